This is an optimization exercise on Yosys and OpenROAD, whose aim is small area, not a production implementation.
Where RTL was checked, it was by simulation tests only, not by an equivalence proof against the original.
Order is by start time. A run may have started before the one above it ended, and the first run may already hold edits.
Not every run is shown, and edits may drop behaviour that the tests do not exercise.
No functional check of the RTL was part of runs 1 and 3.
No activity file was given, so power comes from the tool's default toggle rates.

File: flow/config.mk
export PLATFORM = sky130hd
export DESIGN_NAME = lbp_hist
export DESIGN_NICKNAME = lbp_hist
export VERILOG_FILES = /design/flow/design.v
export SDC_FILE = /design/flow/constraint.sdc
export NUM_CORES = 4
export LEC_CHECK = 0
export CAP_MARGIN = 20
export CORE_MARGIN = 2
export CORE_UTILIZATION = 25
export PLACE_DENSITY = 0.45
export SLEW_MARGIN = 20
File: flow/constraint.sdc
create_clock -name core_clock -period 10.0 [get_ports {clk}]
set_input_delay 2.0000 -clock core_clock [delete_from_list [all_inputs] [get_ports {clk}]]
set_output_delay 2.0000 -clock core_clock [all_outputs]
set_load 0.01 [all_outputs]
File: flow/design.v
package lbp_hist_pkg;
  localparam int IMG_W  = 128;
  localparam int CNT_W  = 14;
  localparam int NBINS  = 256;
  localparam int ADDR_W = 14;
  localparam int CODE_W = 8;
  typedef enum logic [1:0] {
    ACCUM = 2'd0,
    DRAIN = 2'd1,
    DONE  = 2'd2
  } state_t;
endpackage
module lbp_hist_bank #(
  parameter int CNT_W = lbp_hist_pkg::CNT_W,
  parameter int NBINS = lbp_hist_pkg::NBINS
) (
  input  logic             clk,
  input  logic             i_rst,
  input  logic             i_clr,
  input  logic             i_inc,
  input  logic [7:0]       i_inc_idx,
  input  logic [7:0]       i_rd_idx,
  output logic [CNT_W-1:0] o_rd_data
);
  localparam logic [CNT_W-1:0] MAXV = '1;
  logic [CNT_W-1:0] r_bins [NBINS];
  always_ff @(posedge clk) begin
    if (i_rst || i_clr) begin
      for (int k = 0; k < NBINS; k++) begin
        r_bins[k] <= '0;
      end
    end else if (i_inc && (r_bins[i_inc_idx] != MAXV)) begin
      r_bins[i_inc_idx] <= r_bins[i_inc_idx] + CNT_W'(1);
    end
  end
  assign o_rd_data = r_bins[i_rd_idx];
endmodule
module lbp_hist #(
  parameter int IMG_W = lbp_hist_pkg::IMG_W,
  parameter int CNT_W = lbp_hist_pkg::CNT_W
) (
  input  logic             clk,
  input  logic             reset,
  input  logic             lbp_valid,
  input  logic [13:0]      lbp_addr,
  input  logic [7:0]       lbp_data,
  input  logic             finish,
  input  logic             hist_ready,
  input  logic             hist_clear,
  output logic             hist_valid,
  output logic [7:0]       hist_addr,
  output logic [CNT_W-1:0] hist_data,
  output logic [CNT_W-1:0] sample_cnt,
  output logic             hist_done,
  output logic             late_err
);
  localparam logic [CNT_W-1:0] MAXV = '1;
  localparam logic [13:0] LAST_RC = 14'(IMG_W - 2);
  lbp_hist_pkg::state_t           r_state;
  lbp_hist_pkg::state_t           w_next;
  logic [7:0]       r_idx;
  logic [CNT_W-1:0] r_cnt;
  logic             r_late;
  logic [13:0]      w_row;
  logic [13:0]      w_col;
  logic             w_inner;
  logic             w_accept;
  logic             w_drain;
  logic             w_take;
  logic             w_clr;
  logic [CNT_W-1:0] w_rd;
  assign w_row   = lbp_addr / 14'(IMG_W);
  assign w_col   = lbp_addr % 14'(IMG_W);
  assign w_inner = (w_row >= 14'd1) && (w_row <= LAST_RC)
                && (w_col >= 14'd1) && (w_col <= LAST_RC);
  assign w_accept = (r_state == lbp_hist_pkg::ACCUM) && lbp_valid && w_inner;
  assign w_drain  = (r_state == lbp_hist_pkg::DRAIN);
  assign w_take   = w_drain && hist_ready;
  assign w_clr    = (r_state == lbp_hist_pkg::DONE) && hist_clear;
  lbp_hist_bank #(
    .CNT_W (CNT_W),
    .NBINS (lbp_hist_pkg::NBINS)
  ) u_bank (
    .clk       (clk),
    .i_rst     (reset),
    .i_clr     (w_clr),
    .i_inc     (w_accept),
    .i_inc_idx (lbp_data),
    .i_rd_idx  (r_idx),
    .o_rd_data (w_rd)
  );
  always_ff @(posedge clk) begin
    if (reset) begin
      r_state <= lbp_hist_pkg::ACCUM;
    end else begin
      r_state <= w_next;
    end
  end
  always_comb begin
    w_next = r_state;
    case (r_state)
      lbp_hist_pkg::ACCUM: if (finish) w_next = lbp_hist_pkg::DRAIN;
      lbp_hist_pkg::DRAIN: if (w_take && (r_idx == 8'hFF)) w_next = lbp_hist_pkg::DONE;
      lbp_hist_pkg::DONE:  if (hist_clear) w_next = lbp_hist_pkg::ACCUM;
      default: w_next = lbp_hist_pkg::ACCUM;
    endcase
  end
  always_ff @(posedge clk) begin
    if (reset || w_clr) begin
      r_idx <= '0;
    end else if (w_take) begin
      r_idx <= r_idx + 8'd1;
    end
  end
  always_ff @(posedge clk) begin
    if (reset || w_clr) begin
      r_cnt <= '0;
    end else if (w_accept && (r_cnt != MAXV)) begin
      r_cnt <= r_cnt + CNT_W'(1);
    end
  end
  always_ff @(posedge clk) begin
    if (reset || w_clr) begin
      r_late <= 1'b0;
    end else if (lbp_valid && (r_state != lbp_hist_pkg::ACCUM)) begin
      r_late <= 1'b1;
    end
  end
  assign hist_valid = w_drain;
  assign hist_addr  = w_drain ? r_idx : 8'd0;
  assign hist_data  = w_drain ? w_rd : '0;
  assign hist_done  = (r_state == lbp_hist_pkg::DONE);
  assign sample_cnt = r_cnt;
  assign late_err   = r_late;
endmodule
File: flow/run.sh
#!/bin/bash
# synth_recipe.tcl (not shown) runs the flow's synth.tcl, then flattens the netlist and writes it again
# the make line also repeats each setting of config.mk as NAME=value (left out here)
make -C /OpenROAD-flow-scripts/flow DESIGN_CONFIG=/design/flow/config.mk WORK_HOME=/design/flow/orfs CLKGATE_MAP_FILE= SYNTH_SCRIPT=/design/flow/synth_recipe.tcl finish
==> results of run 1 <==
[metal layers]
layer  part of all wire  up-vias  routed length (µm)  GRT usage
li1                   -    53151                   -          -
met2               0.44     9358              405000      0.339
met3               0.12     1639              107000     0.0659
met1               0.39    75553              358000      0.301
met4              0.054       46               49400      0.103
met5            0.00036        -                 327          0
[worst max-delay path, cell delays in order (launching register included)]
cell	delay, ns
sky130_fd_sc_hd__dfxtp_4	0.99
sky130_fd_sc_hd__buf_12	0.32
sky130_fd_sc_hd__buf_12	0.33
sky130_fd_sc_hd__mux4_2	0.65
sky130_fd_sc_hd__mux4_2	0.59
sky130_fd_sc_hd__mux4_2	0.75
sky130_fd_sc_hd__mux4_2	0.54
sky130_fd_sc_hd__and2_1	0.37
sky130_fd_sc_hd__clkdlybuf4s50_1	0.63
[worst paths after layout]
path                              from                    to  slack, ns  depth (start not counted)
setup / recovery              register         hist_data[10]       1.56                          8
hold reg to reg                 r_late                r_late       0.45                          2
setup reg to reg  u_bank.r_bins[47][0]  u_bank.r_bins[24][8]       3.70                         16
hold / removal                  r_late                r_late       0.45                          2
[cells in the final DEF (no fill, tap or decap), types with 240 or more instances in the layout]
cell type / instances
sky130_fd_sc_hd__nor2_1: 948
sky130_fd_sc_hd__buf_4: 617
sky130_fd_sc_hd__clkbuf_16: 421
sky130_fd_sc_hd__nor3_1: 2513
sky130_fd_sc_hd__nor4_1: 444
sky130_fd_sc_hd__a22oi_1: 342
sky130_fd_sc_hd__o41ai_2: 240
sky130_fd_sc_hd__edfxtp_1: 3584
sky130_fd_sc_hd__mux2i_1: 275
sky130_fd_sc_hd__mux4_2: 2005
sky130_fd_sc_hd__nand2_1: 368
[power groups by stage]
stage	sequential, mW	combinational (mW)	clock, mW
final	17.4	5.36	15.3
after global routing	17.4	5.37	16.0
after CTS	17.4	5.20	15.5
after detailed placement	17.7	5.19	0
after global placement	17.7	5.19	0
after floorplan	17.6	2.74	0
[cell families (layout without fill, tap and decap cells)]
family / after synthesis / count (layout) / share of synthesized area
AOI/OAI and AO/OA: 876 / 876 / 0.0429
xor gates and xnor gates: 24 / 24 / 0.00108
adders and majority gates: 3 / 3 / 0.000193
buffers and inverters: 1758 / 1630 / 0.0403
DFF: 3617 / 3617 / 0.556
muxes: 2285 / 2285 / 0.246
other: 0 / 109 / 0
and+or+nand+nor: 4543 / 4543 / 0.113
[through the flow]
| step | setup WS, ns | total power, mW | area [µm²] | std cells |
|---|---|---|---|---|
| 2_1_floorplan | 3.03 | 20.3 | 195000 | 13106 |
| 3_3_place_gp | 0.884 | 22.9 | 209000 | 22487 |
| 3_5_place_dp | 1.09 | 22.9 | 210000 | 22490 |
| 4_1_cts | 1.61 | 38.1 | 223000 | 23243 |
| 5_1_grt | 1.54 | 38.8 | 223000 | 23287 |
| 6_report | 1.56 | 38.1 | 223000 | 23356 |
[synthesized netlist by cell type (5+ instances only)]
library cell | count | area share
sky130_fd_sc_hd__a211oi_1 | 5 | 0.00019
sky130_fd_sc_hd__a22oi_1 | 342 | 0.013
sky130_fd_sc_hd__o41ai_2 | 229 | 0.019
sky130_fd_sc_hd__buf_6 | 66 | 0.0038
sky130_fd_sc_hd__nor4_1 | 451 | 0.014
sky130_fd_sc_hd__o22ai_1 | 12 | 0.00039
sky130_fd_sc_hd__xor2_1 | 17 | 0.00077
sky130_fd_sc_hd__a21oi_1 | 125 | 0.0032
sky130_fd_sc_hd__a221oi_1 | 20 | 0.00090
sky130_fd_sc_hd__nand2b_1 | 7 | 0.00023
sky130_fd_sc_hd__and3_1 | 14 | 0.00045
sky130_fd_sc_hd__nand2_1 | 395 | 0.0076
sky130_fd_sc_hd__a22o_1 | 23 | 0.0010
sky130_fd_sc_hd__o41ai_1 | 52 | 0.0023
sky130_fd_sc_hd__buf_8 | 5 | 0.00039
sky130_fd_sc_hd__dfxtp_1 | 33 | 0.0034
sky130_fd_sc_hd__buf_2 | 365 | 0.0094
sky130_fd_sc_hd__and2_1 | 27 | 0.00087
sky130_fd_sc_hd__inv_1 | 7 | 0.00014
sky130_fd_sc_hd__nand3_1 | 83 | 0.0021
sky130_fd_sc_hd__or3_1 | 12 | 0.00039
sky130_fd_sc_hd__or2_2 | 5 | 0.00016
sky130_fd_sc_hd__clkbuf_1 | 1105 | 0.021
sky130_fd_sc_hd__nor2_1 | 953 | 0.018
sky130_fd_sc_hd__o21ai_0 | 26 | 0.00067
sky130_fd_sc_hd__mux4_2 | 2005 | 0.23
sky130_fd_sc_hd__nand4_1 | 30 | 0.00096
sky130_fd_sc_hd__edfxtp_1 | 3584 | 0.55
sky130_fd_sc_hd__o211ai_1 | 6 | 0.00023
sky130_fd_sc_hd__and4_1 | 9 | 0.00041
sky130_fd_sc_hd__nor2b_1 | 15 | 0.00048
sky130_fd_sc_hd__mux2i_1 | 277 | 0.014
sky130_fd_sc_hd__nor3_1 | 2514 | 0.065
sky130_fd_sc_hd__buf_4 | 50 | 0.0019
sky130_fd_sc_hd__buf_1 | 154 | 0.0030
sky130_fd_sc_hd__xnor2_1 | 7 | 0.00032
sky130_fd_sc_hd__or4_1 | 8 | 0.00031
[state kept, by name, indices dropped and copies added, names as in the netlist, named ones only]
register       flops
r_cnt             14
r_idx              8
r_late             1
r_state            2
u_bank.r_bins   3584
[area by class of cell]
cell class | count | area share
Antenna cell | 109 | 0.00122
Clock buffer | 498 | 0.0485
Clock inverter | 255 | 0.0100
Inverter | 10 | 0.000202
Multi-Input combinational cell | 7731 | 0.357
Sequential cell | 3617 | 0.485
Tap cell | 10269 | 0.0576
Timing Repair Buffer | 867 | 0.0403
==> results.yml, run 1 <==
placed_design:
  hpwl_mm: 593
  place_congestion: 0.937
  buffers_on_ports: 66
cts:
  cts_num_sinks: 3617
  post_cts_buffers: 0
  clkLatencyLatePin_ns: 1.11
  cts_inserted_buffers: 417
  cts_root_buf: "sky130_fd_sc_hd__clkbuf_16"
  maximum_buffer_depth_of_the_clock_tree: 4
  clock_tree.htree_level_count: 5
  cts_hold_buf: 0
  clkSlewWorstSetupHoldPaths_ns: 0.06
  tritoncts_clock_tree: "done"
  cts-resized-gates: 0
routing:
  drt.antenna.violating_nets: 0
  route.detailed.wl_per_inst_um: 39.4
  routed_wirelength_mm: 920
  drc: 0
  drt-vias-per-instance: 5.98
  detail_route.first_pass.iterations: 6
  vias: 139747
  detailedRoute.firstIterationViolations: 21565
power:
  power_per_cell_area_nw_per_um2: 171
  comb_power_share: 0.141
  p_seq_frac: 0.457
  p_sw_frac: 0.284
  clkPwrFrac: 0.403
  internal-power_mw: 27.3
  p_leak_nw: 66.9
  vdd.ir_drop.worst_mv: 0.170
  netSwitchingPower_mw: 10.8
sta:
  holdWs_ns: 0.449
  fin_tns_setup_ns: 0
  total_setup_violations_reported_at_the_end_of_the_flow: 0
  min_period_over_period: 0.844
  finalCriticalPeriod_ns: 8.44
  fmax_ghz: 0.119
  clock_skew_ns: 0.0820
  grt_setup_unrepaired: "no"
  hold_viol: 0
  timing.max_slew.rel_slack: 0.0606
  tightest_slew_ns: 1.40
  finalMaxSlewViolations: 0
layout:
  fillerInstances: 77646
  synthToLayoutAreaGrowth_pct: 14.6
  drive_gt1_frac: 0.290
  area_of_combinational_cells_with_multiple_inputs_um2: 79600
  layout.nets: 12675
  seq_area_um2: 108000
  utilization: 0.287
yosys:
  avgSynthCellArea_um2: 14.8
  net_count_synth: 13137
  ys_dominant_reg_cell: "sky130_fd_sc_hd__edfxtp_1"
  ys_ff_latch: 3617
  synthesis.yosys.warnings: 2
  synthesis.instances: 13106
  async_set_reset_flop_share_out_of_synthesis: 0
  synth_cell_types: 75
  synth.yosys.seq_area_share: 0.556
  synth_area_um2: 195000
  synth_edf_count: 3584
grt:
  grt_pass1_vias: 133539
  grt_antenna_before_repair: 109
  grt.overflow.total: 0
  grt_max_degree: 161
  grt_overall_usage: 0.226
  grt_pass1_wl_mm: 1230
die:
  fp.dieArea_um2: 786000
  die_height_um: 886
  placementRows: 324
  die_w_um: 886
  core_region_area_um2: 777000
  initial_core_util: 0.250
  ios: 67
critical_path:
  path_max_fanout: 37
  cp-end-kind: "output pin"
  cp.required_ns: 8.00
  worstSetupStartpointType: "register"
  cp_data_arrival_time_ns: 6.44
  worst-setup-path-type: "reg2out"
flow_run:
  cap_viol_max_count: 0
status:
  outcome: "complete, no violations"
worst_hold_path:
  timing.hold.worst.class: "reg2reg"
==> inputs of run 2 (changes only) <==
--- a/flow/design.v
+++ b/flow/design.v
@@ -16,23 +16,34 @@
 ) (
   input  logic             clk,
-  input  logic             i_rst,
-  input  logic             i_clr,
-  input  logic             i_inc,
-  input  logic [7:0]       i_inc_idx,
-  input  logic [7:0]       i_rd_idx,
+  input  logic             i_clr,      
+  input  logic             i_inc,      
+  input  logic [7:0]       i_idx,      
   output logic [CNT_W-1:0] o_rd_data
 );
   localparam logic [CNT_W-1:0] MAXV = '1;
   logic [CNT_W-1:0] r_bins [NBINS];
-  always_ff @(posedge clk) begin
-    if (i_rst || i_clr) begin
-      for (int k = 0; k < NBINS; k++) begin
-        r_bins[k] <= '0;
-      end
-    end else if (i_inc && (r_bins[i_inc_idx] != MAXV)) begin
-      r_bins[i_inc_idx] <= r_bins[i_inc_idx] + CNT_W'(1);
+  logic [NBINS-1:0] w_sel;
+  logic [CNT_W-1:0] w_rd;
+  logic [CNT_W-1:0] w_wr;
+  always_comb begin
+    for (int k = 0; k < NBINS; k++) begin
+      w_sel[k] = (i_idx == 8'(k));
     end
   end
-  assign o_rd_data = r_bins[i_rd_idx];
+  always_comb begin
+    w_rd = '0;
+    for (int k = 0; k < NBINS; k++) begin
+      w_rd = w_rd | (r_bins[k] & {CNT_W{w_sel[k]}});
+    end
+  end
+  assign w_wr = i_clr ? '0 : ((w_rd == MAXV) ? MAXV : w_rd + CNT_W'(1));
+  for (genvar k = 0; k < NBINS; k++) begin : g_bin
+    always_ff @(posedge clk) begin
+      if (i_clr || (i_inc && w_sel[k])) begin
+        r_bins[k] <= w_wr;
+      end
+    end
+  end
+  assign o_rd_data = w_rd;
 endmodule
 module lbp_hist #(
@@ -83,9 +94,7 @@
   ) u_bank (
     .clk       (clk),
-    .i_rst     (reset),
-    .i_clr     (w_clr),
+    .i_clr     (reset || w_clr),
     .i_inc     (w_accept),
-    .i_inc_idx (lbp_data),
-    .i_rd_idx  (r_idx),
+    .i_idx     (w_drain ? r_idx : lbp_data),
     .o_rd_data (w_rd)
   );
==> run 2 against run 1 <==
  * Now fails the layout checks on negative setup slack
  * Via count down 20%
  * Synthesized area down 30%
  * Synthesized cell count down 42%
  * Setup slack worse by 1.8 ns
  * Core utilization up 3.7 points
  * Die area down 30%
  * Count of clock-buffer cells in the layout down 38
  * Total power up 13%
  * Clock skew up 0.026 ns
  * Non-clock buffer count up 844
  * Critical endpoint is now hist_data[0]
  * Largest cell class unchanged
  * Highest routed layer unchanged
==> results.yml, run 2 <==
status:
  outcome: "finished with violations"
  layout.failed_checks: "negative setup slack"
cts:
  cts_inserted_buffers: 393
  clkSlewWorstSetupHoldPaths_ns: 0.06
  maximum_buffer_depth_of_the_clock_tree: 4
  cts_num_sinks: 3609
  cts_hold_buf: 0
  clock_tree.htree_level_count: 5
  clkLatencyLatePin_ns: 1.12
  cts_root_buf: "sky130_fd_sc_hd__clkbuf_16"
  tritoncts_clock_tree: "done"
layout:
  final_common_cell: "sky130_fd_sc_hd__edfxtp_1"
  finalNonFillerCells: 17039
  seq_area_um2: 108000
  most-common-layout-cells: "sky130_fd_sc_hd__edfxtp_1, sky130_fd_sc_hd__buf_4, sky130_fd_sc_hd__a22oi_1, sky130_fd_sc_hd__a22o_1, sky130_fd_sc_hd__a221oi_1"
  largest_reg_flops: 3584
  largest_registers: "u_bank.r_bins (3584), r_cnt (14), r_idx (8)"
  synthToLayoutAreaGrowth_pct: 29.4
  utilization: 0.324
  drive_gt1_frac: 0.301
  fillerInstances: 52668
  area_of_combinational_cells_with_multiple_inputs_um2: 30200
  layout.nets: 9331
  largest-register: "u_bank.r_bins"
routing:
  route.detailed.wl_per_inst_um: 60.7
  drt.antenna.violating_nets: 0
  met2_wirelength_mm: 412
  detail_route.first_pass.iterations: 9
  detailedRoute.firstIterationViolations: 25458
  dr.max_layer_used: "met5"
  routed_wirelength_mm: 1030
  vias: 111479
  met1_length_mm: 363
  wl_met3_mm: 154
  drt-vias-per-instance: 6.54
  drc: 0
critical_path:
  worst-setup-path-type: "in2out"
  worstSetupStartpointType: "primary input"
  cp-end-kind: "output pin"
  cp_data_arrival_time_ns: 8.28
  cp.required_ns: 8.00
  ff2ff_path_depth: 28
  r2r_setup_slk_ns: 1.26
  path_max_fanout: 33
  r2r_path_start: "r_state[1]"
  reg2reg_to: "u_bank.r_bins[17][3]"
worst_hold_path:
  timing.hold.worst.class: "reg2reg"
  hold_end: "r_late"
  min_path_cells: 2
  hold_start: "r_late"
power:
  power_per_cell_area_nw_per_um2: 244
  vdd.ir_drop.worst_mv: 0.174
  p_leak_nw: 60.2
sta:
  min_period_over_period: 1.03
  clock_skew_ns: 0.108
  hold_viol: 0
  total_setup_violations_reported_at_the_end_of_the_flow: 8
  fmax_ghz: 0.0973
  tightest_slew_ns: 1.40
  holdWs_ns: 0.474
  timing.max_slew.rel_slack: 0.0589
  finalMaxSlewViolations: 0
  worst_slack_ns: -0.281
  finalCriticalPeriod_ns: 10.28
yosys:
  yosysMostFrequentCell: "sky130_fd_sc_hd__edfxtp_1"
  post_synth_most_frequent_cells: "sky130_fd_sc_hd__edfxtp_1, sky130_fd_sc_hd__a22oi_1, sky130_fd_sc_hd__a221oi_1"
  net_count_synth: 7697
  synthesis.yosys.warnings: 3
  async_set_reset_flop_share_out_of_synthesis: 0
  yosys.area.top_type_share: 0.790
  biggest_area_contributors_in_the_synthesized_netlist: "sky130_fd_sc_hd__edfxtp_1, sky130_fd_sc_hd__a22oi_1, sky130_fd_sc_hd__a221oi_1"
  synth_cell_types: 85
  ys_ff_latch: 3609
  synth_area_um2: 136000
  synth.yosys.seq_area_share: 0.794
  synthesis.instances: 7666
  synth_edf_count: 3584
  ys_dominant_reg_cell: "sky130_fd_sc_hd__edfxtp_1"
  post_synthesis_cell_type_with_the_largest_combined_area: "sky130_fd_sc_hd__edfxtp_1"
  avgSynthCellArea_um2: 17.8
grt:
  grt.overflow.total: 0
  grt_pass1_vias: 95310
  grt_overall_usage: 0.363
  grt_pass1_wl_mm: 1250
  grt_max_degree: 102
  grt_antenna_before_repair: 235
die:
  ios: 67
  placementRows: 271
  die_height_um: 742
  fp.dieArea_um2: 551000
  die_w_um: 742
  initial_core_util: 0.251
  core_region_area_um2: 544000
placed_design:
  hpwl_mm: 731
  place_congestion: 1.07
  buffers_on_ports: 66
  numPlacedInstances: 16119
flow_run:
  cap_viol_max_count: 0
run 2: changes by cell type after synthesis, moves of 438 or more:
cell / previous run / this run
sky130_fd_sc_hd__nor2_1: 953 / 132
sky130_fd_sc_hd__a221oi_1: 20 / 462
sky130_fd_sc_hd__mux4_2: 2005 / 0
sky130_fd_sc_hd__nor3_1: 2514 / 49
sky130_fd_sc_hd__a22o_1: 23 / 461
sky130_fd_sc_hd__clkbuf_1: 1105 / 208
run 2: how the worst max path moves through the flow:
stage | start | endpoint | slack, ns | depth (start not counted)
2_1_floorplan | lbp_data[1] | u_bank.r_bins[0][11] | -1.84 | 15
3_3_place_gp | lbp_data[3] | hist_data[8] | -1.64 | 18
3_5_place_dp | lbp_data[4] | hist_data[0] | -0.62 | 16
4_1_cts | lbp_data[6] | hist_data[0] | 0.004 | 17
5_1_grt | lbp_data[6] | hist_data[0] | -0.12 | 14
6_report | lbp_data[6] | hist_data[0] | -0.28 | 14
run 2: timing repair:
| item | CTS | global route |
|---|---|---|
| setup buffers | 11 | 0 |
| endpoints found under the setup margin | 9 | 3 |
| cloned | 5 | 0 |
| gates resized for setup | 39 | 12 |
| pin swaps | 11 | 5 |
run 2: report_power, final:
group	internal [mW]	total [mW]	switching, mW
logic	1.28	6.42	5.14
registers	20.8	21.8	0.963
clock network	8.14	14.9	6.74
total	30.2	43.1	12.8
run 2: cell type report:
| cell class | count | area share |
|---|---|---|
| flip-flops and latches | 3609 | 0.613 |
| multi-input cells | 3542 | 0.171 |
| repair buffers | 1711 | 0.0893 |
| clock buffers | 460 | 0.0579 |
| well taps | 7234 | 0.0514 |
| clock inverters | 263 | 0.0133 |
| diodes | 177 | 0.00251 |
| inverters | 43 | 0.000930 |
run 2: worst max-delay path: stages:
cell	delay (ns)
sky130_fd_sc_hd__clkdlybuf4s50_1	0.62
sky130_fd_sc_hd__nand2b_1	0.23
sky130_fd_sc_hd__mux2_8	0.57
sky130_fd_sc_hd__buf_4	0.33
sky130_fd_sc_hd__nor4_4	0.09
sky130_fd_sc_hd__buf_4	0.31
sky130_fd_sc_hd__a22o_1	0.34
sky130_fd_sc_hd__a221oi_1	0.46
sky130_fd_sc_hd__nand4_1	1.06
sky130_fd_sc_hd__or3_1	0.83
sky130_fd_sc_hd__nor4_2	0.36
sky130_fd_sc_hd__buf_12	0.18
sky130_fd_sc_hd__a31oi_1	0.16
sky130_fd_sc_hd__clkdlybuf4s50_1	0.58
run 2: through the flow:
stage / TNS (ns) / area (µm²) / total power [mW] / setup WS (ns)
detailed placement: -17.61 / 163000 / 28.0 / -0.620
global placement: -1975.14 / 162000 / 27.8 / -1.64
global route: -0.123 / 176000 / 43.4 / -0.123
finish: -1.33 / 176000 / 43.1 / -0.281
floorplan: -1458.99 / 136000 / 23.4 / -1.84
CTS: 0 / 176000 / 42.5 / 0.00365
run 2: logic make-up after synthesis:
logic type	after synthesis	synth area share
AOI/OAI and AO/OA	2137	0.124
xor gates and xnor gates	25	0.00161
adders and majority gates	3	0.000276
buffers and inverters	520	0.0190
DFF	3609	0.794
muxes	18	0.00173
and+or+nand+nor	1354	0.0603
run 2: routing by layer:
| layer | GRT usage | vias to the layer above |
|---|---|---|
| met5 | 0.00122 | - |
| met4 | 0.295 | 87 |
| met3 | 0.158 | 3130 |
| met2 | 0.499 | 12586 |
| met1 | 0.437 | 59322 |
| li1 | - | 36354 |
==> inputs of run 3 (changes only) <==
--- a/flow/design.v
+++ b/flow/design.v
@@ -19,5 +19,6 @@
   input  logic             i_inc,      
   input  logic [7:0]       i_idx,      
-  output logic [CNT_W-1:0] o_rd_data
+  output logic [CNT_W-1:0] o_rd_data,  
+  output logic [CNT_W-1:0] o_inc_data  
 );
   localparam logic [CNT_W-1:0] MAXV = '1;
@@ -25,4 +26,5 @@
   logic [NBINS-1:0] w_sel;
   logic [CNT_W-1:0] w_rd;
+  logic [CNT_W-1:0] w_inc;
   logic [CNT_W-1:0] w_wr;
   always_comb begin
@@ -37,5 +39,6 @@
     end
   end
-  assign w_wr = i_clr ? '0 : ((w_rd == MAXV) ? MAXV : w_rd + CNT_W'(1));
+  assign w_inc = (w_rd == MAXV) ? MAXV : w_rd + CNT_W'(1);
+  assign w_wr = i_clr ? '0 : w_inc;
   for (genvar k = 0; k < NBINS; k++) begin : g_bin
     always_ff @(posedge clk) begin
@@ -45,5 +48,6 @@
     end
   end
-  assign o_rd_data = w_rd;
+  assign o_rd_data  = w_rd;
+  assign o_inc_data = w_inc;
 endmodule
 module lbp_hist #(
@@ -73,17 +77,22 @@
   logic [CNT_W-1:0] r_cnt;
   logic             r_late;
+  logic             r_pend;        
+  logic [7:0]       r_pend_bin;
   logic [13:0]      w_row;
   logic [13:0]      w_col;
   logic             w_inner;
   logic             w_accept;
+  logic             w_accum;
   logic             w_drain;
   logic             w_take;
   logic             w_clr;
   logic [CNT_W-1:0] w_rd;
+  logic [CNT_W-1:0] w_rd_inc;
   assign w_row   = lbp_addr / 14'(IMG_W);
   assign w_col   = lbp_addr % 14'(IMG_W);
   assign w_inner = (w_row >= 14'd1) && (w_row <= LAST_RC)
                 && (w_col >= 14'd1) && (w_col <= LAST_RC);
-  assign w_accept = (r_state == lbp_hist_pkg::ACCUM) && lbp_valid && w_inner;
+  assign w_accum  = (r_state == lbp_hist_pkg::ACCUM);
+  assign w_accept = w_accum && lbp_valid && w_inner;
   assign w_drain  = (r_state == lbp_hist_pkg::DRAIN);
   assign w_take   = w_drain && hist_ready;
@@ -93,10 +102,23 @@
     .NBINS (lbp_hist_pkg::NBINS)
   ) u_bank (
-    .clk       (clk),
-    .i_clr     (reset || w_clr),
-    .i_inc     (w_accept),
-    .i_idx     (w_drain ? r_idx : lbp_data),
-    .o_rd_data (w_rd)
+    .clk        (clk),
+    .i_clr      (reset || w_clr),
+    .i_inc      (w_accum && r_pend),
+    .i_idx      (w_drain ? r_idx : r_pend_bin),
+    .o_rd_data  (w_rd),
+    .o_inc_data (w_rd_inc)
   );
+  always_ff @(posedge clk) begin
+    if (reset || w_clr) begin
+      r_pend <= 1'b0;
+    end else if (w_accum) begin
+      r_pend <= w_accept;
+    end
+  end
+  always_ff @(posedge clk) begin
+    if (w_accum) begin
+      r_pend_bin <= lbp_data;
+    end
+  end
   always_ff @(posedge clk) begin
     if (reset) begin
@@ -138,5 +160,6 @@
   assign hist_valid = w_drain;
   assign hist_addr  = w_drain ? r_idx : 8'd0;
-  assign hist_data  = w_drain ? w_rd : '0;
+  assign hist_data  = !w_drain ? '0
+                    : (r_pend && (r_pend_bin == r_idx)) ? w_rd_inc : w_rd;
   assign hist_done  = (r_state == lbp_hist_pkg::DONE);
   assign sample_cnt = r_cnt;
--- a/flow/config.mk
+++ b/flow/config.mk
@@ -6,7 +6,8 @@
 export NUM_CORES = 4
 export LEC_CHECK = 0
-export CAP_MARGIN = 20
+export CAP_MARGIN = 10
 export CORE_MARGIN = 2
-export CORE_UTILIZATION = 25
-export PLACE_DENSITY = 0.45
-export SLEW_MARGIN = 20
+export CORE_UTILIZATION = 60
+export CTS_BUF_LIST = sky130_fd_sc_hd__clkbuf_4 sky130_fd_sc_hd__clkbuf_8
+export PLACE_DENSITY = 0.7
+export SLEW_MARGIN = 10
==> run 3 against run 2 <==
  * The flow now stops in global routing (5_1_grt)
  * Synthesized area is 0.24% lower
  * Synthesized cell count grew 1.3%
==> results.yml, run 3 <==
status:
  outcome: "aborted with a tool error"
  stop_stage: "global routing (5_1_grt)"
  tool_error: "[ERROR GRT-0116] Global routing finished with congestion. Check the congestion regions in the DRC Viewer."
yosys:
  ys_dominant_reg_cell: "sky130_fd_sc_hd__edfxtp_1"
  post_synth_most_frequent_cells: "sky130_fd_sc_hd__edfxtp_1, sky130_fd_sc_hd__a22oi_1, sky130_fd_sc_hd__nand2_1"
  ys_ff_latch: 3618
  avgSynthCellArea_um2: 17.5
  net_count_synth: 7797
  synthesis.yosys.warnings: 3
  async_set_reset_flop_share_out_of_synthesis: 0
  synth_area_um2: 136000
  biggest_area_contributors_in_the_synthesized_netlist: "sky130_fd_sc_hd__edfxtp_1, sky130_fd_sc_hd__a22oi_1, sky130_fd_sc_hd__a22o_1"
  synth_edf_count: 3592
  synth.yosys.seq_area_share: 0.797
  yosysMostFrequentCell: "sky130_fd_sc_hd__edfxtp_1"
  synth_cell_types: 91
  synthesis.instances: 7766
  post_synthesis_cell_type_with_the_largest_combined_area: "sky130_fd_sc_hd__edfxtp_1"
  yosys.area.top_type_share: 0.793
die:
  placementRows: 174
  die_w_um: 480
  ios: 67
  initial_core_util: 0.604
  die_height_um: 480
grt:
  grt_pass1_wl_mm: 1190
  grt.overflow.total: 18
  grt_overall_usage: 0.815
  grt_max_degree: 179
  grt_pass1_vias: 110964
placed_design:
  place_congestion: 1.29
  buffers_on_ports: 66
  cell_area_reported_after_detailed_placement_um2: 151000
  hpwl_mm: 604
cts:
  maximum_buffer_depth_of_the_clock_tree: 4
  cts_num_sinks: 3618
  cts_root_buf: "sky130_fd_sc_hd__clkbuf_8"
  cts_inserted_buffers: 586
  clock_tree.htree_level_count: 6
==> run 3: cell count changes after synthesis, moves of 31 or more <==
cell / change
sky130_fd_sc_hd__nand2_1: +187
sky130_fd_sc_hd__a22oi_1: +150
sky130_fd_sc_hd__o21ai_0: -137
sky130_fd_sc_hd__a221oi_1: -105
sky130_fd_sc_hd__a22o_1: -95
sky130_fd_sc_hd__nor4_1: +63
sky130_fd_sc_hd__nor4_2: -51
sky130_fd_sc_hd__inv_1: -36
sky130_fd_sc_hd__a21oi_1: +33
sky130_fd_sc_hd__nand3_1: +31
==> run 3: metrics by stage <==
| stage | std cells | power (mW) | utilization | setup WS [ns] | hold WS [ns] |
|---|---|---|---|---|---|
| after CTS | 12424 | 42.2 | 0.719 | 0.0124 | 0.496 |
| after detailed placement | 11406 | 30.0 | 0.669 | -0.158 | 0.484 |
| after global placement | 11390 | 29.7 | 0.667 | -0.0165 | 0.450 |
| after floorplan | 7766 | 25.8 | - | -2.25 | 0.502 |
==> run 3: worst max-delay path by stage <==
stage                             start                   to  slack [ns]
after floorplan                r_idx[5]  u_bank.r_bins[0][5]       -2.25
after detailed placement     r_state[0]         hist_data[1]       -0.16
after CTS                 r_pend_bin[4]        hist_data[11]        0.01
after global placement       r_state[0]         hist_data[1]       -0.02
==> run 3: kinds of logic after synthesis <==
family                   share of synthesized area
flip-flops                                   0.797
XOR/XNOR                                   0.00226
buffers and inverters                       0.0158
adder cells (fa/ha/maj)                   0.000276
multiplexers                               0.00140
AND/OR/NAND/NOR                             0.0644
AO/OA/AOI/OAI                                0.118
==> run 3: per-layer routing <==
metal / overflow / global-route usage
met1: 1 / 0.838
met2: 10 / 0.893
met3: 1 / 0.755
met4: 6 / 0.745
met5: 0 / 0.586
==> run 3: what timing repair did <==
item,CTS
gates resized for setup,26
pin swaps,8
setup buffers,11
endpoints found under the setup margin,14
cloned,7
hold buffers,0
==> run 3: power by group through the flow <==
stage	Combinational (mW)	Clock, mW	Sequential, mW
2_1_floorplan	1.98	0	23.9
3_3_place_gp	6.00	0	23.7
3_5_place_dp	6.10	0	23.9
4_1_cts	6.17	12.3	23.7
==> inputs of run 4 (changes only) <==
--- a/flow/design.v
+++ b/flow/design.v
@@ -20,8 +20,11 @@
   input  logic [7:0]       i_idx,      
   output logic [CNT_W-1:0] o_rd_data,  
-  output logic [CNT_W-1:0] o_inc_data  
+  output logic [CNT_W-1:0] o_inc_data,  
+  output logic [CNT_W-1:0] o_bin0      
 );
   localparam logic [CNT_W-1:0] MAXV = '1;
   logic [CNT_W-1:0] r_bins [NBINS];
+  logic [15:0]      w_hi;
+  logic [15:0]      w_lo;
   logic [NBINS-1:0] w_sel;
   logic [CNT_W-1:0] w_rd;
@@ -29,6 +32,10 @@
   logic [CNT_W-1:0] w_wr;
   always_comb begin
+    for (int k = 0; k < 16; k++) begin
+      w_hi[k] = (i_idx[7:4] == 4'(k)) || i_clr;
+      w_lo[k] = (i_idx[3:0] == 4'(k)) || i_clr;
+    end
     for (int k = 0; k < NBINS; k++) begin
-      w_sel[k] = (i_idx == 8'(k));
+      w_sel[k] = w_hi[k / 16] && w_lo[k % 16];
     end
   end
@@ -40,8 +47,8 @@
   end
   assign w_inc = (w_rd == MAXV) ? MAXV : w_rd + CNT_W'(1);
-  assign w_wr = i_clr ? '0 : w_inc;
+  assign w_wr = i_clr ? '0 : (i_inc ? w_inc : w_rd);
   for (genvar k = 0; k < NBINS; k++) begin : g_bin
     always_ff @(posedge clk) begin
-      if (i_clr || (i_inc && w_sel[k])) begin
+      if (w_sel[k]) begin
         r_bins[k] <= w_wr;
       end
@@ -50,4 +57,5 @@
   assign o_rd_data  = w_rd;
   assign o_inc_data = w_inc;
+  assign o_bin0     = r_bins[0];
 endmodule
 module lbp_hist #(
@@ -74,9 +82,11 @@
   lbp_hist_pkg::state_t           r_state;
   lbp_hist_pkg::state_t           w_next;
-  logic [7:0]       r_idx;
+  logic [7:0]       r_ra;          
+  logic [CNT_W-1:0] r_hd;          
   logic [CNT_W-1:0] r_cnt;
   logic             r_late;
   logic             r_pend;        
-  logic [7:0]       r_pend_bin;
+  logic [7:0]       r_pend_bin;    
+  logic             r_clr_bins;    
   logic [13:0]      w_row;
   logic [13:0]      w_col;
@@ -89,4 +99,6 @@
   logic [CNT_W-1:0] w_rd;
   logic [CNT_W-1:0] w_rd_inc;
+  logic [CNT_W-1:0] w_bin0;
+  logic [CNT_W:0]   w_first;       
   assign w_row   = lbp_addr / 14'(IMG_W);
   assign w_col   = lbp_addr % 14'(IMG_W);
@@ -103,10 +115,14 @@
   ) u_bank (
     .clk        (clk),
-    .i_clr      (reset || w_clr),
+    .i_clr      (r_clr_bins),
     .i_inc      (w_accum && r_pend),
-    .i_idx      (w_drain ? r_idx : r_pend_bin),
+    .i_idx      (r_ra),
     .o_rd_data  (w_rd),
-    .o_inc_data (w_rd_inc)
+    .o_inc_data (w_rd_inc),
+    .o_bin0     (w_bin0)
   );
+  always_ff @(posedge clk) begin
+    r_clr_bins <= reset || w_clr;
+  end
   always_ff @(posedge clk) begin
     if (reset || w_clr) begin
@@ -122,4 +138,23 @@
   end
   always_ff @(posedge clk) begin
+    if (reset || w_clr) begin
+      r_ra <= '0;
+    end else if (w_accum) begin
+      r_ra <= finish ? 8'd1 : lbp_data;
+    end else if (w_take) begin
+      r_ra <= r_ra + 8'd1;
+    end
+  end
+  assign w_first = {1'b0, r_clr_bins ? '0 : w_bin0}
+                 + (CNT_W+1)'(r_pend && (r_ra == 8'd0))
+                 + (CNT_W+1)'(w_accept && (lbp_data == 8'd0));
+  always_ff @(posedge clk) begin
+    if (w_accum && finish) begin
+      r_hd <= (w_first > (CNT_W+1)'(MAXV)) ? MAXV : w_first[CNT_W-1:0];
+    end else if (w_take) begin
+      r_hd <= (r_pend && (r_pend_bin == r_ra)) ? w_rd_inc : w_rd;
+    end
+  end
+  always_ff @(posedge clk) begin
     if (reset) begin
       r_state <= lbp_hist_pkg::ACCUM;
@@ -132,15 +167,8 @@
     case (r_state)
       lbp_hist_pkg::ACCUM: if (finish) w_next = lbp_hist_pkg::DRAIN;
-      lbp_hist_pkg::DRAIN: if (w_take && (r_idx == 8'hFF)) w_next = lbp_hist_pkg::DONE;
+      lbp_hist_pkg::DRAIN: if (w_take && (r_ra == 8'h00)) w_next = lbp_hist_pkg::DONE;
       lbp_hist_pkg::DONE:  if (hist_clear) w_next = lbp_hist_pkg::ACCUM;
       default: w_next = lbp_hist_pkg::ACCUM;
     endcase
-  end
-  always_ff @(posedge clk) begin
-    if (reset || w_clr) begin
-      r_idx <= '0;
-    end else if (w_take) begin
-      r_idx <= r_idx + 8'd1;
-    end
   end
   always_ff @(posedge clk) begin
@@ -159,7 +187,6 @@
   end
   assign hist_valid = w_drain;
-  assign hist_addr  = w_drain ? r_idx : 8'd0;
-  assign hist_data  = !w_drain ? '0
-                    : (r_pend && (r_pend_bin == r_idx)) ? w_rd_inc : w_rd;
+  assign hist_addr  = w_drain ? (r_ra - 8'd1) : 8'd0;
+  assign hist_data  = w_drain ? r_hd : '0;
   assign hist_done  = (r_state == lbp_hist_pkg::DONE);
   assign sample_cnt = r_cnt;
==> flow/flow/run.sh (new file) <==
#!/bin/bash
# The standard ORFS layout (standard.sh) with two changes:
#  - synthesis is the standard synthesis script, except that ABC maps
#    the logic with flow/map.abc (one choice-based mapping pass) instead of
#    ORFS's repeated delay-driven script; everything else, the flip-flop
#    mapping included, is unchanged;
#  - clock tree synthesis builds its tree from small clock buffers in larger
#    sink clusters and adds no dummy loads.
set -euo pipefail
here=$(pwd)
flow=$here/flow

# synth.tcl with the ABC script replaced
sed 's#log_cmd abc {\*}$abc_args#lset abc_args 1 '"$flow"'/map.abc\n  log_cmd abc {*}$abc_args#' \
  "$FLOW_HOME/scripts/synth.tcl" > "$here/own_synth.tcl"
grep -q "map.abc" "$here/own_synth.tcl"
# The standard flow's synthesis script, sourcing that copy
sed 's#source $::env(SCRIPTS_DIR)/synth.tcl#source '"$here"'/own_synth.tcl#' \
  "$here/synth_recipe.tcl" > "$here/own_synth_recipe.tcl"
grep -q "own_synth.tcl" "$here/own_synth_recipe.tcl"
# standard.sh with that synthesis script
sed 's#SYNTH_SCRIPT=[^ ]*#SYNTH_SCRIPT='"$here"'/own_synth_recipe.tcl#' \
  "$here/standard.sh" > "$here/own_standard.sh"
grep -q "own_synth_recipe.tcl" "$here/own_standard.sh"

export CTS_ARGS="-sink_clustering_enable -repair_clock_nets -dont_use_dummy_load -buf_list {sky130_fd_sc_hd__clkbuf_4 sky130_fd_sc_hd__clkbuf_8} -sink_clustering_size 16 -sink_clustering_max_diameter 80"
bash "$here/own_standard.sh" finish > "$here/own_standard.log" 2>&1
==> flow/flow/map.abc (new file) <==
&get -n
&st
&dch
&nf
&put
==> flow/standard.sh (new file) <==
#!/bin/bash
# synth_recipe.tcl (not shown) runs the flow's synth.tcl, then flattens the netlist and writes it again
# the make line also repeats each setting of config.mk as NAME=value (left out here)
make -C /OpenROAD-flow-scripts/flow DESIGN_CONFIG=/design/flow/config.mk WORK_HOME=/design/flow/orfs CLKGATE_MAP_FILE= SYNTH_SCRIPT=/design/flow/synth_recipe.tcl "${@:-finish}"
--- a/flow/config.mk
+++ b/flow/config.mk
@@ -8,6 +8,5 @@
 export CAP_MARGIN = 10
 export CORE_MARGIN = 2
-export CORE_UTILIZATION = 60
-export CTS_BUF_LIST = sky130_fd_sc_hd__clkbuf_4 sky130_fd_sc_hd__clkbuf_8
-export PLACE_DENSITY = 0.7
+export CORE_UTILIZATION = 25
+export PLACE_DENSITY = 0.45
 export SLEW_MARGIN = 10
removed: flow/run.sh
==> run 4 against run 3 <==
  * The run now finishes clean
  * Synthesized area fell by 4.6%
  * Synthesized cell count is 15% lower
==> results.yml, run 4 <==
routing:
  detail_route.first_pass.iterations: 9
  drt.antenna.violating_nets: 0
  routed_wirelength_mm: 404
  drt-vias-per-instance: 4.99
  route.detailed.wl_per_inst_um: 28.3
  detailedRoute.firstIterationViolations: 8412
  drc: 0
  vias: 71280
sta:
  fmax_ghz: 0.124
  clock_skew_ns: 0.178
  grt_setup_unrepaired: "no"
  min_period_over_period: 0.805
  tightest_slew_ns: 1.29
  finalCriticalPeriod_ns: 8.05
  worst_slack_ns: 1.95
  total_setup_violations_reported_at_the_end_of_the_flow: 0
  finalMaxSlewViolations: 0
  hold_viol: 0
  timing.max_slew.rel_slack: 0.132
  fin_tns_setup_ns: 0
cts:
  post_cts_buffers: 0
  clock_tree.htree_level_count: 5
  tritoncts_clock_tree: "done"
  cts_inserted_buffers: 269
  maximum_buffer_depth_of_the_clock_tree: 4
  cts_root_buf: "sky130_fd_sc_hd__clkbuf_8"
  cts_hold_buf: 0
  clkLatencyLatePin_ns: 1.14
  cts-resized-gates: 0
  cts_num_sinks: 3633
  clkSlewWorstSetupHoldPaths_ns: 0.10
grt:
  grt_pass1_vias: 68333
  grt_overall_usage: 0.148
  grt_max_degree: 156
  grt_antenna_before_repair: 39
  grt_pass1_wl_mm: 560
  grt.overflow.total: 0
layout:
  finalNonFillerCells: 14282
  layout.nets: 7381
  largest-register: "u_bank.r_bins"
  utilization: 0.287
  final_common_cell: "sky130_fd_sc_hd__edfxtp_1"
  largest_reg_flops: 3584
  synthToLayoutAreaGrowth_pct: 14.3
  largest_registers: "u_bank.r_bins (3584), r_cnt (14), r_hd (14)"
  most-common-layout-cells: "sky130_fd_sc_hd__edfxtp_1, sky130_fd_sc_hd__a22oi_1, sky130_fd_sc_hd__nand4_1, sky130_fd_sc_hd__buf_4, sky130_fd_sc_hd__clkbuf_8"
  drive_gt1_frac: 0.133
critical_path:
  worstSetupStartpointType: "register"
  path_max_fanout: 64
  r2r_path_start: "r_ra[0]"
  ff2ff_path_depth: 20
  reg2reg_to: "u_bank.r_bins[104][8]"
  cp-end-kind: "register"
  worst-setup-path-type: "reg2reg"
  cp.required_ns: 10.71
  r2r_setup_slk_ns: 1.95
  cp_data_arrival_time_ns: 8.77
yosys:
  yosysMostFrequentCell: "sky130_fd_sc_hd__edfxtp_1"
  synth_cell_types: 42
  synth_area_um2: 130000
  ys_dominant_reg_cell: "sky130_fd_sc_hd__edfxtp_1"
  ys_ff_latch: 3633
  net_count_synth: 6649
  yosys.area.top_type_share: 0.835
  synth_edf_count: 3606
  synthesis.instances: 6613
  avgSynthCellArea_um2: 19.6
  post_synth_most_frequent_cells: "sky130_fd_sc_hd__edfxtp_1, sky130_fd_sc_hd__a22oi_1, sky130_fd_sc_hd__nand4_1"
  post_synthesis_cell_type_with_the_largest_combined_area: "sky130_fd_sc_hd__edfxtp_1"
  async_set_reset_flop_share_out_of_synthesis: 0
  synth.yosys.seq_area_share: 0.839
  biggest_area_contributors_in_the_synthesized_netlist: "sky130_fd_sc_hd__edfxtp_1, sky130_fd_sc_hd__a22oi_1, sky130_fd_sc_hd__nand4_1"
  synthesis.yosys.warnings: 3
power:
  vdd.ir_drop.worst_mv: 0.0962
  p_leak_nw: 45.9
  design_power_total_mw: 29.1
  power_per_cell_area_nw_per_um2: 196
die:
  die_w_um: 724
  core_region_area_um2: 517000
  placementRows: 264
  fp.dieArea_um2: 525000
  initial_core_util: 0.251
  ios: 67
  die_height_um: 724
worst_hold_path:
  min_path_cells: 2
  hold_end: "r_late"
  timing.hold.worst.class: "reg2reg"
  hold_start: "r_late"
status:
  outcome: "complete, no violations"
placed_design:
  buffers_on_ports: 66
  place_congestion: 0.916
  dpl_worst_slack_ns: 2.11
  numPlacedInstances: 13989
  hpwl_mm: 254
flow_run:
  cap_viol_max_count: 0
[run 4: cell count changes after synthesis, moves of 132 or more]
cell	previous run	this run
sky130_fd_sc_hd__a22o_1	366	225
sky130_fd_sc_hd__a22oi_1	749	1201
sky130_fd_sc_hd__a221oi_1	357	225
sky130_fd_sc_hd__nand2_1	565	119
sky130_fd_sc_hd__clkbuf_1	211	0
sky130_fd_sc_hd__buf_2	161	0
sky130_fd_sc_hd__nor4_1	241	104
sky130_fd_sc_hd__nand4_1	216	367
[run 4: routing by layer]
| layer | vias up | share of wire | GRT usage |
|---|---|---|---|
| met3 | 458 | 0.065 | 0.0265 |
| met2 | 2400 | 0.45 | 0.228 |
| met5 | - | 0.00018 | 0 |
| li1 | 30452 | - | - |
| met4 | 12 | 0.027 | 0.0370 |
| met1 | 37958 | 0.46 | 0.216 |
[run 4: worst max-delay path, stage by stage (launching register included)]
cell and delay [ns]:
sky130_fd_sc_hd__dfxtp_1 0.52, sky130_fd_sc_hd__clkinv_1 0.22, sky130_fd_sc_hd__ha_1 0.31, sky130_fd_sc_hd__a31oi_4 0.92, sky130_fd_sc_hd__buf_4 0.48, sky130_fd_sc_hd__nor2_2 0.19, sky130_fd_sc_hd__buf_4 0.30, sky130_fd_sc_hd__a22oi_1 0.35
sky130_fd_sc_hd__nand4_1 0.46, sky130_fd_sc_hd__nor4_1 0.78, sky130_fd_sc_hd__nand4_1 0.31, sky130_fd_sc_hd__nor2_1 0.40, sky130_fd_sc_hd__clkinv_1 0.13, sky130_fd_sc_hd__ha_1 0.22, sky130_fd_sc_hd__o21ai_0 0.15, sky130_fd_sc_hd__nor2_1 0.14
sky130_fd_sc_hd__nand3_1 0.28, sky130_fd_sc_hd__xnor2_1 0.19, sky130_fd_sc_hd__nor3_1 0.11, sky130_fd_sc_hd__nor3_4 0.48, sky130_fd_sc_hd__buf_4 0.56
[run 4: worst max-delay path by stage]
stage	cells past startpoint	start	slack [ns]	endpoint
detailed placement	20	r_ra[0]	2.11	u_bank.r_bins[101][8]
finish	20	r_ra[0]	1.95	u_bank.r_bins[104][8]
CTS	20	r_ra[0]	1.94	u_bank.r_bins[99][8]
global route	17	r_ra[2]	1.66	u_bank.r_bins[198][9]
floorplan	14	r_clr_bins	0.20	u_bank.r_bins[0][2]
global placement	20	r_ra[0]	1.83	r_hd[8]
[run 4: logic make-up (layout without fill, tap and decap cells)]
kind of cell	Yosys count	after routing	share of synthesized area
XOR/XNOR	35	35	0.00236
adder cells (fa/ha/maj)	8	8	0.000829
flip-flops	3633	3633	0.839
AO/OA/AOI/OAI	2091	2091	0.121
buffers and inverters	11	741	0.000318
other	0	23	0
AND/OR/NAND/NOR	835	835	0.0368
[run 4: final cells by class]
type                    instances  area [µm²]
diodes                         23        57.6
clock buffers                 269        3700
fillers                     50769      369000
inverters                      11        67.6
multi-input cells            2969       23000
flip-flops and latches       3633      109000
well taps                    6916        8650
repair buffers                461        3960
[run 4: where the power goes]
part / switching [mW] / internal, mW / total [mW]
Clock: 4.60 / 2.43 / 7.02
Sequential: 0.369 / 18.3 / 18.6
Combinational: 2.59 / 0.831 / 3.42
[run 4: through the flow]
step | cell area, µm² | hold WS (ns)
global placement | 144000 | 0.465
finish | 148000 | 0.466
floorplan | 130000 | 0.476
global route | 148000 | 0.558
detailed placement | 145000 | 0.455
CTS | 148000 | 0.474
==> inputs of run 5 (changes only) <==
==> flow/run.sh (new file) <==
#!/bin/bash
# synth_recipe.tcl (not shown) runs the flow's synth.tcl, then flattens the netlist and writes it again
# the make line also repeats each setting of config.mk as NAME=value (left out here)
make -C /OpenROAD-flow-scripts/flow DESIGN_CONFIG=/design/flow/config.mk WORK_HOME=/design/flow/orfs CLKGATE_MAP_FILE= SYNTH_SCRIPT=/design/flow/synth_recipe.tcl finish
--- a/flow/config.mk
+++ b/flow/config.mk
@@ -6,7 +6,7 @@
 export NUM_CORES = 4
 export LEC_CHECK = 0
-export CAP_MARGIN = 10
+export CAP_MARGIN = 20
 export CORE_MARGIN = 2
 export CORE_UTILIZATION = 25
 export PLACE_DENSITY = 0.45
-export SLEW_MARGIN = 10
+export SLEW_MARGIN = 20
removed: flow/flow/run.sh
removed: flow/flow/map.abc
removed: flow/standard.sh
==> run 5 against run 4 <==
  * Now fails the layout checks on antenna violations, max-capacitance violations, max-slew violations, negative setup slack
  * Critical path depth down 2
  * Total power up 46%
  * Sequential power about the same
  * Cell count up 31%
  * Clock power up 130%
==> results.yml, run 5 <==
grt:
  grt_pass1_wl_mm: 1620
  grt_antenna_before_repair: 379
  grt.overflow.total: 0
  grt_max_degree: 101
  grt_overall_usage: 0.458
  grt_pass1_vias: 110255
critical_path:
  path_max_fanout: 40
  worst-setup-path-type: "reg2reg"
  crit_family: "simple AND/OR/NAND/NOR gates"
  ff2ff_path_depth: 18
  cp.required_ns: 10.71
  cp_slowest_cell: "sky130_fd_sc_hd__nand4_1"
  path_common_cell: "sky130_fd_sc_hd__buf_4"
  critical_path_buf_inv_count: 6
  cpPeakStageDelay_ns: 0.88
  crit_path_start: "r_ra[1]"
  worstSetupStartpointType: "register"
  cp-end-kind: "register"
  r2r_setup_slk_ns: -0.06
  r2r_path_start: "r_ra[1]"
  reg2reg_to: "u_bank.r_bins[29][8]"
  cp_data_arrival_time_ns: 10.77
  cp_cell_sequence: "inv_1 -> ha_4 -> nand3b_2 -> nand2_4 -> buf_4 -> a22oi_1 -> o2111ai_1 -> or4_1 -> nor4_1 -> nand4_1 -> buf_4 -> nand4_1 -> nor4_4 -> buf_4 -> nor2_1 -> a311oi_4 -> buf_4 -> buf_12"
layout:
  largest-register: "u_bank.r_bins"
  synthToLayoutAreaGrowth_pct: 27.2
  largest_reg_flops: 3584
  final_common_cell: "sky130_fd_sc_hd__edfxtp_1"
  design_area_um2: 182000
  drive_gt1_frac: 0.238
  layout.nets: 10336
  utilization: 0.320
  largest_registers: "u_bank.r_bins (3584), r_cnt (14), r_hd (14)"
  most-common-layout-cells: "sky130_fd_sc_hd__edfxtp_1, sky130_fd_sc_hd__buf_4, sky130_fd_sc_hd__a22oi_1, sky130_fd_sc_hd__o21ai_0, sky130_fd_sc_hd__clkbuf_16"
  fillerInstances: 55925
  finalNonFillerCells: 18734
yosys:
  async_set_reset_flop_share_out_of_synthesis: 0
  synth.yosys.seq_area_share: 0.760
  synth_edf_count: 3606
  avgSynthCellArea_um2: 15.8
  ys_dominant_reg_cell: "sky130_fd_sc_hd__edfxtp_1"
  post_synthesis_cell_type_with_the_largest_combined_area: "sky130_fd_sc_hd__edfxtp_1"
  synth_cell_types: 110
  synthesis.yosys.warnings: 3
  net_count_synth: 9075
  synthesis.instances: 9039
  ys_ff_latch: 3633
  post_synth_most_frequent_cells: "sky130_fd_sc_hd__edfxtp_1, sky130_fd_sc_hd__a22oi_1, sky130_fd_sc_hd__o21ai_0"
  synth_area_um2: 143000
  yosysMostFrequentCell: "sky130_fd_sc_hd__edfxtp_1"
  biggest_area_contributors_in_the_synthesized_netlist: "sky130_fd_sc_hd__edfxtp_1, sky130_fd_sc_hd__a22oi_1, sky130_fd_sc_hd__o21ai_0"
  yosys.area.top_type_share: 0.756
placed_design:
  buffers_on_ports: 66
  numPlacedInstances: 17388
  cell_area_reported_after_detailed_placement_um2: 166000
  hpwl_mm: 957
  dpl_worst_slack_ns: 1.07
  place_congestion: 1.10
routing:
  drt.antenna.violating_nets: 1
  vias: 141468
  routed_wirelength_mm: 1390
  detailedRoute.firstIterationViolations: 35974
  drt-vias-per-instance: 7.55
  drc: 0
  detail_route.first_pass.iterations: 10
  route.detailed.wl_per_inst_um: 74.0
sta:
  fmax_ghz: 0.0994
  finalCriticalPeriod_ns: 10.06
  worst_slack_ns: -0.0554
  holdWs_ns: 0.458
  fin_tns_setup_ns: -0.251
  hold_viol: 0
  clock_skew_ns: 0.144
  finalMaxSlewViolations: 2
  tightest_slew_ns: 1.54
  timing.max_slew.rel_slack: -0.0532
  total_setup_violations_reported_at_the_end_of_the_flow: 8
  min_period_over_period: 1.01
  grt_setup_unrepaired: "no"
worst_hold_path:
  hold_start: "r_state[1]"
  timing.hold.worst.class: "reg2reg"
  hold_end: "r_state[0]"
  min_path_cells: 1
cts:
  clkSlewWorstSetupHoldPaths_ns: 0.06
  cts-resized-gates: 0
  cts_inserted_buffers: 427
  cts_hold_buf: 0
  clkLatencyLatePin_ns: 1.18
  clock_tree.htree_level_count: 5
  tritoncts_clock_tree: "done"
  maximum_buffer_depth_of_the_clock_tree: 4
  cts_root_buf: "sky130_fd_sc_hd__clkbuf_16"
  cts_num_sinks: 3633
  post_cts_buffers: 0
power:
  power_per_cell_area_nw_per_um2: 233
  design_power_total_mw: 42.4
  p_leak_nw: 58.6
  vdd.ir_drop.worst_mv: 0.163
die:
  placementRows: 277
  die_w_um: 761
  initial_core_util: 0.251
  ios: 67
  die_height_um: 761
  fp.dieArea_um2: 579000
  core_region_area_um2: 570000
status:
  layout.failed_checks: "antenna violations, max-capacitance violations, max-slew violations, negative setup slack"
  outcome: "finished with violations"
flow_run:
  cap_viol_max_count: 3
-- run 5: cell count changes after synthesis, sizes merged, moves of 166 or more --
| cell | delta |
|---|---|
| clkbuf | +178 |
| nand3 | +351 |
| o21ai | +322 |
| nand4 | -166 |
| a21oi | +198 |
| buf | +476 |
| a22oi | -520 |
| nor2 | +348 |
| o22ai | +178 |
-- run 5: report_power, final --
part / leakage (nW) / switching, mW / internal, mW
clock: 6.71 / 7.27 / 8.98
sequential: 34.5 / 0.523 / 17.9
combinational: 17.4 / 6.47 / 1.30
-- run 5: routing by layer --
layer  track usage  vias to the layer above  part of all wire
met5        0.0288                        -            0.0011
met4         0.440                       79              0.12
met3         0.281                     6420              0.17
met2         0.588                    20871              0.38
met1         0.508                    72902              0.34
li1              -                    41196                 -
-- run 5: final cells by class --
type	count	area, µm²	area share
clock inverter	256	2760	0.0152
sequential	3633	109000	0.598
inverter	30	125	0.000687
timing repair buffer	1486	14300	0.0783
multi-input combinational	4722	34200	0.188
clock buffer	532	11100	0.0612
tap	7533	9430	0.0518
antenna	542	1360	0.00745
-- run 5: cell families (layout without fill, tap and decap cells) --
family / count (synthesis) / in the layout / synth area share
compound gates: 2741 / 2741 / 0.137
xor+xnor: 37 / 37 / 0.00226
fa+ha+maj: 8 / 8 / 0.000751
buf+inv: 684 / 2304 / 0.0249
flops: 3633 / 3633 / 0.760
mux: 34 / 34 / 0.00246
other cells: 0 / 542 / 0
simple gates: 1902 / 1902 / 0.0728
-- run 5: how the worst max path moves through the flow --
stage	slack [ns]	depth (start not counted)	to
final	-0.06	18	u_bank.r_bins[29][8]
after global routing	0.85	18	u_bank.r_bins[30][8]
after CTS	1.03	20	u_bank.r_bins[219][1]
after detailed placement	1.07	20	u_bank.r_bins[40][1]
after global placement	-0.06	18	u_bank.r_bins[184][11]
after floorplan	-2.90	18	u_bank.r_bins[0][11]
==> inputs of run 6 (changes only) <==
==> flow/flow/run.sh (new file) <==
#!/bin/bash
# The standard ORFS layout (standard.sh) with two changes:
#  - synthesis is the standard synthesis script, except that ABC maps
#    the logic with flow/map.abc (one choice-based mapping pass) instead of
#    ORFS's repeated delay-driven script; everything else, the flip-flop
#    mapping included, is unchanged;
#  - clock tree synthesis builds its tree from small clock buffers in larger
#    sink clusters and adds no dummy loads.
set -euo pipefail
here=$(pwd)
flow=$here/flow

# synth.tcl with the ABC script replaced
sed 's#log_cmd abc {\*}$abc_args#lset abc_args 1 '"$flow"'/map.abc\n  log_cmd abc {*}$abc_args#' \
  "$FLOW_HOME/scripts/synth.tcl" > "$here/own_synth.tcl"
grep -q "map.abc" "$here/own_synth.tcl"
# The standard flow's synthesis script, sourcing that copy
sed 's#source $::env(SCRIPTS_DIR)/synth.tcl#source '"$here"'/own_synth.tcl#' \
  "$here/synth_recipe.tcl" > "$here/own_synth_recipe.tcl"
grep -q "own_synth.tcl" "$here/own_synth_recipe.tcl"
# standard.sh with that synthesis script
sed 's#SYNTH_SCRIPT=[^ ]*#SYNTH_SCRIPT='"$here"'/own_synth_recipe.tcl#' \
  "$here/standard.sh" > "$here/own_standard.sh"
grep -q "own_synth_recipe.tcl" "$here/own_standard.sh"

export CTS_ARGS="-sink_clustering_enable -repair_clock_nets -dont_use_dummy_load -buf_list {sky130_fd_sc_hd__clkbuf_4 sky130_fd_sc_hd__clkbuf_8} -sink_clustering_size 16 -sink_clustering_max_diameter 80"
bash "$here/own_standard.sh" finish > "$here/own_standard.log" 2>&1
==> flow/flow/map.abc (new file) <==
&get -n
&st
&dch
&nf
&put
==> flow/standard.sh (new file) <==
#!/bin/bash
# synth_recipe.tcl (not shown) runs the flow's synth.tcl, then flattens the netlist and writes it again
# the make line also repeats each setting of config.mk as NAME=value (left out here)
make -C /OpenROAD-flow-scripts/flow DESIGN_CONFIG=/design/flow/config.mk WORK_HOME=/design/flow/orfs CLKGATE_MAP_FILE= SYNTH_SCRIPT=/design/flow/synth_recipe.tcl "${@:-finish}"
--- a/flow/config.mk
+++ b/flow/config.mk
@@ -6,7 +6,7 @@
 export NUM_CORES = 4
 export LEC_CHECK = 0
-export CAP_MARGIN = 20
+export CAP_MARGIN = 10
 export CORE_MARGIN = 2
 export CORE_UTILIZATION = 25
-export PLACE_DENSITY = 0.45
-export SLEW_MARGIN = 20
+export PLACE_DENSITY = 0.8
+export SLEW_MARGIN = 10
removed: flow/run.sh
==> run 6 against run 5 <==
  * Now clean on timing, DRC and antenna
  * Total power fell by 32%
  * Die area fell by 9.4%
  * Setup slack improved by 1.4 ns
  * Clock power fell by 58%
  * Register-to-register slack improved by 1.4 ns
  * Cell area fell by 19%
  * Clock skew rose by 0.036 ns
  * Non-clock buffer count fell by 1035
  * Core utilization fell by 3.4 points
  * Worst hold slack improved by 0.027 ns
  * Maximum frequency rose by 16%
  * Via count fell by 47%
  * Largest power group unchanged
==> results.yml, run 6 <==
sta:
  total_setup_violations_reported_at_the_end_of_the_flow: 0
  min_period_over_period: 0.869
  finalCriticalPeriod_ns: 8.69
  worst_slack_ns: 1.31
  hold_viol: 0
  fmax_ghz: 0.115
  timing.max_slew.rel_slack: 0.0818
  tightest_slew_ns: 1.36
  grt_setup_unrepaired: "no"
  clock_skew_ns: 0.180
  fin_tns_setup_ns: 0
  finalMaxSlewViolations: 0
cts:
  cts_inserted_buffers: 281
  clkSlewWorstSetupHoldPaths_ns: 0.10
  clock_tree.htree_level_count: 5
  cts_hold_buf: 0
  tritoncts_clock_tree: "done"
  cts_num_sinks: 3633
  clkLatencyLatePin_ns: 1.15
  post_cts_buffers: 0
  cts_root_buf: "sky130_fd_sc_hd__clkbuf_8"
  maximum_buffer_depth_of_the_clock_tree: 4
  cts-resized-gates: 0
yosys:
  synthesis.yosys.warnings: 3
  synth_area_um2: 130000
  async_set_reset_flop_share_out_of_synthesis: 0
  ys_dominant_reg_cell: "sky130_fd_sc_hd__edfxtp_1"
  synth.yosys.seq_area_share: 0.839
  post_synth_most_frequent_cells: "sky130_fd_sc_hd__edfxtp_1, sky130_fd_sc_hd__a22oi_1, sky130_fd_sc_hd__nand4_1"
  synth_cell_types: 42
  net_count_synth: 6649
  avgSynthCellArea_um2: 19.6
  post_synthesis_cell_type_with_the_largest_combined_area: "sky130_fd_sc_hd__edfxtp_1"
  yosys.area.top_type_share: 0.835
  ys_ff_latch: 3633
  biggest_area_contributors_in_the_synthesized_netlist: "sky130_fd_sc_hd__edfxtp_1, sky130_fd_sc_hd__a22oi_1, sky130_fd_sc_hd__nand4_1"
  synth_edf_count: 3606
  yosysMostFrequentCell: "sky130_fd_sc_hd__edfxtp_1"
  synthesis.instances: 6613
power:
  p_leak_nw: 45.8
  comb_power_share: 0.110
  vdd.ir_drop.worst_mv: 0.181
  clkPwrFrac: 0.240
  internal-power_mw: 21.6
  netSwitchingPower_mw: 7.08
  p_sw_frac: 0.247
  power_per_cell_area_nw_per_um2: 194
  p_seq_frac: 0.650
die:
  initial_core_util: 0.251
  die_w_um: 724
  placementRows: 264
  fp.dieArea_um2: 525000
  ios: 67
  core_region_area_um2: 517000
  die_height_um: 724
layout:
  largest-register: "u_bank.r_bins"
  final_common_cell: "sky130_fd_sc_hd__edfxtp_1"
  largest_reg_flops: 3584
  layout.nets: 7383
  largest_registers: "u_bank.r_bins (3584), r_cnt (14), r_hd (14)"
  fillerInstances: 49472
  utilization: 0.285
  drive_gt1_frac: 0.130
  synthToLayoutAreaGrowth_pct: 13.7
  most-common-layout-cells: "sky130_fd_sc_hd__edfxtp_1, sky130_fd_sc_hd__a22oi_1, sky130_fd_sc_hd__buf_4, sky130_fd_sc_hd__nand4_1, sky130_fd_sc_hd__clkbuf_8"
  finalNonFillerCells: 14269
critical_path:
  cp_data_arrival_time_ns: 9.44
  cpPeakStageDelay_ns: 1.17
  worstSetupStartpointType: "register"
  path_common_cell: "sky130_fd_sc_hd__buf_4"
  cp-end-kind: "register"
  cp_slowest_cell: "sky130_fd_sc_hd__o21ai_2"
  cp.required_ns: 10.75
  path_max_fanout: 106
  cp_cell_sequence: "nand4bb_1 -> o21ai_2 -> buf_4 -> a22oi_1 -> nand4_1 -> nor4_1 -> nand4_1 -> nor2_1 -> clkinv_1 -> ha_1 -> o21ai_0 -> nor2_1 -> nand3_1 -> nor3_4 -> nor3_1 -> a211oi_4 -> buf_4 -> buf_4"
  worst-setup-path-type: "reg2reg"
placed_design:
  numPlacedInstances: 13978
  hpwl_mm: 207
  place_congestion: 0.921
  dpl_worst_slack_ns: 1.82
  buffers_on_ports: 66
worst_hold_path:
  timing.hold.worst.class: "reg2reg"
routing:
  routed_wirelength_mm: 338
  detailedRoute.firstIterationViolations: 12820
  drt.antenna.violating_nets: 0
  route.detailed.wl_per_inst_um: 23.7
  vias: 74500
  drt-vias-per-instance: 5.22
  drc: 0
  detail_route.first_pass.iterations: 12
grt:
  grt_pass1_wl_mm: 485
  grt_antenna_before_repair: 17
  grt_max_degree: 188
  grt.overflow.total: 0
  grt_pass1_vias: 69824
  grt_overall_usage: 0.122
flow_run:
  cap_viol_max_count: 0
status:
  outcome: "complete, no violations"
## run 6: stage by stage
stage,total power [mW],hold slack [ns],instance area [µm²]
6_report,28.7,0.486,147000
5_1_grt,29.4,0.521,147000
4_1_cts,28.6,0.490,147000
3_5_place_dp,22.1,0.464,144000
3_3_place_gp,21.9,0.449,144000
2_1_floorplan,20.5,0.476,130000
## run 6: routing by layer
layer  vias to the layer above  global-route usage  wire [µm]
met3                       851              0.0347      45500
met5                         -            0.000550        103
met1                     37279               0.160     124000
li1                      30428                   -          -
met2                      5930               0.188     152000
met4                        12              0.0518      16000
## run 6: cell type report
| cell class | count | area, µm² | share of cell area |
|---|---|---|---|
| Sequential cell | 3633 | 109000 | 0.738 |
| Multi-Input combinational cell | 2969 | 22300 | 0.151 |
| Tap cell | 6916 | 8650 | 0.0587 |
| Clock buffer | 281 | 3870 | 0.0262 |
| Timing Repair Buffer | 451 | 3740 | 0.0254 |
| Inverter | 11 | 53.8 | 0.000365 |
| Antenna cell | 8 | 20.0 | 0.000136 |
## run 6: kinds of logic after synthesis
| family | count (synthesis) | synth area share |
|---|---|---|
| DFF | 3633 | 0.839 |
| buffers and inverters | 11 | 0.000318 |
| AOI/OAI and AO/OA | 2091 | 0.121 |
| xor gates and xnor gates | 35 | 0.00236 |
| and+or+nand+nor | 835 | 0.0368 |
| adders and majority gates | 8 | 0.000829 |
## run 6: critical path, delay by kind of cell (launching register included)
kind | cells | cell delay, ns
fa+ha+maj | 1 | 0.19
buf+inv | 4 | 1.93
flops | 1 | 1.12
compound gates | 4 | 1.63
simple gates | 9 | 3.29
## run 6: power by group through the flow
stage | clock network [mW] | logic, mW | registers, mW
2_1_floorplan | 0 | 1.60 | 18.9
3_3_place_gp | 0 | 2.98 | 18.9
3_5_place_dp | 0 | 3.08 | 19.0
4_1_cts | 6.93 | 3.08 | 18.6
5_1_grt | 7.41 | 3.29 | 18.7
6_report | 6.88 | 3.15 | 18.7
## run 6: final timing paths
check / startpoint / end / slack, ns / cells past startpoint
setup / recovery: r_ra[4] / u_bank.r_bins[100][5] / 1.31 / 18
hold / removal: r_late / r_late / 0.49 / 2
setup reg to reg: r_ra[4] / u_bank.r_bins[100][5] / 1.31 / 18
hold reg to reg: r_late / r_late / 0.49 / 2
==> inputs of run 7 (changes only) <==
--- a/flow/design.v
+++ b/flow/design.v
@@ -40,9 +40,33 @@
     end
   end
+  localparam int NG3  = (NBINS + 2) / 3;
+  localparam int NG12 = (NG3 + 3) / 4;
+  logic [CNT_W-1:0] w_or3  [NG3];
+  logic [CNT_W-1:0] w_or12 [NG12];
+  localparam int NT = 32;                   
+  logic [CNT_W-1:0] w_tr   [2*NT-1];
   always_comb begin
-    w_rd = '0;
-    for (int k = 0; k < NBINS; k++) begin
-      w_rd = w_rd | (r_bins[k] & {CNT_W{w_sel[k]}});
-    end
+    for (int g = 0; g < NG3; g++) begin
+      w_or3[g] = '0;
+      for (int j = 0; j < 3; j++) begin
+        if (3*g+j < NBINS) w_or3[g] = w_or3[g] | (r_bins[3*g+j] & {CNT_W{w_sel[3*g+j]}});
+      end
+    end
+    for (int h = 0; h < NG12; h++) begin
+      w_or12[h] = '0;
+      for (int j = 0; j < 4; j++) begin
+        if (4*h+j < NG3) w_or12[h] = w_or12[h] | w_or3[4*h+j];
+      end
+    end
+    for (int h = 0; h < NG12; h++) begin
+      w_tr[NT-1+h] = w_or12[h];
+    end
+    for (int h = NG12; h < NT; h++) begin
+      w_tr[NT-1+h] = '0;
+    end
+    for (int h = NT-2; h >= 0; h--) begin
+      w_tr[h] = w_tr[2*h+1] | w_tr[2*h+2];
+    end
+    w_rd = w_tr[0];
   end
   assign w_inc = (w_rd == MAXV) ? MAXV : w_rd + CNT_W'(1);
--- a/flow/flow/run.sh
+++ b/flow/flow/run.sh
@@ -1,10 +1,11 @@
 #!/bin/bash
-# The standard ORFS layout (standard.sh) with two changes:
+# The standard ORFS layout (standard.sh) with three changes:
 #  - synthesis is the standard synthesis script, except that ABC maps
-#    the logic with flow/map.abc (one choice-based mapping pass) instead of
-#    ORFS's repeated delay-driven script; everything else, the flip-flop
-#    mapping included, is unchanged;
+#    the logic with flow/map.abc (one area-leaning choice-based mapping
+#    pass) instead of ORFS's repeated delay-driven script; everything else,
+#    the flip-flop mapping included, is unchanged;
 #  - clock tree synthesis builds its tree from small clock buffers in larger
-#    sink clusters and adds no dummy loads.
+#    sink clusters and adds no dummy loads;
+#  - the port buffers are buf_2 cells.
 set -euo pipefail
 here=$(pwd)
@@ -24,4 +25,5 @@
 grep -q "own_synth_recipe.tcl" "$here/own_standard.sh"
 
+export BUFFER_PORTS_ARGS="-buffer_cell sky130_fd_sc_hd__buf_2"
 export CTS_ARGS="-sink_clustering_enable -repair_clock_nets -dont_use_dummy_load -buf_list {sky130_fd_sc_hd__clkbuf_4 sky130_fd_sc_hd__clkbuf_8} -sink_clustering_size 16 -sink_clustering_max_diameter 80"
 bash "$here/own_standard.sh" finish > "$here/own_standard.log" 2>&1
==> flow/flow/map.abc (replaced) <==
&get -n
&st
&dch
&nf -R 1000 -p
&put
==> run 7 against run 6 <==
  * Flip-flop and latch count stayed put
  * Total power rose by 2.1%
  * Maximum frequency fell by 2.4%
  * Via count is 6.2% lower
  * Global-route usage fell by 0.92 points
  * Largest power group unchanged
  * Largest cell class unchanged
  * Combinational power increased by 14%
  * Critical path type unchanged
  * Synthesized cell count down 10%
  * Cell count down 6.3%
  * Synthesized area fell by 2.3%
  * Wire length shrank 9.2%
  * Die area is 2.3% lower
==> results.yml, run 7 <==
status:
  outcome: "complete, no violations"
cts:
  maximum_buffer_depth_of_the_clock_tree: 4
  cts_inserted_buffers: 274
  tritoncts_clock_tree: "done"
  clkLatencyLatePin_ns: 1.07
  cts_num_sinks: 3633
  cts_root_buf: "sky130_fd_sc_hd__clkbuf_8"
  clock_tree.htree_level_count: 5
  cts-resized-gates: 0
  cts_hold_buf: 0
  post_cts_buffers: 0
  clkSlewWorstSetupHoldPaths_ns: 0.09
yosys:
  yosys.area.top_type_share: 0.855
  ys_dominant_reg_cell: "sky130_fd_sc_hd__edfxtp_1"
  biggest_area_contributors_in_the_synthesized_netlist: "sky130_fd_sc_hd__edfxtp_1, sky130_fd_sc_hd__a222oi_1, sky130_fd_sc_hd__nand4_1"
  post_synth_most_frequent_cells: "sky130_fd_sc_hd__edfxtp_1, sky130_fd_sc_hd__a222oi_1, sky130_fd_sc_hd__nor2_1"
  ys_ff_latch: 3633
  yosysMostFrequentCell: "sky130_fd_sc_hd__edfxtp_1"
  async_set_reset_flop_share_out_of_synthesis: 0
  synth.yosys.seq_area_share: 0.859
  synthesis.yosys.warnings: 6
  synth_edf_count: 3606
  synthesis.instances: 5926
  synth_area_um2: 127000
  synth_cell_types: 43
  net_count_synth: 5962
  post_synthesis_cell_type_with_the_largest_combined_area: "sky130_fd_sc_hd__edfxtp_1"
  avgSynthCellArea_um2: 21.4
routing:
  drt-vias-per-instance: 5.22
  drc: 0
  detail_route.first_pass.iterations: 13
  routed_wirelength_mm: 307
  route.detailed.wl_per_inst_um: 23.0
  vias: 69879
  detailedRoute.firstIterationViolations: 16201
  drt.antenna.violating_nets: 0
layout:
  final_common_cell: "sky130_fd_sc_hd__edfxtp_1"
  synthToLayoutAreaGrowth_pct: 13.1
  utilization: 0.284
  layout.nets: 6700
  drive_gt1_frac: 0.157
  largest-register: "u_bank.r_bins"
  design_area_um2: 143000
  finalNonFillerCells: 13374
  largest_registers: "u_bank.r_bins (3584), r_cnt (14), r_hd (14)"
  most-common-layout-cells: "sky130_fd_sc_hd__edfxtp_1, sky130_fd_sc_hd__a222oi_1, sky130_fd_sc_hd__buf_4, sky130_fd_sc_hd__nand4_1, sky130_fd_sc_hd__clkbuf_8"
  largest_reg_flops: 3584
  fillerInstances: 48230
die:
  placementRows: 261
  initial_core_util: 0.251
  ios: 67
  fp.dieArea_um2: 513000
  die_w_um: 716
  die_height_um: 716
  core_region_area_um2: 505000
sta:
  min_period_over_period: 0.890
  finalMaxSlewViolations: 0
  worst_slack_ns: 1.10
  fmax_ghz: 0.112
  total_setup_violations_reported_at_the_end_of_the_flow: 0
  grt_setup_unrepaired: "no"
  clock_skew_ns: 0.170
  fin_tns_setup_ns: 0
  holdWs_ns: 0.477
  timing.max_slew.rel_slack: 0.0881
  tightest_slew_ns: 1.36
  finalCriticalPeriod_ns: 8.90
  hold_viol: 0
flow_run:
  cap_viol_max_count: 0
placed_design:
  dpl_worst_slack_ns: 1.34
  buffers_on_ports: 66
  hpwl_mm: 182
  numPlacedInstances: 13093
  cell_area_reported_after_detailed_placement_um2: 140000
  place_congestion: 0.895
grt:
  grt.overflow.total: 0
  grt_max_degree: 205
  grt_overall_usage: 0.113
  grt_antenna_before_repair: 20
  grt_pass1_wl_mm: 445
  grt_pass1_vias: 65658
critical_path:
  cp_data_arrival_time_ns: 9.50
  cp-end-kind: "register"
  worst-setup-path-type: "reg2reg"
  worstSetupStartpointType: "register"
  path_max_fanout: 96
  cp.required_ns: 10.60
power:
  p_leak_nw: 43.2
  vdd.ir_drop.worst_mv: 0.106
  design_power_total_mw: 29.3
  power_per_cell_area_nw_per_um2: 204
worst_hold_path:
  timing.hold.worst.class: "reg2reg"
==> run 7: cell count changes after synthesis, moves of 28 or more <==
| cell | delta |
|---|---|
| sky130_fd_sc_hd__a22oi_1 | -1195 |
| sky130_fd_sc_hd__a222oi_1 | +1086 |
| sky130_fd_sc_hd__nor2_1 | +269 |
| sky130_fd_sc_hd__a221oi_1 | -224 |
| sky130_fd_sc_hd__a22o_1 | -210 |
| sky130_fd_sc_hd__o21ai_0 | -173 |
| sky130_fd_sc_hd__nand4_1 | -64 |
| sky130_fd_sc_hd__nand2_1 | -54 |
| sky130_fd_sc_hd__a21oi_1 | -46 |
| sky130_fd_sc_hd__nor4_1 | -41 |
| sky130_fd_sc_hd__nor3_1 | -32 |
| sky130_fd_sc_hd__nand3_1 | -28 |
==> run 7: final timing paths <==
kind                            startpoint  slack [ns]  cells after the start                     end
worst min-delay path                r_late        0.48                      2                  r_late
worst max register to register     r_ra[2]        1.10                     23  u_bank.r_bins[108][12]
worst min register to register      r_late        0.48                      2                  r_late
worst max-delay path               r_ra[2]        1.10                     23  u_bank.r_bins[108][12]
==> run 7: cell type report <==
cell class,count,area (µm²),area share
Inverter,14,52.6,0.000367
Multi-Input combinational cell,2279,18900,0.132
Tap cell,6706,8390,0.0585
Timing Repair Buffer,462,3350,0.0234
Sequential cell,3633,109000,0.759
Antenna cell,6,15.0,0.000105
Clock buffer,274,3770,0.0263
==> run 7: critical path, cell delays in order, from the launching register on <==
cell and delay [ns]:
sky130_fd_sc_hd__dfxtp_1 0.83, sky130_fd_sc_hd__nor2_1 0.32, sky130_fd_sc_hd__and2_0 0.41, sky130_fd_sc_hd__nor2_4 0.49, sky130_fd_sc_hd__buf_4 0.40, sky130_fd_sc_hd__nor2_2 0.06
sky130_fd_sc_hd__buf_4 0.27, sky130_fd_sc_hd__a222oi_1 0.57, sky130_fd_sc_hd__nand4_1 0.27, sky130_fd_sc_hd__nor4_1 0.99, sky130_fd_sc_hd__nand4_1 0.40, sky130_fd_sc_hd__nor4_1 0.47
sky130_fd_sc_hd__buf_4 0.22, sky130_fd_sc_hd__clkinv_1 0.08, sky130_fd_sc_hd__ha_1 0.20, sky130_fd_sc_hd__nor3b_1 0.18, sky130_fd_sc_hd__nand4b_1 0.14, sky130_fd_sc_hd__or3_1 0.15
sky130_fd_sc_hd__xnor2_1 0.07, sky130_fd_sc_hd__nand2_1 0.08, sky130_fd_sc_hd__nor2_1 0.08, sky130_fd_sc_hd__a211oi_4 0.24, sky130_fd_sc_hd__buf_4 0.58, sky130_fd_sc_hd__buf_4 0.80
==> run 7: power by group <==
group,switching [mW],internal (mW)
combinational,2.66,0.925
sequential,0.410,18.4
clock,4.37,2.47
total,7.44,21.8
==> run 7: kinds of logic (layout without fill, tap and decap cells) <==
family                     Yosys count  count (layout)  synth area share
DFF                               3633            3633             0.859
AOI/OAI and AO/OA                 1352            1352             0.102
and+or+nand+nor                    886             886            0.0361
xor gates and xnor gates            33              33           0.00228
buffers and inverters               14             750          0.000415
adders and majority gates            8               8          0.000849
other                                0               6                 0
==> run 7: metal layers <==
layer	share of wire	global-route usage
met1	0.36	0.147
met2	0.45	0.173
met3	0.14	0.0320
met4	0.050	0.0528
met5	0.00049	0

re-timing with driven ports:
In the flow no input, the clock included, has a driving cell. The finished layouts below were timed again as built, in two steps.
Step 1 assumes that a clkbuf_16 drives the clock port and a buf_2 every other input.
Step 2 times the ports against the registers' clock, not the clock port: input delays grow and output delays shrink by t, the midpoint of the rising clock arrivals with the driver on.
Three values: ideal, step 1, step 2; two values: the first two.
| run | shift t [ns] | slack for setup (ns) | worst hold slack (ns) | worst setup path at the end | worst register clock-pin slew, ns |
|---|---|---|---|---|---|
| run 1 | 1.210 | 1.563 / 1.425 / 0.546 | 0.449 / 0.449 / 0.449 | input to register | 0.07 / 0.07 |
| run 2 | 1.172 | -0.281 / -0.318 / -0.318 | 0.474 / 0.474 / 0.474 | input to output | 0.07 / 0.07 |
| run 4 | 1.163 | 1.947 / 1.947 / 1.947 | 0.466 / 0.466 / 0.466 | register to register | 0.11 / 0.11 |
| run 5 | 1.215 | -0.055 / -0.055 / -0.055 | 0.458 / 0.458 / 0.458 | register to register | 0.07 / 0.07 |
| run 6 | 1.143 | 1.308 / 1.308 / 1.308 | 0.486 / 0.486 / 0.486 | register to register | 0.11 / 0.11 |
| run 7 | 1.078 | 1.097 / 1.097 / 1.097 | 0.477 / 0.477 / 0.477 | register to register | 0.11 / 0.11 |
For run 1, which loses most, drivers alone change the setup slack by -0.138 ns; drivers and shift together by -1.017 ns.
